Background: an optimization exercise with open tools, aiming at small area. Do not read the settings as production practice.
RTL that was checked went through simulation tests only; none was proved equivalent to the original.
Order is by start time. A run may have started before the one above it ended, and the first run may already hold edits.
The series may have gaps, and a smaller design here may also do less where the tests do not look.
For runs 1 and 3, only the layout was checked, not whether the RTL still works.
Power figures rest on the tool's default switching activity, not on a simulated workload. No driver is modelled on the clock port, so clocking that relies on it looks cheaper here than on a real chip.

===== run.sh =====
#!/bin/bash
# synth_recipe.tcl (not shown) runs the flow's synth.tcl, then flattens the netlist and writes it again
# the make line also repeats each setting of config.mk as NAME=value (left out here)
make -C /OpenROAD-flow-scripts/flow DESIGN_CONFIG=/design/flow/config.mk WORK_HOME=/design/flow/orfs CLKGATE_MAP_FILE= SYNTH_SCRIPT=/design/flow/synth_recipe.tcl finish

===== config.mk =====
export PLATFORM = sky130hd
export DESIGN_NAME = cpu_top
export DESIGN_NICKNAME = cpu_top
export VERILOG_FILES = /design/flow/design.v
export SDC_FILE = /design/flow/constraint.sdc
export NUM_CORES = 8
export LEC_CHECK = 0
export CAP_MARGIN = 20
export CORE_MARGIN = 2
export CORE_UTILIZATION = 50
export GPL_ROUTABILITY_DRIVEN = 1
export PLACE_DENSITY = 0.6
export SLEW_MARGIN = 20

===== constraint.sdc =====
create_clock -name core_clock -period 12.0 [get_ports {clk_i}]
set_input_delay 2.4000 -clock core_clock [delete_from_list [all_inputs] [get_ports {clk_i}]]
set_output_delay 2.4000 -clock core_clock [all_outputs]
set_load 0.01 [all_outputs]

===== design.v =====
`default_nettype none
package cpu_pkg;
    typedef logic [32-1:0]                word_t;
    typedef logic [32-1:0]                instr_t;
    typedef logic [5-1:0]              reg_addr_t;
    typedef logic [$clog2(32)-1:0]  mem_index_t;    
    typedef logic [7:0]                          byte_t;
    typedef logic [$clog2(32/8)-1:0]      lane_t;
    typedef enum logic [1:0] {
        LOAD_IDLE,       
        LOAD_FILL,       
        LOAD_RUN         
    } load_state_t;
    typedef enum logic [1:0] {ALU_ADD, ALU_SUB, ALU_AND, ALU_OR} alu_op_t;
    typedef enum logic [1:0] {FWD_REG, FWD_EX_MEM, FWD_MEM_WB} fwd_sel_t;
    typedef struct packed {
        alu_op_t alu_op;
        logic    alu_src_imm;    
        logic    reg_write;
        logic    mem_read;
        logic    mem_write;
        logic    mem_to_reg;     
    } ctrl_t;
    typedef struct packed {
        ctrl_t     ctrl;
        word_t     rs1_data;
        word_t     rs2_data;
        word_t     imm;
        reg_addr_t rs1;
        reg_addr_t rs2;
        reg_addr_t rd;
    } id_ex_t;
    typedef struct packed {
        ctrl_t     ctrl;
        word_t     alu_result;   
        word_t     store_data;
        reg_addr_t rd;
    } ex_mem_t;
    typedef struct packed {
        logic      reg_write;
        reg_addr_t rd;
        word_t     data;
    } wb_t;
endpackage
`default_nettype wire
`timescale 1ns/1ps
`default_nettype none
module cpu_top (
    input  logic       clk_i,
    input  logic       reset,
    input  logic [7:0] instr_i,
    input  logic       data_or_reg_i,    
    input  logic [4:0] address_i,
    input  logic [1:0] vout_addr_i,
    output logic [7:0] value_o
);
    localparam int N = 31;                     
    localparam logic [1:0] ST_IDLE = 2'd0,     
                           ST_FILL = 2'd1,     
                           ST_RUN  = 2'd2,     
                           ST_DONE = 2'd3;     
    logic [1:0]  st_q;
    logic [1:0]  ph_q;           
    logic        started_q;      
    logic        lastx_q;        
    logic [31:0] w_q;            
    logic [31:0] a_q;            
    logic [5:0]  key_q;          
    logic        tv_q;           
    logic        fill, mode, clear;
    logic [7:0]  fbyte;
    assign fill  = (st_q == ST_FILL) && (instr_i != 8'hFF);
    assign fbyte = fill ? instr_i : 8'h00;
    assign mode  = (st_q == ST_DONE);
    assign clear = !started_q;
    always_ff @(posedge clk_i or posedge reset) begin
        if (reset) begin
            st_q      <= ST_IDLE;
            ph_q      <= 2'd0;
            started_q <= 1'b0;
            lastx_q   <= 1'b0;
        end else begin
            ph_q <= (st_q == ST_IDLE) ? 2'd0 : ph_q + 2'd1;
            if (st_q != ST_IDLE && ph_q == 2'd3) started_q <= 1'b1;
            case (st_q)
                ST_IDLE: if (instr_i == 8'hFE) st_q <= ST_FILL;
                ST_FILL: if (instr_i == 8'hFF) st_q <= ST_RUN;
                ST_RUN: begin
                    if (ph_q == 2'd0) lastx_q <= 1'b1;
                    if (ph_q == 2'd1 && lastx_q) st_q <= ST_DONE;
                end
                default: ;
            endcase
        end
    end
    always_ff @(posedge clk_i) begin
        w_q <= {fbyte, w_q[31:8]};
    end
    logic [31:0]  val_q [N];
    logic [5:0]   tag_q [N];
    logic [N-1:0] vld_q;
    logic [N-1:0] hit, kill;
    logic [5:0]   key, new_tag, next_key;
    logic [31:0]  look, new_val;
    logic         wr;
    always_ff @(posedge clk_i) begin
        val_q[0] <= wr ? new_val : val_q[N-1];
        tag_q[0] <= wr ? new_tag : tag_q[N-1];
        for (int p = 1; p < N; p++) begin
            val_q[p] <= val_q[p-1];
            tag_q[p] <= tag_q[p-1];
        end
        vld_q <= {vld_q[N-2:0] & ~kill[N-2:0], wr | (vld_q[N-1] & ~kill[N-1])};
    end
    assign key = mode ? {data_or_reg_i, address_i} : key_q;
    always_comb begin
        look = '0;
        for (int p = 0; p < N; p++) begin
            hit[p] = vld_q[p] && (tag_q[p] == key);
            look   = look | ({32{hit[p]}} & val_q[p]);
        end
    end
    assign kill = ({hit[N-1:1], 1'b0} & {N{tv_q}}) | {N{clear}};
    logic [6:0] opc3;
    logic       is_lw3;
    logic [6:0] asum3;
    assign opc3   = w_q[14:8];                           
    assign is_lw3 = (opc3 == 7'b0000011);
    assign asum3  = look[6:0] + {fbyte[2:0], w_q[31:28]};    
    logic [6:0]  opc;
    logic [2:0]  f3;
    logic [4:0]  rd;
    logic        is_addi, is_r, is_lw, is_sw, is_sub, is_and, is_or;
    logic [31:0] imm_i, bop, sum;
    logic [6:0]  asum0;
    assign opc = w_q[6:0];
    assign f3  = w_q[14:12];
    assign rd  = w_q[11:7];
    assign is_addi = (opc == 7'b0010011) && (f3 == 3'b000);
    assign is_r    = (opc == 7'b0110011) && (f3 == 3'b000 || f3 == 3'b111 || f3 == 3'b110);
    assign is_lw   = (opc == 7'b0000011);
    assign is_sw   = (opc == 7'b0100011);
    assign is_sub  = is_r && (f3 == 3'b000) && w_q[30];
    assign is_and  = is_r && (f3 == 3'b111);
    assign is_or   = is_r && (f3 == 3'b110);
    assign imm_i = {{20{w_q[31]}}, w_q[31:20]};
    assign bop   = is_r ? (is_sub ? ~look : look) : imm_i;
    assign sum   = a_q + bop + {31'd0, is_sub};
    assign asum0 = a_q[6:0] + {w_q[26:25], w_q[11:7]};   
    always_comb begin
        if (is_lw || is_sw) new_val = look;
        else if (is_and)    new_val = a_q & look;
        else if (is_or)     new_val = a_q | look;
        else                new_val = sum;
    end
    assign new_tag = is_sw ? {1'b0, asum0[6:2]} : {1'b1, rd};
    assign wr      = started_q && (ph_q == 2'd0) &&
                     (((is_addi || is_r || is_lw) && rd != 5'd0) || is_sw);
    always_comb begin
        case (ph_q)
            2'd2:    next_key = {1'b1, fbyte[3:0], w_q[31]};                 
            2'd3:    next_key = is_lw3 ? {1'b0, asum3[6:2]}                  
                                       : {1'b1, fbyte[0], w_q[31:28]};       
            default: next_key = new_tag;                                     
        endcase
    end
    always_ff @(posedge clk_i) begin
        a_q   <= look;
        key_q <= next_key;
        tv_q  <= wr;
    end
    assign value_o = mode ? look[{vout_addr_i, 3'b000} +: 8] : 8'h00;
endmodule
`default_nettype wire

==> results of run 1 <==
==> worst max-delay path, cell delays in order <==
cell and delay [ns]:
clkdlybuf4s50_1 0.46, mux2i_4 0.71, buf_4 0.35, xnor2_1 0.09, nor3_1 0.83, and2_2 0.75
buf_4 0.47, a222oi_1 0.18, nand3_1 0.14, or4_1 0.48, mux4_2 0.34, and2_1 0.21
clkdlybuf4s50_1 0.60
==> synthesized netlist by cell type, types with 7 or more instances <==
| library cell | count | area, µm² |
|---|---|---|
| nor4_1 | 8 | 50.1 |
| nor2_1 | 73 | 274 |
| xor2_1 | 103 | 902 |
| o2111ai_1 | 8 | 70.1 |
| ha_1 | 49 | 613 |
| nand2_1 | 110 | 413 |
| nor2b_1 | 7 | 43.8 |
| nand3_1 | 244 | 1220 |
| a221oi_1 | 37 | 324 |
| a21oi_1 | 85 | 425 |
| a21o_1 | 14 | 105 |
| nand3b_1 | 8 | 60.1 |
| or3_1 | 27 | 169 |
| a31oi_1 | 25 | 156 |
| inv_1 | 28 | 105 |
| a211oi_1 | 24 | 180 |
| xnor2_1 | 122 | 1070 |
| clkbuf_1 | 114 | 428 |
| a2111oi_0 | 33 | 289 |
| buf_4 | 24 | 180 |
| nand2b_1 | 11 | 68.8 |
| buf_6 | 9 | 101 |
| a22oi_1 | 197 | 1480 |
| buf_1 | 8 | 30.0 |
| nand4_1 | 75 | 469 |
| o21ai_0 | 41 | 205 |
| and4_1 | 37 | 324 |
| buf_2 | 51 | 255 |
| dfxtp_1 | 1280 | 25600 |
| a222oi_1 | 32 | 320 |
| and2_1 | 48 | 300 |
| and3_1 | 151 | 945 |
| or4_1 | 14 | 105 |
| o211ai_1 | 7 | 52.6 |
| nor3_1 | 72 | 360 |
| mux4_2 | 8 | 180 |
| a22o_1 | 68 | 596 |
==> state kept, by name (all words and copies together), names as in the netlist <==
| name | cells |
|---|---|
| a_q | 32 |
| key_q | 6 |
| val_q | 992 |
| started_q | 1 |
| lastx_q | 1 |
| tag_q | 186 |
| ph_q | 2 |
| w_q | 32 |
| tv_q | 1 |
| vld_q | 31 |
| st_q | 2 |
==> layer usage <==
metal  vias to the layer above  track usage  routed length (µm)
met3                       416        0.104               18100
met5                         -            0                   0
met4                         0        0.155                6940
met1                     14300        0.469               58300
li1                      12300            -                   -
met2                      2011        0.523               62000
==> metrics by stage <==
step                hold WS, ns  power, mW  utilization  cell area, µm²  setup WS (ns)
floorplan                 0.310       5.40            -           39500           3.91
global placement          0.313       6.02        0.523           41100           1.56
detailed placement        0.312       6.05        0.523           41100           1.59
CTS                       0.327       10.0        0.577           45400           1.59
global route              0.337       10.3        0.577           45400           1.52
finish                    0.324       10.0        0.577           45400           1.51
==> cell families after synthesis <==
logic type,share of synthesized area
buf+inv,0.0279
mux,0.00700
compound gates,0.119
flops,0.652
fa+ha+maj,0.0173
xor+xnor,0.0499
simple gates,0.126
==> worst paths after layout <==
check	to	depth (start not counted)	slack, ns
max	value_o[3]	13	1.51
max reg2reg	val_q[0][30]$_DFF_P_	24	3.31
min	w_q[8]$_DFF_P_	0	0.32
min reg2reg	w_q[8]$_DFF_P_	0	0.32
min in group asynchronous	ph_q[1]$_DFF_PP0_	2	1.92
max in group asynchronous	started_q$_DFFE_PP0P_	2	9.88
==> cell usage in the layout, fill, tap and decap left out, types with 32 or more instances in the layout <==
cell / Yosys / layout
nand3_1: 244 / 244
a2111oi_0: 33 / 33
xor2_1: 103 / 103
buf_4: 24 / 115
and2_1: 48 / 39
and3_1: 151 / 151
and4_1: 37 / 37
xnor2_1: 122 / 122
clkbuf_16: 0 / 123
nand4_1: 75 / 75
o21ai_0: 41 / 41
dfxtp_1: 1280 / 1279
a222oi_1: 32 / 32
nor2_1: 73 / 72
a22oi_1: 197 / 197
nand2_1: 110 / 110
ha_1: 49 / 49
a22o_1: 68 / 68
a21oi_1: 85 / 85
a221oi_1: 37 / 37
nor3_1: 72 / 52
==> area by class of cell <==
cell class	instances	area, µm²	share of cell area
diodes	6	15.0	0.000331
clock buffers	175	3550	0.0783
clock inverters	48	674	0.0149
inverters	29	109	0.00240
multi-input cells	1832	12800	0.283
flip-flops and latches	1286	25800	0.568
well taps	1050	1310	0.0290
repair buffers	140	1110	0.0245
==> power by group through the flow <==
| stage | clock network, mW | logic (mW) | registers, mW |
|---|---|---|---|
| after floorplan | 0 | 0.790 | 4.61 |
| after global placement | 0 | 1.35 | 4.67 |
| after detailed placement | 0 | 1.37 | 4.67 |
| after CTS | 4.05 | 1.38 | 4.58 |
| after global routing | 4.23 | 1.46 | 4.60 |
| final | 4.04 | 1.41 | 4.59 |
==> flow_summary.yaml, run 1 <==
status:
  status: "finished clean"
power_and_ir_drop:
  powerDensity_nw_per_um2: 221
  pwr-share-comb: 0.141
  intPower_mw: 7.27
  p_clk_frac: 0.402
  ir_drop_mv: 0.240
  p_leak_nw: 18.1
  power_switching_share: 0.276
  pwr-share-seq: 0.457
  power.switching_mw: 2.77
flow_run:
  cap_violations: 0
die:
  die_h_um: 285
  dieWidth_um: 285
  core_um2: 78600
  dieArea_um2: 81300
  fp-row-count: 103
  start_util: 0.503
  io_pins: 26
timing:
  fmax_mhz: 95.3
  slew_headroom: 0.151
  finalHoldViolations: 0
  finalSetupViolations: 0
  fin_crit_sh: 0.874
  finClkSkew_ns: 0.0366
  min_period_ns: 10.49
  tightestPinTransition_ns: 1.27
  maxSlewViolCount: 0
  rsz0062_at_grt: "false"
  finalSetupTns_ns: 0
clock_network:
  cts_hold_buf: 0
  postCtsSetupRepairBufs: 0
  clk_pin_slew_worst_paths_ns: 0.06
  cts_tree: "done"
  cts-htree-levels: 3
  cts-resized-gates: 0
  numCtsBuffers: 121
  clk_latency_ns: 0.69
  clkSinkCount: 1286
  cts_buffer_depth: 3
  root_buffer: "clkbuf_16"
place:
  dp_cells: 4337
  io_buffer_count: 25
  hpwlAfterDp_mm: 96.7
  gp_congestion: 0.955
global_routing:
  overflow: 0
  grt_max_degree: 44
  grtUsageTotal: 0.350
  grt_pass1_wl_mm: 205
  grt_pass1_vias: 28500
  antenna_found_initial: 3
setup_path:
  critPathLaunchType: "input pin"
  r2r-start: "st_q[0]$_DFFE_PP0P_"
  worstSetupPathType: "in2out"
  arrival_ns: 8.09
  critPathCaptureType: "output port"
  critical_path.max_fanout: 18
  required_ns: 9.60
  setup.worst_path.start: "address_i[1]"
yosys:
  syn_area_um2: 39500
  syn_avg_cell_area_um2: 11.8
  netlist_instances: 3353
  ys.flop_type: "dfxtp_1"
  ys_warn_count: 3
  synthArstFlopShare: 0.00467
  synth-seq-cells: 1286
  yosysUniqueCellTypes: 80
  synth_edf_count: 0
  synth_nets: 3422
  ys_seq_area_frac: 0.652
drt:
  routed_via_density: 6.37
  drt_iter0_drc: 4254
  ant_nets: 0
  vias: 29100
  drtPass1Iterations: 9
  wirelength_mm: 145
  drc: 0
  routedWlPerCell_um: 31.8
layout:
  syn2layout_area_growth_pct: 14.9
  fin_cells: 4566
  fillers: 6532
  drive_gt1_frac: 0.109
  layout.nets: 3479
worst_hold_path:
  hp-start: "w_q[16]$_DFF_P_"
  min_path_type: "reg2reg"
==> run 2: changes to the inputs <==
--- a/design.v
+++ b/design.v
@@ -64,7 +64,6 @@
     logic        started_q;      
     logic        lastx_q;        
     logic [31:0] w_q;            
-    logic [31:0] a_q;            
     logic [5:0]  key_q;          
     logic        tv_q;           
     logic        fill, mode, clear;
@@ -101,17 +100,22 @@
     logic [N-1:0] vld_q;
     logic [N-1:0] hit, kill;
     logic [5:0]   key, new_tag, next_key;
-    logic [31:0]  look, new_val;
-    logic         wr;
+    logic [31:0]  look, new_val, a;
+    logic         wr, w3;
     always_ff @(posedge clk_i) begin
-        val_q[0] <= wr ? new_val : val_q[N-1];
-        tag_q[0] <= wr ? new_tag : tag_q[N-1];
-        for (int p = 1; p < N; p++) begin
+        val_q[0] <= w3 ? look : val_q[N-1];
+        val_q[1] <= wr ? new_val : val_q[0];
+        tag_q[0] <= tag_q[N-1];
+        tag_q[1] <= wr ? new_tag : tag_q[0];
+        for (int p = 2; p < N; p++) begin
             val_q[p] <= val_q[p-1];
             tag_q[p] <= tag_q[p-1];
         end
-        vld_q <= {vld_q[N-2:0] & ~kill[N-2:0], wr | (vld_q[N-1] & ~kill[N-1])};
+        vld_q <= {vld_q[N-2:1] & ~kill[N-2:1],
+                  wr | (vld_q[0] & ~kill[0]),
+                  !w3 && vld_q[N-1] && !kill[N-1]};
     end
+    assign a   = val_q[0];
     assign key = mode ? {data_or_reg_i, address_i} : key_q;
     always_comb begin
         look = '0;
@@ -120,13 +124,14 @@
             look   = look | ({32{hit[p]}} & val_q[p]);
         end
     end
-    assign kill = ({hit[N-1:1], 1'b0} & {N{tv_q}}) | {N{clear}};
+    assign kill = ({hit[N-1:2], 1'b0, hit[0]} & {N{tv_q}}) | {N{clear}};
     logic [6:0] opc3;
     logic       is_lw3;
     logic [6:0] asum3;
     assign opc3   = w_q[14:8];                           
     assign is_lw3 = (opc3 == 7'b0000011);
     assign asum3  = look[6:0] + {fbyte[2:0], w_q[31:28]};    
+    assign w3     = (ph_q == 2'd3) && (opc3 != 7'd0);        
     logic [6:0]  opc;
     logic [2:0]  f3;
     logic [4:0]  rd;
@@ -145,12 +150,12 @@
     assign is_or   = is_r && (f3 == 3'b110);
     assign imm_i = {{20{w_q[31]}}, w_q[31:20]};
     assign bop   = is_r ? (is_sub ? ~look : look) : imm_i;
-    assign sum   = a_q + bop + {31'd0, is_sub};
-    assign asum0 = a_q[6:0] + {w_q[26:25], w_q[11:7]};   
+    assign sum   = a + bop + {31'd0, is_sub};
+    assign asum0 = a[6:0] + {w_q[26:25], w_q[11:7]};   
     always_comb begin
         if (is_lw || is_sw) new_val = look;
-        else if (is_and)    new_val = a_q & look;
-        else if (is_or)     new_val = a_q | look;
+        else if (is_and)    new_val = a & look;
+        else if (is_or)     new_val = a | look;
         else                new_val = sum;
     end
     assign new_tag = is_sw ? {1'b0, asum0[6:2]} : {1'b1, rd};
@@ -165,7 +170,6 @@
         endcase
     end
     always_ff @(posedge clk_i) begin
-        a_q   <= look;
         key_q <= next_key;
         tv_q  <= wr;
     end
--- a/config.mk
+++ b/config.mk
@@ -8,6 +8,8 @@
 export CAP_MARGIN = 20
 export CORE_MARGIN = 2
 export CORE_UTILIZATION = 50
+export CTS_CLUSTER_DIAMETER = 100
+export CTS_CLUSTER_SIZE = 25
 export GPL_ROUTABILITY_DRIVEN = 1
 export PLACE_DENSITY = 0.6
 export SLEW_MARGIN = 20
==> flow_summary.yaml, run 2 <==
drt:
  ant_nets: 0
  vias: 25700
  drt_iter0_drc: 3083
  routed_via_density: 6.19
  wirelength_mm: 118
  drtPass1Iterations: 6
  routedWlPerCell_um: 28.4
  drc: 0
yosys:
  synth_nets: 3227
  synth_most_common_cell: "dfxtp_1"
  syn_area_um2: 38500
  ys_warn_count: 3
  synth_top_cell_area_share: 0.650
  synth_commonest_cells: "dfxtp_1, a22oi_1, xor2_1, nand2_1, xnor2_1"
  ys_seq_area_frac: 0.653
  ys.flop_type: "dfxtp_1"
  yosysTopAreaCell: "dfxtp_1"
  syn_avg_cell_area_um2: 12.2
  synthArstFlopShare: 0.00478
  synth-seq-cells: 1254
  ys_top_cells_by_area: "dfxtp_1, a22oi_1, xor2_1"
  yosysUniqueCellTypes: 78
  synth_edf_count: 0
  netlist_instances: 3158
layout:
  fin_cells: 4150
  postLayoutCoreUtil: 0.540
  fillers: 6443
  regMostFlops: "val_q"
  drive_gt1_frac: 0.0689
  syn2layout_area_growth_pct: 6.74
  layout.nets: 3185
  reg_top3: "val_q x992, tag_q x186, w_q x32"
  largest_register_ffs: 992
  final_common_cell: "dfxtp_1"
  layout_common_cells: "dfxtp_1, a22oi_1, xor2_1"
clock_network:
  cts_tree: "done"
  clkSinkCount: 1254
  clk_pin_slew_worst_paths_ns: 0.10
  clk_latency_ns: 0.65
  cts_hold_buf: 0
  cts-resized-gates: 0
  postCtsSetupRepairBufs: 0
  root_buffer: "clkbuf_16"
  cts_buffer_depth: 3
  numCtsBuffers: 56
  cts-htree-levels: 2
timing:
  finalSetupTns_ns: 0
  rsz0062_at_grt: "false"
  finClkSkew_ns: 0.0192
  slew_headroom: 0.304
  hold_slack_ns: 0.337
  min_period_ns: 10.19
  maxSlewViolCount: 0
  finalHoldViolations: 0
  fin_crit_sh: 0.849
  fmax_mhz: 98.1
  finalSetupViolations: 0
  tightestPinTransition_ns: 1.04
global_routing:
  antenna_found_initial: 1
  grtUsageTotal: 0.294
  grt_pass1_vias: 25400
  overflow: 0
  grt_max_degree: 49
  grt_pass1_wl_mm: 171
die:
  fp-row-count: 101
  die_h_um: 281
  dieWidth_um: 281
  core_um2: 76100
  io_pins: 26
  dieArea_um2: 79200
  start_util: 0.506
flow_run:
  cap_violations: 0
setup_path:
  arrival_ns: 7.79
  critPathCaptureType: "output port"
  required_ns: 9.60
  critical_path.max_fanout: 19
  worstSetupPathType: "in2out"
  critPathLaunchType: "input pin"
status:
  status: "finished clean"
power_and_ir_drop:
  power.switching_mw: 2.09
  p_clk_frac: 0.270
  total_power_mw: 7.81
  powerDensity_nw_per_um2: 190
  power_switching_share: 0.268
  pwr-share-comb: 0.137
  intPower_mw: 5.72
  p_leak_nw: 15.9
  pwr-share-seq: 0.593
  ir_drop_mv: 0.204
place:
  gp_congestion: 0.914
  dp_cells: 4088
  io_buffer_count: 25
  hpwlAfterDp_mm: 73.5
worst_hold_path:
  min_path_type: "reg2reg"
## run 2: path summary, 6_finish.rpt
path	slack [ns]	cells after the start	startpoint	endpoint
worst max-delay path	1.81	13	address_i[0]	value_o[3]
worst min-delay path	0.34	0	w_q[16]$_DFF_P_	w_q[8]$_DFF_P_
worst max register to register	3.49	28	st_q[0]$_DFFE_PP0P_	val_q[1][24]$_DFF_P_
worst min register to register	0.34	0	w_q[16]$_DFF_P_	w_q[8]$_DFF_P_
max in group asynchronous	9.82	2	reset	st_q[0]$_DFFE_PP0P_
min in group asynchronous	1.96	2	reset	started_q$_DFFE_PP0P_
## run 2: critical path: stages
cell,delay (ns)
clkdlybuf4s50_1,0.45
mux2i_4,0.72
buf_4,0.31
xnor2_1,0.07
nor3_1,0.66
and2_2,0.87
buf_4,0.43
a22oi_1,0.11
nand4_1,0.14
or4_1,0.45
mux4_2,0.39
and2_1,0.14
clkdlybuf4s50_1,0.56
## run 2: kinds of logic (layout without fill, tap and decap cells)
family | count (synthesis) | after routing | share of synthesized area
multiplexers | 48 | 48 | 0.0169
AO/OA/AOI/OAI | 772 | 772 | 0.147
flip-flops | 1254 | 1254 | 0.653
AND/OR/NAND/NOR | 568 | 568 | 0.0803
buffers and inverters | 217 | 178 | 0.0286
other | 0 | 1 | 0
adder cells (fa/ha/maj) | 52 | 52 | 0.0172
XOR/XNOR | 247 | 247 | 0.0562
## run 2: final cells by class
class,count,area (µm²),area share
well taps,1030,1290,0.0314
clock buffers,60,1450,0.0353
multi-input cells,1687,12400,0.301
diodes,1,2.50,0.0000609
inverters,38,143,0.00347
repair buffers,79,668,0.0163
flip-flops and latches,1254,25100,0.612
clock inverters,1,20.0,0.000488
## run 2: through the flow
stage	setup WS [ns]	cell area (µm²)
after detailed placement	1.76	39600
after floorplan	4.18	38500
after global placement	1.76	39600
after global routing	1.70	41100
final	1.81	41100
after CTS	1.81	41100
## run 2: metal layers
layer | track usage | vias to the layer above | wire length, µm
met5 | 0 | - | 13
met4 | 0.107 | 2 | 4320
met3 | 0.0529 | 249 | 9910
met2 | 0.461 | 1316 | 52600
met1 | 0.406 | 12800 | 51100
li1 | - | 11300 | -
## run 2: power groups by stage
stage	logic (mW)	clock network (mW)	registers, mW
after detailed placement	1.06	0	4.71
after floorplan	0.790	0	4.63
after global placement	1.05	0	4.71
final	1.07	2.11	4.63
after global routing	1.16	2.27	4.65
after CTS	1.07	2.13	4.62
==> run 3: changes to the inputs <==
==> design.v (replaced) <==
`default_nettype none
package cpu_pkg;
    typedef logic [32-1:0]                word_t;
    typedef logic [32-1:0]                instr_t;
    typedef logic [5-1:0]              reg_addr_t;
    typedef logic [$clog2(32)-1:0]  mem_index_t;    
    typedef logic [7:0]                          byte_t;
    typedef logic [$clog2(32/8)-1:0]      lane_t;
    typedef enum logic [1:0] {
        LOAD_IDLE,       
        LOAD_FILL,       
        LOAD_RUN         
    } load_state_t;
    typedef enum logic [1:0] {ALU_ADD, ALU_SUB, ALU_AND, ALU_OR} alu_op_t;
    typedef enum logic [1:0] {FWD_REG, FWD_EX_MEM, FWD_MEM_WB} fwd_sel_t;
    typedef struct packed {
        alu_op_t alu_op;
        logic    alu_src_imm;    
        logic    reg_write;
        logic    mem_read;
        logic    mem_write;
        logic    mem_to_reg;     
    } ctrl_t;
    typedef struct packed {
        ctrl_t     ctrl;
        word_t     rs1_data;
        word_t     rs2_data;
        word_t     imm;
        reg_addr_t rs1;
        reg_addr_t rs2;
        reg_addr_t rd;
    } id_ex_t;
    typedef struct packed {
        ctrl_t     ctrl;
        word_t     alu_result;   
        word_t     store_data;
        reg_addr_t rd;
    } ex_mem_t;
    typedef struct packed {
        logic      reg_write;
        reg_addr_t rd;
        word_t     data;
    } wb_t;
endpackage
`default_nettype wire
`timescale 1ns/1ps
`default_nettype none
module log_lookup #(
    parameter int N = 31
) (
    input  logic [5:0]      key_i,
    input  logic [N-1:0]    vld_i,
    input  logic [6*N-1:0]  tag_i,       
    input  logic [32*N-1:0] val_i,       
    output logic [N-1:0]    hit_o,
    output logic [31:0]     val_o
);
    genvar p, b;
    generate
        for (p = 0; p < N; p++) begin : g_match
            tag_match u_match (
                .tag_i (tag_i[6*p +: 6]),
                .key_i (key_i),
                .vld_i (vld_i[p]),
                .hit_o (hit_o[p])
            );
        end
        for (b = 0; b < 32; b++) begin : g_sel
            logic [N-1:0] d;
            for (p = 0; p < N; p++) begin : g_d
                assign d[p] = val_i[32*p + b];
            end
            bit_select #(.N(N)) u_sel (
                .hit_i (hit_o),
                .d_i   (d),
                .y_o   (val_o[b])
            );
        end
    endgenerate
endmodule
module tag_match (
    input  logic [5:0] tag_i,
    input  logic [5:0] key_i,
    input  logic       vld_i,
    output logic       hit_o
);
    assign hit_o = vld_i && (tag_i == key_i);
endmodule
module aoi222 (
    input  logic a1, a2, b1, b2, c1, c2,
    output logic y
);
    assign y = ~((a1 & a2) | (b1 & b2) | (c1 & c2));
endmodule
module bit_select #(
    parameter int N = 31
) (
    input  logic [N-1:0] hit_i,
    input  logic [N-1:0] d_i,
    output logic         y_o
);
    localparam int G  = N / 3;               
    localparam int R  = N - 3 * G;           
    localparam int NG = G + R;               
    localparam int M  = (NG + 3) / 4;        
    logic [4*M-1:0] t_n;
    logic [M-1:0]   part;
    genvar k;
    generate
        for (k = 0; k < G; k++) begin : g_aoi
            aoi222 u_aoi (
                .a1 (hit_i[3*k]),   .a2 (d_i[3*k]),
                .b1 (hit_i[3*k+1]), .b2 (d_i[3*k+1]),
                .c1 (hit_i[3*k+2]), .c2 (d_i[3*k+2]),
                .y  (t_n[k])
            );
        end
        for (k = 0; k < R; k++) begin : g_rest
            assign t_n[G+k] = ~(hit_i[3*G+k] & d_i[3*G+k]);
        end
        if (4 * M > NG) begin : g_pad
            assign t_n[4*M-1:NG] = '1;
        end
        for (k = 0; k < M; k++) begin : g_nand
            assign part[k] = ~&t_n[4*k +: 4];
        end
    endgenerate
    assign y_o = |part;
endmodule
`default_nettype wire
`timescale 1ns/1ps
`default_nettype none
module alu (
    input  logic [31:0] a_i,         
    input  logic [31:0] b_i,         
    input  logic [11:0] imm_i,       
    input  logic        is_r_i,      
    input  logic        is_sub_i,
    input  logic        is_and_i,
    input  logic        is_or_i,
    input  logic        is_mem_i,    
    output logic [31:0] y_o
);
    logic [31:0] bop, sum;
    assign bop = is_r_i ? (is_sub_i ? ~b_i : b_i) : {{20{imm_i[11]}}, imm_i};
    bk_add32 u_add (
        .a_i   (a_i),
        .b_i   (bop),
        .cin_i (is_sub_i),
        .s_o   (sum)
    );
    always_comb begin
        if (is_mem_i)      y_o = b_i;
        else if (is_and_i) y_o = a_i & b_i;
        else if (is_or_i)  y_o = a_i | b_i;
        else               y_o = sum;
    end
endmodule
module bk_add32 (
    input  logic [31:0] a_i,
    input  logic [31:0] b_i,
    input  logic        cin_i,
    output logic [31:0] s_o
);
    localparam int L = 5;            
    logic [2*L-1:0][31:0] g;
    logic [2*L-1:0][31:0] p;
    logic [31:0] hs;                 
    assign hs   = a_i ^ b_i;
    assign g[0] = (a_i & b_i) | {31'd0, hs[0] & cin_i};
    assign p[0] = hs;
    genvar l, i;
    generate
        for (l = 0; l < L; l++) begin : g_up
            for (i = 0; i < 32; i++) begin : g_i
                if (((i + 1) % (2 << l)) == 0) begin : g_op
                    assign g[l+1][i] = g[l][i] | (p[l][i] & g[l][i - (1 << l)]);
                    assign p[l+1][i] = p[l][i] & p[l][i - (1 << l)];
                end else begin : g_pass
                    assign g[l+1][i] = g[l][i];
                    assign p[l+1][i] = p[l][i];
                end
            end
        end
        for (l = L - 2; l >= 0; l--) begin : g_dn
            for (i = 0; i < 32; i++) begin : g_i
                if (((i + 1) % (2 << l)) == (1 << l) && (i + 1) > (2 << l)) begin : g_op
                    assign g[2*L-1-l][i] = g[2*L-2-l][i] | (p[2*L-2-l][i] & g[2*L-2-l][i - (1 << l)]);
                    assign p[2*L-1-l][i] = p[2*L-2-l][i] & p[2*L-2-l][i - (1 << l)];
                end else begin : g_pass
                    assign g[2*L-1-l][i] = g[2*L-2-l][i];
                    assign p[2*L-1-l][i] = p[2*L-2-l][i];
                end
            end
        end
    endgenerate
    assign s_o = hs ^ {g[2*L-1][30:0], cin_i};
endmodule
`default_nettype wire
`timescale 1ns/1ps
`default_nettype none
module cpu_top (
    input  logic       clk_i,
    input  logic       reset,
    input  logic [7:0] instr_i,
    input  logic       data_or_reg_i,    
    input  logic [4:0] address_i,
    input  logic [1:0] vout_addr_i,
    output logic [7:0] value_o
);
    localparam int N = 31;                     
    localparam logic [1:0] ST_IDLE = 2'd0,     
                           ST_FILL = 2'd1,     
                           ST_RUN  = 2'd2,     
                           ST_DONE = 2'd3;     
    logic [1:0]  st_q;
    logic [1:0]  ph_q;           
    logic [23:0] w_q;            
    logic [5:0]  key_q;          
    logic        tv_q;           
    logic        fill, mode, clear;
    logic [7:0]  fbyte;
    assign fill  = (st_q == ST_FILL) && (instr_i != 8'hFF);
    assign fbyte = fill ? instr_i : 8'h00;     
    assign mode  = (st_q == ST_DONE);
    assign clear = (st_q == ST_IDLE);
    always_ff @(posedge clk_i or posedge reset) begin
        if (reset) begin
            st_q <= ST_IDLE;
            ph_q <= 2'd0;
        end else begin
            ph_q <= (st_q == ST_IDLE) ? 2'd0 : ph_q + 2'd1;
            case (st_q)
                ST_IDLE: if (instr_i == 8'hFE) st_q <= ST_FILL;
                ST_FILL: if (instr_i == 8'hFF) st_q <= ST_RUN;
                ST_RUN:  if (ph_q == 2'd0) st_q <= ST_DONE;
                default: ;
            endcase
        end
    end
    always_ff @(posedge clk_i) begin
        w_q <= {fbyte, w_q[23:8]};
    end
    logic [31:0]     val_q [N];
    logic [5:0]      tag_q [N];
    logic [N-1:0]    vld_q;
    logic [N-1:0]    hit, kill;
    logic [5:0]      key, new_tag;
    logic [31:0]     look, new_val, a;
    logic            wr, w2;
    logic [6*N-1:0]  tag_flat;
    logic [32*N-1:0] val_flat;
    always_ff @(posedge clk_i) begin
        val_q[0] <= w2 ? look : val_q[N-1];
        val_q[1] <= wr ? new_val : val_q[0];
        tag_q[0] <= tag_q[N-1];
        tag_q[1] <= wr ? new_tag : tag_q[0];
        for (int p = 2; p < N; p++) begin
            val_q[p] <= val_q[p-1];
            tag_q[p] <= tag_q[p-1];
        end
        vld_q <= {vld_q[N-2:1] & ~kill[N-2:1],
                  wr | (vld_q[0] & ~kill[0]),
                  !w2 && vld_q[N-1] && !kill[N-1]};
    end
    always_comb begin
        for (int p = 0; p < N; p++) begin
            tag_flat[6*p +: 6]   = tag_q[p];
            val_flat[32*p +: 32] = val_q[p];
        end
    end
    log_lookup #(.N(N)) u_lookup (
        .key_i (key),
        .vld_i (vld_q),
        .tag_i (tag_flat),
        .val_i (val_flat),
        .hit_o (hit),
        .val_o (look)
    );
    assign kill = ({hit[N-1:2], 1'b0, hit[0]} & {N{tv_q}}) | {N{clear}};
    logic [31:0] word;           
    logic [6:0]  opc;
    logic [2:0]  f3;
    logic [4:0]  rd;
    logic        is_addi, is_r, is_lw, is_sw, is_sub, is_and, is_or;
    logic [6:0]  asum;
    logic [4:0]  daddr;
    assign word = {fbyte, w_q};
    assign opc  = word[6:0];
    assign f3   = word[14:12];
    assign rd   = word[11:7];
    assign is_addi = (opc == 7'b0010011) && (f3 == 3'b000);
    assign is_r    = (opc == 7'b0110011) && (f3 == 3'b000 || f3 == 3'b111 || f3 == 3'b110);
    assign is_lw   = (opc == 7'b0000011);
    assign is_sw   = (opc == 7'b0100011);
    assign is_sub  = is_r && (f3 == 3'b000) && word[30];
    assign is_and  = is_r && (f3 == 3'b111);
    assign is_or   = is_r && (f3 == 3'b110);
    assign w2 = (ph_q == 2'd2) && (w_q[14:8] != 7'd0);     
    assign wr = (ph_q == 2'd3) && (((is_addi || is_r || is_lw) && rd != 5'd0) || is_sw);
    assign a     = val_q[0];     
    assign asum  = a[6:0] + (is_sw ? {word[26:25], word[11:7]} : word[26:20]);
    assign daddr = asum[6:2];
    alu u_alu (
        .a_i      (a),
        .b_i      (look),
        .imm_i    (word[31:20]),
        .is_r_i   (is_r),
        .is_sub_i (is_sub),
        .is_and_i (is_and),
        .is_or_i  (is_or),
        .is_mem_i (is_lw || is_sw),
        .y_o      (new_val)
    );
    assign new_tag = is_sw ? {1'b0, daddr} : {1'b1, rd};
    always_comb begin
        if (mode)               key = {data_or_reg_i, address_i};
        else if (ph_q == 2'd2)  key = {1'b1, fbyte[3:0], w_q[23]};             
        else if (ph_q == 2'd3)  key = is_lw ? {1'b0, daddr}                     
                                            : {1'b1, fbyte[0], w_q[23:20]};     
        else                    key = key_q;                                    
    end
    always_ff @(posedge clk_i) begin
        key_q <= new_tag;
        tv_q  <= wr;
    end
    assign value_o = mode ? look[{vout_addr_i, 3'b000} +: 8] : 8'h00;
endmodule
`default_nettype wire
--- a/config.mk
+++ b/config.mk
@@ -13,3 +13,4 @@
 export GPL_ROUTABILITY_DRIVEN = 1
 export PLACE_DENSITY = 0.6
 export SLEW_MARGIN = 20
+export SYNTH_HIERARCHICAL = 1
==> flow_summary.yaml, run 3 <==
power_and_ir_drop:
  p_leak_nw: 15.2
  powerDensity_nw_per_um2: 192
  ir_drop_mv: 0.222
  total_power_mw: 7.75
yosys:
  synth_top_cell_area_share: 0.676
  syn_avg_cell_area_um2: 13.3
  ys_warn_count: 10
  synth_most_common_cell: "dfxtp_1"
  synth_commonest_cells: "dfxtp_1, a222oi_1, nand2_1, xnor2_1, xor2_1"
  syn_area_um2: 36700
  ys.flop_type: "dfxtp_1"
  ys_top_cells_by_area: "dfxtp_1, a222oi_1, xnor2_1"
  yosysUniqueCellTypes: 76
  synth_nets: 2840
  synth-seq-cells: 1244
  synth_edf_count: 0
  yosysTopAreaCell: "dfxtp_1"
  ys_seq_area_frac: 0.679
  netlist_instances: 2765
  synthArstFlopShare: 0.00322
global_routing:
  antenna_found_initial: 0
  grt-busiest-layer: "met2"
  use_met3: 0.0360
  overflow: 0
  grtUsageTotal: 0.271
  grt_pass1_wl_mm: 154
  use_met1: 0.379
  grt_pass1_vias: 23800
  grt_max_degree: 67
  gr-usage-met2: 0.438
setup_path:
  critPathCaptureType: "output port"
  arrival_ns: 8.75
  critical_path.max_fanout: 31
  crit_slowest_cell: "a2111o_1"
  worstSetupPathType: "in2out"
  required_ns: 9.60
  path_cells: "clkdlybuf4s50_1 > and4_1 > a41oi_1 > and2_2 > ha_1 > nand2_1 > nor2_1 > a211oi_1 > o31ai_2 > xor2_1 > o41ai_4 > buf_12 > xnor2_1 > nand4_1 > nor4_4 > buf_4 > buf_4 > a222oi_1 > nand4_1 > a2111o_1 > mux4_2 > and2_1 > clkdlybuf4s50_1"
  slowest_delay_ns: 0.52
  critPathLaunchType: "input pin"
clock_network:
  cts_tree: "done"
  clkSinkCount: 1244
  postCtsSetupRepairBufs: 0
  cts-htree-levels: 2
  clk_pin_slew_worst_paths_ns: 0.09
  numCtsBuffers: 56
  root_buffer: "clkbuf_16"
  cts_hold_buf: 0
  cts_buffer_depth: 3
  clk_latency_ns: 0.67
  cts-resized-gates: 0
layout:
  final_area_um2: 40400
  layout.nets: 2931
  regMostFlops: "val_q"
  final_common_cell: "dfxtp_1"
  drive_gt1_frac: 0.0818
  layout_common_cells: "dfxtp_1, a222oi_1, nand2_1"
  reg_top3: "val_q x992, tag_q x186, vld_q x31"
  postLayoutCoreUtil: 0.555
  largest_register_ffs: 992
  fin_cells: 3822
  syn2layout_area_growth_pct: 10.0
  fillers: 6032
drt:
  routed_via_density: 6.20
  drtPass1Iterations: 8
  routedWlPerCell_um: 27.2
  vias: 23700
  ant_nets: 0
  drt_iter0_drc: 3397
  drc: 0
  wirelength_mm: 104
timing:
  fmax_mhz: 89.7
  finalSetupViolations: 0
  setup_ws_ns: 0.848
  finClkSkew_ns: 0.0335
  slew_headroom: 0.468
  rsz0062_at_grt: "false"
  min_period_ns: 11.15
  maxSlewViolCount: 0
  hold_slack_ns: 0.331
  finalHoldViolations: 0
  fin_crit_sh: 0.929
  finalSetupTns_ns: 0
  tightestPinTransition_ns: 0.792
place:
  hpwlAfterDp_mm: 61.8
  placed_area_um2: 38900
  io_buffer_count: 25
  gp_congestion: 0.877
  place_ws_ns: 0.907
  dp_cells: 3757
flow_run:
  cap_violations: 0
die:
  dieArea_um2: 75600
  die_h_um: 275
  start_util: 0.504
  dieWidth_um: 275
  io_pins: 26
  core_um2: 72800
  fp-row-count: 99
worst_hold_path:
  min_path_type: "reg2reg"
status:
  status: "finished clean"
-- run 3: where the power goes --
group | switching (mW) | internal [mW]
combinational | 0.834 | 0.502
clock | 1.24 | 0.889
sequential | 0.0604 | 4.22
total | 2.14 | 5.61
-- run 3: logic make-up (layout without fill, tap and decap cells) --
family	count (synthesis)	count (layout)	synth area share
AO/OA/AOI/OAI	600	600	0.143
other	0	2	0
XOR/XNOR	238	238	0.0568
adder cells (fa/ha/maj)	57	57	0.0229
buffers and inverters	156	252	0.0183
flip-flops	1244	1244	0.679
AND/OR/NAND/NOR	424	424	0.0634
multiplexers	46	46	0.0165
-- run 3: per-layer routing --
| layer | vias up | share of wire |
|---|---|---|
| li1 | 10600 | - |
| met1 | 11900 | 0.44 |
| met2 | 964 | 0.46 |
| met3 | 196 | 0.069 |
| met4 | 0 | 0.031 |
| met5 | - | 0 |
-- run 3: Yosys stat by module, one instance, submodules excluded, a selection --
module / flip-flops and latches / area, µm² / copies in the design
alu: 0 / 1580 / 1
aoi222: 0 / 10.0 / 320
bk_add32: 0 / 1360 / 1
cpu_top: 1244 / 27500 / 1
tag_match: 0 / 71.3 / 31
-- run 3: critical path: cells and delay by family --
family	cells	cell delay, ns
AO/OA/AOI/OAI	6	2.08
buffers and inverters	5	1.80
AND/OR/NAND/NOR	8	1.28
multiplexers	1	0.49
XOR/XNOR	2	0.33
adder cells (fa/ha/maj)	1	0.30
-- run 3: worst paths after layout --
| kind | startpoint | endpoint | slack (ns) | cells after the start |
|---|---|---|---|---|
| setup reg to reg | w_q[3]$_DFF_P_ | val_q[1][15]$_DFF_P_ | 2.34 | 35 |
| setup / recovery | instr_i[7] | value_o[4] | 0.85 | 23 |
| hold / removal | val_q[5][29]$_DFF_P_ | val_q[6][29]$_DFF_P_ | 0.33 | 0 |
| max in group asynchronous | reset | st_q[1]$_DFFE_PP0P_ | 9.89 | 2 |
| min in group asynchronous | reset | ph_q[1]$_DFF_PP0_ | 1.93 | 2 |
| hold reg to reg | val_q[5][29]$_DFF_P_ | val_q[6][29]$_DFF_P_ | 0.33 | 0 |
-- run 3: cell type report --
type / instances / area (µm²) / share of cell area
tap: 959 / 1200 / 0.0297
multi-input combinational: 1365 / 11500 / 0.285
sequential: 1244 / 24900 / 0.617
clock inverter: 5 / 115 / 0.00285
inverter: 100 / 375 / 0.00929
timing repair buffer: 89 / 856 / 0.0212
clock buffer: 58 / 1410 / 0.0349
antenna: 2 / 5.00 / 0.000124
==> run 4: changes to the inputs <==
--- a/design.v
+++ b/design.v
@@ -141,60 +141,84 @@
     input  logic        is_mem_i,    
     output logic [31:0] y_o
 );
-    logic [31:0] bop, sum;
-    assign bop = is_r_i ? (is_sub_i ? ~b_i : b_i) : {{20{imm_i[11]}}, imm_i};
-    bk_add32 u_add (
-        .a_i   (a_i),
-        .b_i   (bop),
+    logic [31:0] imm, hs, g, c;
+    logic        sel_sum, sel_g, sel_hs;
+    assign imm     = {{20{imm_i[11]}}, imm_i} & {32{!is_r_i}};
+    assign sel_sum = !is_and_i && !is_or_i && !is_mem_i;
+    assign sel_g   = is_and_i || is_or_i;
+    assign sel_hs  = is_or_i;
+    genvar i;
+    generate
+        for (i = 0; i < 32; i++) begin : g_bit
+            alu_bit u_bit (
+                .a_i       (a_i[i]),
+                .b_i       (b_i[i]),
+                .imm_i     (imm[i]),
+                .c_i       (c[i]),
+                .use_b_i   (is_r_i),
+                .inv_b_i   (is_sub_i),
+                .sel_sum_i (sel_sum),
+                .sel_g_i   (sel_g),
+                .sel_hs_i  (sel_hs),
+                .sel_b_i   (is_mem_i),
+                .hs_o      (hs[i]),
+                .g_o       (g[i]),
+                .y_o       (y_o[i])
+            );
+        end
+    endgenerate
+    cla_carry32 u_carry (
+        .g_i   (g),
+        .p_i   (hs),
         .cin_i (is_sub_i),
-        .s_o   (sum)
+        .c_o   (c)
     );
-    always_comb begin
-        if (is_mem_i)      y_o = b_i;
-        else if (is_and_i) y_o = a_i & b_i;
-        else if (is_or_i)  y_o = a_i | b_i;
-        else               y_o = sum;
-    end
 endmodule
-module bk_add32 (
-    input  logic [31:0] a_i,
-    input  logic [31:0] b_i,
+module alu_bit (
+    input  logic a_i,
+    input  logic b_i,
+    input  logic imm_i,          
+    input  logic c_i,            
+    input  logic use_b_i,
+    input  logic inv_b_i,
+    input  logic sel_sum_i,
+    input  logic sel_g_i,
+    input  logic sel_hs_i,
+    input  logic sel_b_i,
+    output logic hs_o,
+    output logic g_o,
+    output logic y_o
+);
+    logic bop;
+    assign bop  = (use_b_i & (b_i ^ inv_b_i)) | imm_i;
+    assign hs_o = a_i ^ bop;
+    assign g_o  = a_i & bop;
+    assign y_o  = (sel_sum_i & (hs_o ^ c_i)) | (sel_g_i & g_o) | (sel_hs_i & hs_o) | (sel_b_i & b_i);
+endmodule
+module cla_carry32 (
+    input  logic [31:0] g_i,
+    input  logic [31:0] p_i,
     input  logic        cin_i,
-    output logic [31:0] s_o
+    output logic [31:0] c_o
 );
-    localparam int L = 5;            
-    logic [2*L-1:0][31:0] g;
-    logic [2*L-1:0][31:0] p;
-    logic [31:0] hs;                 
-    assign hs   = a_i ^ b_i;
-    assign g[0] = (a_i & b_i) | {31'd0, hs[0] & cin_i};
-    assign p[0] = hs;
-    genvar l, i;
+    logic [8:0] bc;                  
+    logic [7:0] bg, bp;
+    assign bc[0] = cin_i;
+    genvar k, j;
     generate
-        for (l = 0; l < L; l++) begin : g_up
-            for (i = 0; i < 32; i++) begin : g_i
-                if (((i + 1) % (2 << l)) == 0) begin : g_op
-                    assign g[l+1][i] = g[l][i] | (p[l][i] & g[l][i - (1 << l)]);
-                    assign p[l+1][i] = p[l][i] & p[l][i - (1 << l)];
-                end else begin : g_pass
-                    assign g[l+1][i] = g[l][i];
-                    assign p[l+1][i] = p[l][i];
-                end
-            end
-        end
-        for (l = L - 2; l >= 0; l--) begin : g_dn
-            for (i = 0; i < 32; i++) begin : g_i
-                if (((i + 1) % (2 << l)) == (1 << l) && (i + 1) > (2 << l)) begin : g_op
-                    assign g[2*L-1-l][i] = g[2*L-2-l][i] | (p[2*L-2-l][i] & g[2*L-2-l][i - (1 << l)]);
-                    assign p[2*L-1-l][i] = p[2*L-2-l][i] & p[2*L-2-l][i - (1 << l)];
-                end else begin : g_pass
-                    assign g[2*L-1-l][i] = g[2*L-2-l][i];
-                    assign p[2*L-1-l][i] = p[2*L-2-l][i];
-                end
+        for (k = 0; k < 8; k++) begin : g_blk
+            assign bp[k] = &p_i[4*k +: 4];
+            assign bg[k] = g_i[4*k+3]
+                         | (p_i[4*k+3] & g_i[4*k+2])
+                         | (p_i[4*k+3] & p_i[4*k+2] & g_i[4*k+1])
+                         | (p_i[4*k+3] & p_i[4*k+2] & p_i[4*k+1] & g_i[4*k]);
+            assign bc[k+1] = bg[k] | (bp[k] & bc[k]);
+            assign c_o[4*k] = bc[k];
+            for (j = 1; j < 4; j++) begin : g_in
+                assign c_o[4*k+j] = g_i[4*k+j-1] | (p_i[4*k+j-1] & c_o[4*k+j-1]);
             end
         end
     endgenerate
-    assign s_o = hs ^ {g[2*L-1][30:0], cin_i};
 endmodule
 `default_nettype wire
 `timescale 1ns/1ps
@@ -215,7 +239,8 @@
                            ST_DONE = 2'd3;     
     logic [1:0]  st_q;
     logic [1:0]  ph_q;           
-    logic [23:0] w_q;            
+    logic [31:0] w_q;            
+    logic        pk_q;           
     logic [5:0]  key_q;          
     logic        tv_q;           
     logic        fill, mode, clear;
@@ -233,13 +258,13 @@
             case (st_q)
                 ST_IDLE: if (instr_i == 8'hFE) st_q <= ST_FILL;
                 ST_FILL: if (instr_i == 8'hFF) st_q <= ST_RUN;
-                ST_RUN:  if (ph_q == 2'd0) st_q <= ST_DONE;
+                ST_RUN:  if (ph_q == 2'd1) st_q <= ST_DONE;
                 default: ;
             endcase
         end
     end
     always_ff @(posedge clk_i) begin
-        w_q <= {fbyte, w_q[23:8]};
+        w_q <= {fbyte, w_q[31:8]};
     end
     logic [31:0]     val_q [N];
     logic [5:0]      tag_q [N];
@@ -247,11 +272,11 @@
     logic [N-1:0]    hit, kill;
     logic [5:0]      key, new_tag;
     logic [31:0]     look, new_val, a;
-    logic            wr, w2;
+    logic            wr, w3;
     logic [6*N-1:0]  tag_flat;
     logic [32*N-1:0] val_flat;
     always_ff @(posedge clk_i) begin
-        val_q[0] <= w2 ? look : val_q[N-1];
+        val_q[0] <= w3 ? look : val_q[N-1];
         val_q[1] <= wr ? new_val : val_q[0];
         tag_q[0] <= tag_q[N-1];
         tag_q[1] <= wr ? new_tag : tag_q[0];
@@ -261,7 +286,7 @@
         end
         vld_q <= {vld_q[N-2:1] & ~kill[N-2:1],
                   wr | (vld_q[0] & ~kill[0]),
-                  !w2 && vld_q[N-1] && !kill[N-1]};
+                  !w3 && vld_q[N-1] && !kill[N-1]};
     end
     always_comb begin
         for (int p = 0; p < N; p++) begin
@@ -285,7 +310,7 @@
     logic        is_addi, is_r, is_lw, is_sw, is_sub, is_and, is_or;
     logic [6:0]  asum;
     logic [4:0]  daddr;
-    assign word = {fbyte, w_q};
+    assign word = w_q;
     assign opc  = word[6:0];
     assign f3   = word[14:12];
     assign rd   = word[11:7];
@@ -296,8 +321,9 @@
     assign is_sub  = is_r && (f3 == 3'b000) && word[30];
     assign is_and  = is_r && (f3 == 3'b111);
     assign is_or   = is_r && (f3 == 3'b110);
-    assign w2 = (ph_q == 2'd2) && (w_q[14:8] != 7'd0);     
-    assign wr = (ph_q == 2'd3) && (((is_addi || is_r || is_lw) && rd != 5'd0) || is_sw);
+    assign w3 = (ph_q == 2'd3) && (w_q[14:8] != 7'd0);     
+    assign wr = (ph_q == 2'd0) && pk_q && !clear &&
+                (((is_addi || is_r || is_lw) && rd != 5'd0) || is_sw);
     assign a     = val_q[0];     
     assign asum  = a[6:0] + (is_sw ? {word[26:25], word[11:7]} : word[26:20]);
     assign daddr = asum[6:2];
@@ -315,14 +341,15 @@
     assign new_tag = is_sw ? {1'b0, daddr} : {1'b1, rd};
     always_comb begin
         if (mode)               key = {data_or_reg_i, address_i};
-        else if (ph_q == 2'd2)  key = {1'b1, fbyte[3:0], w_q[23]};             
-        else if (ph_q == 2'd3)  key = is_lw ? {1'b0, daddr}                     
-                                            : {1'b1, fbyte[0], w_q[23:20]};     
+        else if (ph_q == 2'd3)  key = {1'b1, w_q[27:23]};                       
+        else if (ph_q == 2'd0)  key = is_lw ? {1'b0, daddr}                     
+                                            : {1'b1, w_q[24:20]};               
         else                    key = key_q;                                    
     end
     always_ff @(posedge clk_i) begin
         key_q <= new_tag;
         tv_q  <= wr;
+        pk_q  <= w3;
     end
     assign value_o = mode ? look[{vout_addr_i, 3'b000} +: 8] : 8'h00;
 endmodule
==> flow_summary.yaml, run 4 <==
status:
  status: "finished clean"
place:
  io_buffer_count: 25
  hpwlAfterDp_mm: 61.5
  gp_congestion: 0.876
timing:
  fmax_mhz: 96.4
  hold_slack_ns: 0.336
  finalHoldViolations: 0
  finalSetupTns_ns: 0
  finClkSkew_ns: 0.0193
  maxSlewViolCount: 0
  min_period_ns: 10.37
  slew_headroom: 0.318
  fin_crit_sh: 0.864
  rsz0062_at_grt: "false"
  finalSetupViolations: 0
  tightestPinTransition_ns: 1.02
yosys:
  ys_warn_count: 9
  synth-xor-area-share: 0.0531
  syn_area_um2: 36700
  yosysUniqueCellTypes: 77
  synth_edf_count: 0
  synth_compound_area_frac: 0.149
  netlist_instances: 2777
  synth_commonest_cells: "dfxtp_1, a222oi_1, nand2_1, xor2_1, nand4_1"
  synth-adder-area-share: 0.0157
  muxShareOfSynthArea: 0.00727
  synth_most_common_cell: "dfxtp_1"
  synth_top_cell_area_share: 0.682
  ys_seq_area_frac: 0.685
  synth-simple-area-share: 0.0808
  ys_top_cells_by_area: "dfxtp_1, a222oi_1, xor2_1"
  syn_avg_cell_area_um2: 13.2
  synth_comb_area_leader: "compound AO/OA/AOI/OAI gates"
  ys.flop_type: "dfxtp_1"
  synthArstFlopShare: 0.00319
  yosysTopAreaCell: "dfxtp_1"
  synth_nets: 2841
  synth-seq-cells: 1253
die:
  io_pins: 26
  start_util: 0.504
  core_um2: 72700
  die_h_um: 275
  fp-row-count: 99
  dieArea_um2: 75500
  dieWidth_um: 275
clock_network:
  clkSinkCount: 1253
  cts_hold_buf: 0
  postCtsSetupRepairBufs: 0
  root_buffer: "clkbuf_16"
  numCtsBuffers: 56
  cts-htree-levels: 2
  cts-resized-gates: 0
  clk_pin_slew_worst_paths_ns: 0.10
  cts_buffer_depth: 3
  cts_tree: "done"
  clk_latency_ns: 0.65
drt:
  drt_iter0_drc: 3660
  routedWlPerCell_um: 26.7
  ant_nets: 0
  drc: 0
  wirelength_mm: 103
  routed_via_density: 6.20
  vias: 23900
  drtPass1Iterations: 10
setup_path:
  critPathCapture: "value_o[5]"
  r2r_end: "val_q[1][31]$_DFF_P_"
  arrival_ns: 7.97
  worstSetupPathType: "reg2out"
  critPathLaunchType: "flip-flop"
  r2r_slack_ns: 2.90
  r2r-start: "w_q[5]$_DFF_P_"
  required_ns: 9.60
  critical_path.max_fanout: 33
  rr_worst_depth: 35
  critPathCaptureType: "output port"
  setup.worst_path.start: "w_q[5]$_DFF_P_"
power_and_ir_drop:
  powerDensity_nw_per_um2: 200
  p_leak_nw: 15.9
  ir_drop_mv: 0.126
worst_hold_path:
  min_path_type: "reg2reg"
layout:
  final_common_cell: "dfxtp_1"
  drive_gt1_frac: 0.0753
  layout.nets: 2955
  largest_register_ffs: 992
  reg_top3: "val_q x992, tag_q x186, w_q x32"
  syn2layout_area_growth_pct: 9.89
  fillers: 5943
  regMostFlops: "val_q"
  layout_common_cells: "dfxtp_1, a222oi_1, nand2_1"
global_routing:
  grt_max_degree: 57
  grt_pass1_vias: 23600
  grtUsageTotal: 0.270
  antenna_found_initial: 2
  grt_pass1_wl_mm: 152
  overflow: 0
flow_run:
  cap_violations: 0
-- run 4: through the flow --
step / worst slack [ns] / cells / total power [mW] / area, µm² / utilization
6_report: 1.63 / 3854 / 8.05 / 40300 / 0.554
5_1_grt: 1.32 / 3853 / 8.37 / 40300 / 0.554
4_1_cts: 1.68 / 3853 / 8.09 / 40300 / 0.554
3_5_place_dp: 1.90 / 3792 / 6.06 / 38800 / 0.534
3_3_place_gp: 1.89 / 3792 / 6.03 / 38800 / 0.534
2_1_floorplan: 1.12 / 2777 / 5.56 / 36700 / -
-- run 4: worst max-delay path: stages, from the launching register on --
cell	delay, ns
dfxtp_1	0.43
or3b_4	0.45
nor2_8	0.19
inv_1	0.23
nand2_1	0.12
nand2_1	0.06
ha_1	0.40
a41oi_1	0.25
o21ai_0	0.16
a21oi_1	0.21
and3_1	0.20
o21ai_0	0.15
a221oi_4	0.58
buf_4	0.53
xnor2_1	0.14
nand4_1	0.16
nor4_4	0.05
buf_4	0.35
a222oi_1	0.75
nand4_1	0.18
a2111o_1	0.45
mux4_2	0.54
and2_1	0.19
clkdlybuf4s50_1	0.48
-- run 4: layer usage --
metal  vias up  global-route usage  wire [µm]
li1      10800                   -          -
met5         -                   0          0
met3       184              0.0484       8630
met2      1066               0.418      45500
met1     11900               0.386      45700
met4         0              0.0852       3220
-- run 4: cell type report --
class | instances | area [µm²] | area share
Timing Repair Buffer | 85 | 726 | 0.0180
Antenna cell | 1 | 2.50 | 0.0000621
Clock inverter | 3 | 27.5 | 0.000683
Sequential cell | 1253 | 25100 | 0.623
Tap cell | 959 | 1200 | 0.0298
Clock buffer | 58 | 1430 | 0.0355
Inverter | 54 | 203 | 0.00503
Multi-Input combinational cell | 1441 | 11600 | 0.288
-- run 4: kinds of logic (layout without fill, tap and decap cells) --
| group | Yosys count | after routing |
|---|---|---|
| XOR/XNOR | 222 | 222 |
| adder cells (fa/ha/maj) | 46 | 46 |
| flip-flops | 1253 | 1253 |
| multiplexers | 16 | 16 |
| AND/OR/NAND/NOR | 547 | 547 |
| other | 0 | 1 |
| buffers and inverters | 83 | 200 |
| AO/OA/AOI/OAI | 610 | 610 |
-- run 4: worst min-delay path by stage --
stage                                from         endpoint  slack [ns]  depth (start not counted)
after floorplan           w_q[18]$_DFF_P_  w_q[10]$_DFF_P_        0.31                          0
final                     w_q[16]$_DFF_P_   w_q[8]$_DFF_P_        0.34                          0
after detailed placement  w_q[16]$_DFF_P_   w_q[8]$_DFF_P_        0.31                          0
after CTS                 w_q[16]$_DFF_P_   w_q[8]$_DFF_P_        0.33                          0
after global routing      w_q[18]$_DFF_P_  w_q[10]$_DFF_P_        0.35                          0
after global placement    w_q[16]$_DFF_P_   w_q[8]$_DFF_P_        0.31                          0
-- run 4: Yosys stat by module, one instance, submodules excluded, excerpt --
module	flip-flops and latches	copies in the design	cells
alu	0	1	15
alu_bit	0	32	8
aoi222	0	320	1
cla_carry32	0	1	84
cpu_top	1253	1	1726
tag_match	0	31	8
-- run 4: power breakdown --
group / internal, mW / switching, mW
logic: 0.538 / 0.957
clock network: 0.854 / 1.23
registers: 4.35 / 0.126
total: 5.74 / 2.31
==> run 5: changes to the inputs <==
--- a/design.v
+++ b/design.v
@@ -277,7 +277,7 @@
     logic [32*N-1:0] val_flat;
     always_ff @(posedge clk_i) begin
         val_q[0] <= w3 ? look : val_q[N-1];
-        val_q[1] <= wr ? new_val : val_q[0];
+        val_q[1] <= new_val;
         tag_q[0] <= tag_q[N-1];
         tag_q[1] <= wr ? new_tag : tag_q[0];
         for (int p = 2; p < N; p++) begin
@@ -330,12 +330,12 @@
     alu u_alu (
         .a_i      (a),
         .b_i      (look),
-        .imm_i    (word[31:20]),
-        .is_r_i   (is_r),
-        .is_sub_i (is_sub),
-        .is_and_i (is_and),
-        .is_or_i  (is_or),
-        .is_mem_i (is_lw || is_sw),
+        .imm_i    (word[31:20] & {12{wr}}),
+        .is_r_i   (is_r && wr),
+        .is_sub_i (is_sub && wr),
+        .is_and_i (is_and && wr),
+        .is_or_i  (is_or && wr),
+        .is_mem_i ((is_lw || is_sw) && wr),
         .y_o      (new_val)
     );
     assign new_tag = is_sw ? {1'b0, daddr} : {1'b1, rd};
==> flow/run.sh (new file) <==
#!/bin/bash
# The standard layout, with two changes: the port buffers are the
# smallest buffer, and clock tree synthesis inserts no dummy loads.
# make's full output goes to flow_standard.log; ORFS keeps each
# step's log under orfs/logs/.
set -euo pipefail
bash standard.sh \
    "BUFFER_PORTS_ARGS=-buffer_cell sky130_fd_sc_hd__buf_1" \
    "CTS_ARGS=-sink_clustering_enable -repair_clock_nets -dont_use_dummy_load -sink_clustering_size 25 -sink_clustering_max_diameter 100" \
    finish > flow_standard.log 2>&1
==> standard.sh (new file) <==
#!/bin/bash
# synth_recipe.tcl (not shown) runs the flow's synth.tcl, then flattens the netlist and writes it again
# the make line also repeats each setting of config.mk as NAME=value (left out here)
make -C /OpenROAD-flow-scripts/flow DESIGN_CONFIG=/design/flow/config.mk WORK_HOME=/design/flow/orfs CLKGATE_MAP_FILE= SYNTH_SCRIPT=/design/flow/synth_recipe.tcl "${@:-finish}"
removed: run.sh
==> flow_summary.yaml, run 5 <==
status:
  status: "finished clean"
yosys:
  synth_nets: 2744
  synth_compound_area_frac: 0.144
  synth_comb_area_leader: "compound AO/OA/AOI/OAI gates"
  syn_avg_cell_area_um2: 13.5
  syn_area_um2: 36300
  synth-seq-cells: 1253
  synth_top_cell_area_share: 0.689
  yosysTopAreaCell: "dfxtp_1"
  synth_edf_count: 0
  synth-adder-area-share: 0.0159
  ys_warn_count: 9
  synth-simple-area-share: 0.0806
  synth_commonest_cells: "dfxtp_1, a222oi_1, nand2_1, xor2_1, nand4_1"
  ys_top_cells_by_area: "dfxtp_1, a222oi_1, xor2_1"
  synth_most_common_cell: "dfxtp_1"
  synthArstFlopShare: 0.00319
  yosysUniqueCellTypes: 80
  muxShareOfSynthArea: 0.00717
  synth-xor-area-share: 0.0541
  ys.flop_type: "dfxtp_1"
  netlist_instances: 2680
  ys_seq_area_frac: 0.692
setup_path:
  cp_num_buf_inv: 3
  crit_slowest_cell: "a221oi_4"
  required_ns: 9.60
  slowest_delay_ns: 0.89
  critPathLaunchType: "flip-flop"
  path_delay_family: "compound AO/OA/AOI/OAI gates"
  setup.worst_path.start: "w_q[4]$_DFF_P_"
  critPathCaptureType: "output port"
  r2r-start: "w_q[4]$_DFF_P_"
  worstSetupPathType: "reg2out"
  path_cells: "or3b_1 > nor2_2 > o21ai_0 > ha_1 > a21oi_1 > nand2_1 > a2111o_1 > nand3_1 > nand3_1 > a221oi_4 > buf_4 > xnor2_1 > nand4_1 > nor4_4 > buf_4 > a222oi_1 > nand4_1 > a2111o_1 > mux4_2 > and2_1 > buf_1"
  arrival_ns: 7.72
  critical_path.max_fanout: 33
place:
  dp_cells: 3677
  place_ws_ns: 2.61
  io_buffer_count: 25
  gp_congestion: 0.837
  hpwlAfterDp_mm: 56.5
layout:
  regMostFlops: "val_q"
  fin_cells: 3733
  postLayoutCoreUtil: 0.552
  layout_common_cells: "dfxtp_1, a222oi_1, nand2_1"
  final_common_cell: "dfxtp_1"
  reg_top3: "val_q x992, tag_q x186, w_q x32"
  diodes: 0
  layout.nets: 2849
  largest_register_ffs: 992
  syn2layout_area_growth_pct: 9.03
  drive_gt1_frac: 0.0708
die:
  dieArea_um2: 74700
  core_um2: 71600
  fp-row-count: 98
  dieWidth_um: 273
  die_h_um: 273
  start_util: 0.507
  io_pins: 26
timing:
  finalSetupViolations: 0
  rsz0062_at_grt: "false"
  fmax_mhz: 98.8
  finalHoldViolations: 0
  tightestPinTransition_ns: 1.19
  min_period_ns: 10.12
  finClkSkew_ns: 0.0476
  finalSetupTns_ns: 0
  maxSlewViolCount: 0
  slew_headroom: 0.204
  setup_ws_ns: 1.88
  fin_crit_sh: 0.843
clock_network:
  clk_latency_ns: 0.67
  clk_pin_slew_worst_paths_ns: 0.09
  cts-htree-levels: 2
  cts-resized-gates: 0
  cts_tree: "done"
  cts_hold_buf: 0
  root_buffer: "clkbuf_16"
  numCtsBuffers: 56
  cts_buffer_depth: 3
  clkSinkCount: 1253
  postCtsSetupRepairBufs: 0
flow_run:
  cap_violations: 0
power_and_ir_drop:
  total_power_mw: 7.66
  ir_drop_mv: 0.167
  powerDensity_nw_per_um2: 194
  p_leak_nw: 15.7
drt:
  routed_via_density: 6.19
  drc: 0
  routedWlPerCell_um: 26.4
  drt_iter0_drc: 3292
  ant_nets: 0
  vias: 23100
  drtPass1Iterations: 7
  wirelength_mm: 98.6
global_routing:
  antenna_found_initial: 0
  use_met3: 0.0351
  grtUsageTotal: 0.261
  use_met1: 0.366
  grt_pass1_wl_mm: 148
  grt_max_degree: 65
  gr-usage-met2: 0.423
  grt-busiest-layer: "met2"
  grt_pass1_vias: 23300
  overflow: 0
worst_hold_path:
  hp-start: "val_q[22][18]$_DFF_P_"
  min_path_type: "reg2reg"
==> run 5: cell count changes in the layout (fill, tap and decap cells not counted), sizes merged, moves of 3 or more <==
cell           delta
nand2            -74
inv              -32
and3             +30
a211oi           -29
clkdlybuf4s50    -25
buf              +11
and2             +10
o21ai             -6
and4              +3
nor3              -3
==> run 5: layout make-up <==
class	instances	area (µm²)
repair buffers	71	439
multi-input cells	1379	11300
well taps	950	1190
inverters	24	92.6
clock buffers	56	1400
fillers	6015	32100
flip-flops and latches	1253	25100
==> run 5: cells by family after synthesis <==
family                   count (synthesis)
AO/OA/AOI/OAI                          581
multiplexers                            15
flip-flops                            1253
AND/OR/NAND/NOR                        513
adder cells (fa/ha/maj)                 46
XOR/XNOR                               224
buffers and inverters                   48
==> run 5: final timing paths <==
kind	end	slack, ns	cells after the start
max in group asynchronous	st_q[1]$_DFFE_PP0P_	10.23	2
hold reg to reg	val_q[23][18]$_DFF_P_	0.31	0
hold / removal	val_q[23][18]$_DFF_P_	0.31	0
min in group asynchronous	ph_q[0]$_DFF_PP0_	1.61	2
setup / recovery	value_o[5]	1.88	21
setup reg to reg	val_q[1][30]$_DFF_P_	2.95	31
==> run 5: Yosys stat by module (local to each module, per instance), excerpt <==
module / flops+latches / copies in the design / area [µm²] / cells
cpu_top: 1253 / 1 / 27300 / 1629
cla_carry32: 0 / 1 / 622 / 84
alu: 0 / 1 / 138 / 15
tag_match: 0 / 31 / 71.3 / 8
alu_bit: 0 / 32 / 58.8 / 8
aoi222: 0 / 320 / 10.0 / 1
==> run 5: power by group <==
part	internal, mW	total [mW]	switching (mW)
combinational	0.438	1.27	0.834
clock	0.833	2.05	1.22
sequential	4.26	4.34	0.0745
==> run 5: worst register-to-register path: cells and delay by family, from the launching register on <==
| family | cells | cell delay [ns] |
|---|---|---|
| xor gates and xnor gates | 2 | 0.31 |
| and+or+nand+nor | 11 | 2.22 |
| adders and majority gates | 2 | 0.73 |
| buffers and inverters | 2 | 1.12 |
| DFF | 1 | 0.40 |
| AOI/OAI and AO/OA | 14 | 4.16 |
==> run 5: metal layers <==
layer  routed length [µm]  up-vias
met2                45600      826
met4                 2490        0
li1                     -    10400
met3                 6580      160
met1                44000    11700
met5                    0        -
==> run 5: metrics by stage <==
| step | instance area, µm² | hold slack [ns] |
|---|---|---|
| after detailed placement | 38200 | 0.314 |
| after global placement | 38200 | 0.311 |
| final | 39600 | 0.307 |
| after CTS | 39600 | 0.309 |
| after global routing | 39600 | 0.303 |
| after floorplan | 36300 | 0.310 |
==> run 6: changes to the inputs <==
==> flow/run.sh (replaced) <==
#!/bin/bash
# The standard layout (standard.sh) with three changes:
#  - the port buffers are the smallest buffer,
#  - clock tree synthesis inserts no dummy loads and clusters up
#    to 30 flip-flops within 80 um under each leaf buffer,
#  - after global routing, cells on paths with slack to spare are
#    sized down (ORFS's RECOVER_POWER).
# make's full output goes to flow_standard.log; ORFS keeps each
# step's own log under orfs/logs/.
set -euo pipefail
bash standard.sh \
    "BUFFER_PORTS_ARGS=-buffer_cell sky130_fd_sc_hd__buf_1" \
    "CTS_ARGS=-sink_clustering_enable -repair_clock_nets -dont_use_dummy_load -sink_clustering_size 30 -sink_clustering_max_diameter 80" \
    "RECOVER_POWER=100" \
    finish > flow_standard.log 2>&1
--- a/config.mk
+++ b/config.mk
@@ -7,10 +7,8 @@
 export LEC_CHECK = 0
 export CAP_MARGIN = 20
 export CORE_MARGIN = 2
-export CORE_UTILIZATION = 50
-export CTS_CLUSTER_DIAMETER = 100
-export CTS_CLUSTER_SIZE = 25
+export CORE_UTILIZATION = 70
 export GPL_ROUTABILITY_DRIVEN = 1
-export PLACE_DENSITY = 0.6
+export PLACE_DENSITY = 0.8
 export SLEW_MARGIN = 20
 export SYNTH_HIERARCHICAL = 1
==> flow_summary.yaml, run 6 <==
yosys:
  ys.flop_type: "dfxtp_1"
  synthArstFlopShare: 0.00319
  synth_most_common_cell: "dfxtp_1"
  yosysUniqueCellTypes: 80
  synth_top_cell_area_share: 0.689
  ys_warn_count: 9
  netlist_instances: 2680
  synth_comb_area_leader: "compound AO/OA/AOI/OAI gates"
  synth_commonest_cells: "dfxtp_1, a222oi_1, nand2_1, xor2_1, nand4_1"
  synth-adder-area-share: 0.0159
  syn_avg_cell_area_um2: 13.5
  synth_compound_area_frac: 0.144
  ys_seq_area_frac: 0.692
  syn_area_um2: 36300
  yosysTopAreaCell: "dfxtp_1"
  muxShareOfSynthArea: 0.00717
  synth-xor-area-share: 0.0541
  synth_nets: 2744
  synth-seq-cells: 1253
  synth-simple-area-share: 0.0806
  ys_top_cells_by_area: "dfxtp_1, a222oi_1, xor2_1"
  synth_edf_count: 0
timing:
  rsz0062_at_grt: "false"
  finalSetupTns_ns: 0
  setup_ws_ns: 1.37
  finClkSkew_ns: 0.0513
  min_period_ns: 10.63
  hold_slack_ns: 0.320
  finalHoldViolations: 0
  tightestPinTransition_ns: 2.77
  fin_crit_sh: 0.886
  maxSlewViolCount: 35
  slew_headroom: -0.848
  finalSetupViolations: 0
  fmax_mhz: 94.1
clock_network:
  cts-htree-levels: 2
  cts_buffer_depth: 3
  numCtsBuffers: 47
  clkSinkCount: 1253
  cts_tree: "done"
  root_buffer: "clkbuf_16"
  clk_pin_slew_worst_paths_ns: 0.11
  cts_hold_buf: 0
  cts-resized-gates: 0
  clk_latency_ns: 0.65
  postCtsSetupRepairBufs: 0
layout:
  syn2layout_area_growth_pct: 6.79
  final_common_cell: "dfxtp_1"
  diodes: 0
  largest_register_ffs: 992
  regMostFlops: "val_q"
  layout.nets: 2840
  reg_top3: "val_q x992, tag_q x186, w_q x32"
  drive_gt1_frac: 0.0598
  layout_common_cells: "dfxtp_1, a222oi_1, nand2_1"
  final_area_um2: 38700
global_routing:
  antenna_found_initial: 0
  grtUsageTotal: 0.355
  overflow: 0
  grt_pass1_wl_mm: 144
  grt_max_degree: 65
  grt_pass1_vias: 24000
drt:
  drt_iter0_drc: 3871
  drc: 0
  routed_via_density: 6.95
  wl_met1_mm: 38.0
  dr.max_layer_used: "met4"
  vias: 24000
  drtPass1Iterations: 10
  routedWlPerCell_um: 28.0
  ant_nets: 0
  route.met3.wl_mm: 10.3
  met2WireLength_mm: 44.1
  wirelength_mm: 96.6
place:
  placed_area_um2: 37800
  place_ws_ns: 2.85
  gp_congestion: 0.897
  io_buffer_count: 25
  hpwlAfterDp_mm: 54.3
power_and_ir_drop:
  power_switching_share: 0.273
  p_leak_nw: 15.5
  pwr-share-comb: 0.162
  powerDensity_nw_per_um2: 192
  power.switching_mw: 2.03
  pwr-share-seq: 0.584
  intPower_mw: 5.40
  p_clk_frac: 0.254
  total_power_mw: 7.43
  ir_drop_mv: 0.215
die:
  fp-row-count: 83
  dieArea_um2: 53700
  io_pins: 26
  core_um2: 51300
  start_util: 0.707
  dieWidth_um: 232
  die_h_um: 232
setup_path:
  required_ns: 9.60
  critical_path.max_fanout: 33
  critPathLaunchType: "flip-flop"
  critPathCaptureType: "output port"
  worstSetupPathType: "reg2out"
  arrival_ns: 8.23
status:
  status: "complete, but fails checks"
  failed_layout_checks: "max-capacitance violations, max-slew violations"
worst_hold_path:
  min_path_type: "reg2reg"
flow_run:
  cap_violations: 1
==> run 6: cell counts after synthesis <==
No cell type changed its count.
==> run 6: power by group through the flow <==
stage                     clock network [mW]  registers [mW]  logic [mW]
after floorplan                            0            4.40       0.877
after global placement                     0            4.42        1.22
after detailed placement                   0            4.43        1.25
after CTS                               1.88            4.34        1.26
after global routing                    2.02            4.35        1.30
final                                   1.89            4.34        1.20
==> run 6: area by class of cell <==
class	instances	area, µm²
Fill cell	3261	12600
Tap cell	680	851
Sequential cell	1253	25100
Multi-Input combinational cell	1379	11100
Clock buffer	47	1180
Timing Repair Buffer	71	438
Inverter	24	91.3
==> run 6: logic make-up (layout without fill, tap and decap cells) <==
kind of cell	Yosys count	count (layout)
simple gates	513	513
fa+ha+maj	46	46
compound gates	581	581
mux	15	15
xor+xnor	224	224
flops	1253	1253
buf+inv	48	142
==> run 6: path summary, 6_finish.rpt <==
kind / startpoint / to / slack (ns) / depth (start not counted)
max: w_q[5]$_DFF_P_ / value_o[5] / 1.37 / 23
min: val_q[19][11]$_DFF_P_ / val_q[20][11]$_DFF_P_ / 0.32 / 0
max reg2reg: w_q[5]$_DFF_P_ / val_q[1][27]$_DFF_P_ / 1.61 / 33
min reg2reg: val_q[19][11]$_DFF_P_ / val_q[20][11]$_DFF_P_ / 0.32 / 0
max in group asynchronous: reset / ph_q[1]$_DFF_PP0_ / 10.20 / 2
min in group asynchronous: reset / st_q[0]$_DFFE_PP0P_ / 1.64 / 2
==> run 6: critical path, cell delays in order (launching register included) <==
cell and delay, ns:
dfxtp_1 0.47, or3b_1 0.40, nor2_1 0.65, clkinvlp_2 0.75, nand2_1 0.21, nand2_1 0.08
ha_1 0.21, a21oi_1 0.25, nand2_1 0.09, a2111o_1 0.46, nand3_1 0.10, nand3_1 0.13
a221oi_4 0.30, buf_4 0.50, xnor2_1 0.14, nand4_1 0.22, nor4_4 0.05, buf_4 0.36
a222oi_1 0.58, nand4_1 0.22, a2111o_1 0.53, mux4_2 0.48, and2_0 0.22, buf_1 0.16
==> run 6: modules after synthesis (local to each module, per instance), excerpt <==
module       area (µm²)  flip-flops and latches  cells inside
cpu_top           27300                    1253          1629
cla_carry32         622                       0            84
alu                 138                       0            15
tag_match          71.3                       0             8
alu_bit            58.8                       0             8
aoi222             10.0                       0             1
==> run 6: layer usage <==
metal / vias up / GRT usage
met3: 316 / 0.0682
met1: 11800 / 0.473
met5: - / 0
met4: 0 / 0.157
met2: 1479 / 0.567
li1: 10400 / -
==> run 6: metrics by stage <==
stage | utilization | std cells
2_1_floorplan | - | 2680
5_1_grt | 0.755 | 3454
3_3_place_gp | 0.737 | 3406
6_report | 0.755 | 3454
3_5_place_dp | 0.737 | 3406
4_1_cts | 0.760 | 3453
==> run 7: changes to the inputs <==
--- a/design.v
+++ b/design.v
@@ -84,7 +84,15 @@
     input  logic       vld_i,
     output logic       hit_o
 );
-    assign hit_o = vld_i && (tag_i == key_i);
+    logic miss;
+    assign miss = !(vld_i && (tag_i == key_i));
+    hit_drv u_drv (.a_i (miss), .y_o (hit_o));
+endmodule
+module hit_drv (
+    input  logic a_i,
+    output logic y_o
+);
+    assign y_o = !a_i;
 endmodule
 module aoi222 (
     input  logic a1, a2, b1, b2, c1, c2,
==> flow/run.sh (replaced) <==
#!/bin/bash
# The standard layout (standard.sh) with two changes:
#  - the port buffers are the smallest buffer,
#  - clock tree synthesis inserts no dummy loads and clusters up
#    to 30 flip-flops within 80 um under each leaf buffer.
# make's full output goes to flow_standard.log; ORFS keeps each
# step's own log under orfs/logs/.
set -euo pipefail
bash standard.sh \
    "BUFFER_PORTS_ARGS=-buffer_cell sky130_fd_sc_hd__buf_1" \
    "CTS_ARGS=-sink_clustering_enable -repair_clock_nets -dont_use_dummy_load -sink_clustering_size 30 -sink_clustering_max_diameter 80" \
    finish > flow_standard.log 2>&1
==> flow_summary.yaml, run 7 <==
status:
  status: "finished clean"
timing:
  setup_ws_ns: 1.58
  fmax_mhz: 96.0
  slew_headroom: 0.272
  fin_crit_sh: 0.868
  rsz0062_at_grt: "false"
  tightestPinTransition_ns: 1.09
  finClkSkew_ns: 0.0736
  min_period_ns: 10.42
  finalSetupTns_ns: 0
  finalHoldViolations: 0
  maxSlewViolCount: 0
  finalSetupViolations: 0
setup_path:
  crit_slowest_cell: "clkinv_1"
  r2r-start: "w_q[5]$_DFF_P_"
  rr_worst_depth: 33
  critPathLaunchType: "flip-flop"
  r2r_slack_ns: 2.70
  path_cells: "or3b_1 > nor2_2 > inv_4 > nand2_1 > nand2_1 > ha_1 > and4_1 > o21ai_0 > o211ai_1 > xor2_1 > nand2_1 > a21oi_4 > buf_4 > xor2_1 > or4_1 > clkinv_1 > buf_4 > a222oi_1 > nand4_1 > a2111o_1 > mux4_2 > and2_1 > buf_1"
  r2r_end: "val_q[1][20]$_DFF_P_"
  critPathCaptureType: "output port"
  slowest_delay_ns: 0.74
  arrival_ns: 8.02
  critical_path.max_fanout: 17
  path_common_cell: "nand2_1"
  worstSetupPathType: "reg2out"
  required_ns: 9.60
clock_network:
  cts_tree: "done"
  clk_latency_ns: 0.65
  cts-resized-gates: 0
  clk_pin_slew_worst_paths_ns: 0.11
  cts-htree-levels: 2
  cts_buffer_depth: 3
  postCtsSetupRepairBufs: 0
  cts_hold_buf: 0
  root_buffer: "clkbuf_16"
  numCtsBuffers: 48
  clkSinkCount: 1253
worst_hold_path:
  min_to: "val_q[24][19]$_DFF_P_"
  hold_depth: 0
  hp-start: "val_q[23][19]$_DFF_P_"
  min_path_type: "reg2reg"
yosys:
  syn_area_um2: 36200
  synth_compound_area_frac: 0.145
  synth_most_common_cell: "dfxtp_1"
  synth-simple-area-share: 0.0764
  syn_avg_cell_area_um2: 13.4
  synth-adder-area-share: 0.0159
  ys_warn_count: 9
  synth_edf_count: 0
  ys_seq_area_frac: 0.693
  yosysTopAreaCell: "dfxtp_1"
  synth_nets: 2775
  ys_top_cells_by_area: "dfxtp_1, a222oi_1, xor2_1"
  synth_commonest_cells: "dfxtp_1, a222oi_1, nand2_1, xor2_1, nand4_1"
  yosysUniqueCellTypes: 79
  ys.flop_type: "dfxtp_1"
  synth_top_cell_area_share: 0.690
  muxShareOfSynthArea: 0.00718
  netlist_instances: 2711
  synth_comb_area_leader: "compound AO/OA/AOI/OAI gates"
  synth-seq-cells: 1253
  synth-xor-area-share: 0.0541
  synthArstFlopShare: 0.00319
layout:
  layout_common_cells: "dfxtp_1, a222oi_1, nand2_1"
  regMostFlops: "val_q"
  syn2layout_area_growth_pct: 6.87
  final_common_cell: "dfxtp_1"
  diodes: 0
  layout.nets: 2873
  largest_register_ffs: 992
  reg_top3: "val_q x992, tag_q x186, w_q x32"
  drive_gt1_frac: 0.0577
drt:
  wirelength_mm: 96.8
  ant_nets: 0
  vias: 24000
  drt_iter0_drc: 4172
  routedWlPerCell_um: 27.8
  routed_via_density: 6.87
  drc: 0
  drtPass1Iterations: 10
global_routing:
  overflow: 0
  antenna_found_initial: 0
  grt_max_degree: 65
  grt_pass1_vias: 23900
  grt_pass1_wl_mm: 144
  grtUsageTotal: 0.356
power_and_ir_drop:
  p_leak_nw: 15.7
  ir_drop_mv: 0.148
  powerDensity_nw_per_um2: 189
die:
  fp-row-count: 83
  dieArea_um2: 53600
  core_um2: 51200
  die_h_um: 232
  io_pins: 26
  start_util: 0.708
  dieWidth_um: 232
place:
  io_buffer_count: 25
  hpwlAfterDp_mm: 56.6
  place_ws_ns: 2.22
  gp_congestion: 0.905
flow_run:
  cap_violations: 0
==> run 7: cell count changes after synthesis <==
cell    before  now
or4_1        2   33
nor4_2      31    0
inv_1       23   54
==> run 7: how the worst max path moves through the flow <==
stage	from	to	slack (ns)	cells past startpoint
3_5_place_dp	address_i[3]	value_o[2]	2.22	16
4_1_cts	w_q[5]$_DFF_P_	value_o[2]	1.72	22
3_3_place_gp	address_i[3]	value_o[2]	2.29	16
5_1_grt	w_q[5]$_DFF_P_	value_o[2]	1.27	23
2_1_floorplan	address_i[4]	value_o[0]	1.50	11
6_report	w_q[5]$_DFF_P_	value_o[2]	1.58	23
==> run 7: cells by family after synthesis <==
logic type | Yosys count
AOI/OAI and AO/OA | 581
xor gates and xnor gates | 224
and+or+nand+nor | 513
DFF | 1253
buffers and inverters | 79
muxes | 15
adders and majority gates | 46
==> run 7: worst max-delay path: cells and delay by family, from the launching register on <==
| family | cells | cell delay, ns |
|---|---|---|
| buf+inv | 5 | 1.97 |
| mux | 1 | 0.52 |
| xor+xnor | 2 | 0.35 |
| fa+ha+maj | 1 | 0.43 |
| simple gates | 9 | 1.93 |
| flops | 1 | 0.43 |
| compound gates | 5 | 1.76 |
==> run 7: where the power goes <==
| group | switching, mW | leakage (nW) | internal (mW) |
|---|---|---|---|
| clock | 1.17 | 0.592 | 0.722 |
| sequential | 0.0773 | 10.2 | 4.26 |
| combinational | 0.671 | 4.98 | 0.425 |
==> run 7: area by class of cell <==
cell class | count | area, µm²
Tap cell | 680 | 851
Clock buffer | 48 | 1200
Sequential cell | 1253 | 25100
Timing Repair Buffer | 72 | 467
Inverter | 55 | 209
Multi-Input combinational cell | 1379 | 10900
Fill cell | 3296 | 12500
==> run 7: per-module statistics from Yosys (local to each module, per instance), a selection <==
module,flops+latches,times used,cells,area [µm²]
hit_drv,0,31,1,3.75
cpu_top,1253,1,1629,27300
tag_match,0,31,8,66.3
alu,0,1,15,138
cla_carry32,0,1,84,622
aoi222,0,320,1,10.0
==> run 7: per-stage QoR <==
step	instance area (µm²)	hold WS (ns)	power, mW	std cells	util
6_report	38700	0.295	7.33	3487	0.756
5_1_grt	38700	0.292	7.57	3487	0.756
4_1_cts	38700	0.296	7.34	3486	0.756
3_5_place_dp	37500	0.313	5.52	3438	0.732
3_3_place_gp	37500	0.309	5.49	3438	0.732
2_1_floorplan	36200	0.310	5.21	2711	-
==> run 7: metal layers <==
layer	global-route usage	part of all wire	vias to the layer above
li1	-	-	10500
met1	0.471	0.39	11900
met2	0.573	0.46	1373
met3	0.0700	0.11	254
met4	0.152	0.043	0
met5	0	0	-
==> run 8: changes to the inputs <==
--- a/design.v
+++ b/design.v
@@ -55,6 +55,7 @@
     output logic [N-1:0]    hit_o,
     output logic [31:0]     val_o
 );
+    logic [N-1:0] hit_hi;        
     genvar p, b;
     generate
         for (p = 0; p < N; p++) begin : g_match
@@ -62,7 +63,8 @@
                 .tag_i (tag_i[6*p +: 6]),
                 .key_i (key_i),
                 .vld_i (vld_i[p]),
-                .hit_o (hit_o[p])
+                .hit_o (hit_o[p]),
+                .hit2_o(hit_hi[p])
             );
         end
         for (b = 0; b < 32; b++) begin : g_sel
@@ -71,7 +73,7 @@
                 assign d[p] = val_i[32*p + b];
             end
             bit_select #(.N(N)) u_sel (
-                .hit_i (hit_o),
+                .hit_i (b < 16 ? hit_o : hit_hi),
                 .d_i   (d),
                 .y_o   (val_o[b])
             );
@@ -82,11 +84,13 @@
     input  logic [5:0] tag_i,
     input  logic [5:0] key_i,
     input  logic       vld_i,
-    output logic       hit_o
+    output logic       hit_o,
+    output logic       hit2_o
 );
     logic miss;
     assign miss = !(vld_i && (tag_i == key_i));
-    hit_drv u_drv (.a_i (miss), .y_o (hit_o));
+    hit_drv u_drv  (.a_i (miss), .y_o (hit_o));
+    hit_drv u_drv2 (.a_i (miss), .y_o (hit2_o));
 endmodule
 module hit_drv (
     input  logic a_i,
==> flow_summary.yaml, run 8 <==
status:
  status: "finished clean"
layout:
  layout.nets: 2873
  final_common_cell: "dfxtp_1"
  regArea_um2: 25100
  postLayoutCoreUtil: 0.753
  largest_register_ffs: 992
  reg_top3: "val_q x992, tag_q x186, w_q x32"
  layout_common_cells: "dfxtp_1, a222oi_1, nand2_1"
  fillers: 3317
  fin_cells: 3488
  final_area_um2: 38600
  syn2layout_area_growth_pct: 6.19
  regMostFlops: "val_q"
  multiInputGateArea_um2: 10900
  drive_gt1_frac: 0.0463
global_routing:
  grt_pass1_vias: 23900
  grt_pass1_wl_mm: 146
  overflow: 0
  antenna_found_initial: 1
  grtUsageTotal: 0.362
  grt_max_degree: 65
yosys:
  ys_top_cells_by_area: "dfxtp_1, a222oi_1, xor2_1"
  ys_seq_area_frac: 0.691
  synth-seq-cells: 1253
  ys_warn_count: 9
  synth_most_common_cell: "dfxtp_1"
  yosysUniqueCellTypes: 79
  synth-simple-area-share: 0.0762
  netlist_instances: 2742
  synth_commonest_cells: "dfxtp_1, a222oi_1, nand2_1, xor2_1, nand4_1"
  synth_comb_area_leader: "compound AO/OA/AOI/OAI gates"
  synth_compound_area_frac: 0.144
  syn_avg_cell_area_um2: 13.3
  ys.flop_type: "dfxtp_1"
  synth_nets: 2806
  muxShareOfSynthArea: 0.00716
  synth_top_cell_area_share: 0.688
  synth_edf_count: 0
  synth-xor-area-share: 0.0540
  synthArstFlopShare: 0.00319
  yosysTopAreaCell: "dfxtp_1"
  synth-adder-area-share: 0.0158
  syn_area_um2: 36400
drt:
  drt_iter0_drc: 4774
  routedWlPerCell_um: 28.3
  ant_nets: 0
  drtPass1Iterations: 10
  vias: 24300
  routed_via_density: 6.97
  drc: 0
  wirelength_mm: 98.8
timing:
  fmax_mhz: 93.1
  hold_slack_ns: 0.320
  slew_headroom: 0.189
  setup_ws_ns: 1.25
  rsz0062_at_grt: "false"
  fin_crit_sh: 0.896
  maxSlewViolCount: 0
  min_period_ns: 10.75
  finClkSkew_ns: 0.0787
  finalSetupTns_ns: 0
  tightestPinTransition_ns: 1.21
  finalHoldViolations: 0
  finalSetupViolations: 0
power_and_ir_drop:
  total_power_mw: 7.31
  ir_drop_mv: 0.268
  p_leak_nw: 16.0
  powerDensity_nw_per_um2: 189
clock_network:
  clk_pin_slew_worst_paths_ns: 0.08
  cts-resized-gates: 0
  cts_hold_buf: 0
  clkSinkCount: 1253
  cts-htree-levels: 2
  numCtsBuffers: 48
  postCtsSetupRepairBufs: 0
  cts_tree: "done"
  root_buffer: "clkbuf_16"
  clk_latency_ns: 0.64
  cts_buffer_depth: 3
die:
  io_pins: 26
  dieArea_um2: 53800
  die_h_um: 232
  start_util: 0.709
  core_um2: 51300
  dieWidth_um: 232
  fp-row-count: 83
place:
  hpwlAfterDp_mm: 60.7
  place_ws_ns: 2.50
  io_buffer_count: 25
  gp_congestion: 0.925
  dp_cells: 3436
  placed_area_um2: 37400
flow_run:
  cap_violations: 0
setup_path:
  critPathCaptureType: "output port"
  arrival_ns: 8.35
  r2r_slack_ns: 2.38
  critical_path.max_fanout: 17
  required_ns: 9.60
  critPathLaunchType: "flip-flop"
  worstSetupPathType: "reg2out"
worst_hold_path:
  min_path_type: "reg2reg"
[run 8: cell count changes after synthesis, sizes merged]
cell and change:
inv +31
[run 8: area by class of cell]
| cell class | instances | share of cell area |
|---|---|---|
| multi-input cells | 1379 | 0.282 |
| clock buffers | 48 | 0.0311 |
| diodes | 1 | 0.0000648 |
| repair buffers | 41 | 0.00603 |
| well taps | 680 | 0.0220 |
| inverters | 86 | 0.00843 |
| flip-flops and latches | 1253 | 0.650 |
[run 8: metal layers]
metal,GRT usage,wire [µm],vias to the layer above
met4,0.146,3940,2
li1,-,-,10500
met5,0,14,-
met2,0.540,43000,1601
met3,0.0831,12400,289
met1,0.512,39500,11900
[run 8: per-module statistics from Yosys, one instance, submodules excluded, a selection]
module | cells inside | flip-flops and latches | times used
alu | 15 | 0 | 1
cpu_top | 1629 | 1253 | 1
cla_carry32 | 84 | 0 | 1
alu_bit | 8 | 0 | 32
aoi222 | 1 | 0 | 320
hit_drv | 1 | 0 | 62
tag_match | 8 | 0 | 31
[run 8: final timing paths]
check	startpoint	endpoint	cells past startpoint
max	w_q[5]$_DFF_P_	value_o[2]	21
min	w_q[18]$_DFF_P_	w_q[10]$_DFF_P_	0
max reg2reg	w_q[5]$_DFF_P_	val_q[1][31]$_DFF_P_	31
min reg2reg	w_q[18]$_DFF_P_	w_q[10]$_DFF_P_	0
max in group asynchronous	reset	ph_q[0]$_DFF_PP0_	2
min in group asynchronous	reset	st_q[0]$_DFFE_PP0P_	2
[run 8: logic make-up after synthesis]
kind of cell	after synthesis
buf+inv	110
simple gates	513
mux	15
fa+ha+maj	46
compound gates	581
xor+xnor	224
flops	1253
[run 8: worst max-delay path, stage by stage (launching register included)]
cell,delay [ns]
dfxtp_1,0.43
or3b_1,0.42
nor2_2,0.44
o21ai_0,0.21
ha_1,0.38
a21oi_1,0.25
nand2_1,0.09
a2111o_1,0.44
nand3_1,0.09
nand3_1,0.12
a221oi_4,0.85
buf_4,0.45
xnor2_1,0.12
nand4_1,0.09
or4_1,0.15
clkinv_1,0.88
a222oi_1,0.70
nand4_1,0.15
a2111o_1,0.52
mux4_2,0.58
and2_1,0.20
buf_1,0.13
[run 8: power by group]
part	internal (mW)	total, mW	switching (mW)
clock network	0.722	1.90	1.17
logic	0.415	1.07	0.654
registers	4.26	4.34	0.0793
==> run 9: changes to the inputs <==
--- a/design.v
+++ b/design.v
@@ -253,8 +253,6 @@
     logic [1:0]  ph_q;           
     logic [31:0] w_q;            
     logic        pk_q;           
-    logic [5:0]  key_q;          
-    logic        tv_q;           
     logic        fill, mode, clear;
     logic [7:0]  fbyte;
     assign fill  = (st_q == ST_FILL) && (instr_i != 8'hFF);
@@ -284,7 +282,7 @@
     logic [N-1:0]    hit, kill;
     logic [5:0]      key, new_tag;
     logic [31:0]     look, new_val, a;
-    logic            wr, w3;
+    logic            wr, w3, drop;
     logic [6*N-1:0]  tag_flat;
     logic [32*N-1:0] val_flat;
     always_ff @(posedge clk_i) begin
@@ -314,7 +312,8 @@
         .hit_o (hit),
         .val_o (look)
     );
-    assign kill = ({hit[N-1:2], 1'b0, hit[0]} & {N{tv_q}}) | {N{clear}};
+    assign drop = (ph_q == 2'd1) && !mode && vld_q[1];
+    assign kill = ({hit[N-1:2], 1'b0, hit[0]} & {N{drop}}) | {N{clear}};
     logic [31:0] word;           
     logic [6:0]  opc;
     logic [2:0]  f3;
@@ -356,11 +355,9 @@
         else if (ph_q == 2'd3)  key = {1'b1, w_q[27:23]};                       
         else if (ph_q == 2'd0)  key = is_lw ? {1'b0, daddr}                     
                                             : {1'b1, w_q[24:20]};               
-        else                    key = key_q;                                    
+        else                    key = tag_q[1];                                 
     end
     always_ff @(posedge clk_i) begin
-        key_q <= new_tag;
-        tv_q  <= wr;
         pk_q  <= w3;
     end
     assign value_o = mode ? look[{vout_addr_i, 3'b000} +: 8] : 8'h00;
==> flow_summary.yaml, run 9 <==
power_and_ir_drop:
  p_leak_nw: 16.0
  powerDensity_nw_per_um2: 188
  ir_drop_mv: 0.200
place:
  placed_area_um2: 37300
  gp_congestion: 0.905
  hpwlAfterDp_mm: 61.8
  io_buffer_count: 25
worst_hold_path:
  min_path_type: "reg2reg"
  hp-start: "val_q[4][10]$_DFF_P_"
  hold_depth: 0
yosys:
  syn_area_um2: 36200
  synth_commonest_cells: "dfxtp_1, a222oi_1, nand2_1, xor2_1, nand4_1"
  synthArstFlopShare: 0.00321
  synth_top_cell_area_share: 0.686
  synth_nets: 2802
  syn_avg_cell_area_um2: 13.2
  ys_warn_count: 9
  synth-seq-cells: 1246
  ys.flop_type: "dfxtp_1"
  ys_seq_area_frac: 0.689
  synth_most_common_cell: "dfxtp_1"
  ys_top_cells_by_area: "dfxtp_1, a222oi_1, xor2_1"
  yosysUniqueCellTypes: 80
  netlist_instances: 2738
  yosysTopAreaCell: "dfxtp_1"
  synth_edf_count: 0
drt:
  wirelength_mm: 100
  vias: 24300
  routed_via_density: 6.97
  drc: 0
  routedWlPerCell_um: 28.7
  drt_iter0_drc: 4647
  ant_nets: 0
  drtPass1Iterations: 8
die:
  core_um2: 51200
  io_pins: 26
  dieArea_um2: 53600
  fp-row-count: 83
  dieWidth_um: 231
  die_h_um: 231
  start_util: 0.708
flow_run:
  cap_violations: 0
setup_path:
  critPathLaunchType: "flip-flop"
  critPathCaptureType: "output port"
  setup.worst_path.start: "w_q[5]$_DFF_P_"
  critical_path.max_fanout: 17
  worstSetupPathType: "reg2out"
  required_ns: 9.60
  rr_worst_depth: 29
  r2r-start: "w_q[5]$_DFF_P_"
  arrival_ns: 8.12
layout:
  reg_top3: "val_q x992, tag_q x186, w_q x32"
  layout_common_cells: "dfxtp_1, a222oi_1, nand2_1"
  largest_register_ffs: 992
  final_common_cell: "dfxtp_1"
  layout.nets: 2871
  regMostFlops: "val_q"
  final_area_um2: 38500
  syn2layout_area_growth_pct: 6.32
  fillers: 3280
  drive_gt1_frac: 0.0485
timing:
  maxSlewViolCount: 0
  finalSetupTns_ns: 0
  tightestPinTransition_ns: 1.25
  fmax_mhz: 95.1
  finalSetupViolations: 0
  slew_headroom: 0.166
  rsz0062_at_grt: "false"
  finalHoldViolations: 0
  min_period_ns: 10.52
  fin_crit_sh: 0.876
  finClkSkew_ns: 0.0484
global_routing:
  grt_pass1_vias: 24100
  grt_pass1_wl_mm: 149
  grtUsageTotal: 0.369
  antenna_found_initial: 2
  overflow: 0
  grt_max_degree: 65
clock_network:
  clkSinkCount: 1246
  cts-htree-levels: 2
  root_buffer: "clkbuf_16"
  numCtsBuffers: 47
  postCtsSetupRepairBufs: 0
  cts_tree: "done"
  cts_hold_buf: 0
  clk_pin_slew_worst_paths_ns: 0.11
  cts-resized-gates: 0
  cts_buffer_depth: 3
  clk_latency_ns: 0.65
status:
  status: "finished clean"
-- run 9: cell types whose count changed after synthesis, moves of 4 or more --
cell,change
and3_1,-30
a21oi_1,+29
dfxtp_1,-7
nand2_1,-7
clkbuf_1,-5
buf_2,+4
o21ai_0,+4
-- run 9: per-stage QoR --
step           setup WS [ns]  power [mW]  utilization  instances  hold slack (ns)
2_1_floorplan           1.96        5.14            -       2738            0.310
3_5_place_dp            2.52        5.45        0.728       3434            0.314
5_1_grt                 1.12        7.48        0.752       3485            0.338
6_report                1.48        7.24        0.752       3486            0.319
4_1_cts                 1.79        7.23        0.751       3481            0.327
3_3_place_gp            2.79        5.40        0.728       3434            0.310
-- run 9: cell families after synthesis --
group	synth area share
fa+ha+maj	0.0159
buf+inv	0.0122
simple gates	0.0720
xor+xnor	0.0539
compound gates	0.149
flops	0.689
mux	0.00791
-- run 9: metal layers --
layer,GRT usage,vias to the layer above,share of wire
met5,0,-,0.00012
li1,-,10500,-
met2,0.565,1520,0.44
met3,0.0992,275,0.12
met1,0.506,12000,0.40
met4,0.134,2,0.038
-- run 9: critical path, stage by stage (launching register included) --
cell and delay, ns:
dfxtp_1 0.47, nor4b_4 0.34, nand2_1 0.34, mux2_2 0.37, ha_1 0.31, and3_1 0.20
nand3_1 0.16, a21boi_1 0.24, mux2i_1 0.25, o21ai_0 0.18, a221oi_4 0.96, xor2_1 0.23
or4_1 0.17, clkinv_1 0.92, a222oi_1 0.86, nand4_1 0.16, a2111o_1 0.45, mux4_2 0.46
and2_1 0.23, buf_1 0.15
-- run 9: cell type report --
cell class / count / area, µm² / share of cell area
multi-input combinational: 1383 / 10900 / 0.283
timing repair buffer: 44 / 289 / 0.00750
sequential: 1246 / 25000 / 0.648
tap: 680 / 851 / 0.0221
inverter: 85 / 319 / 0.00828
antenna: 1 / 2.50 / 0.0000650
clock buffer: 47 / 1180 / 0.0305
-- run 9: where the power goes --
group	leakage, nW	internal, mW	total (mW)	switching (mW)
registers	10.1	4.23	4.31	0.0792
logic	5.28	0.409	1.06	0.649
clock network	0.579	0.709	1.87	1.16
total	16.0	5.35	7.24	1.89
-- run 9: modules after synthesis (local to each module, per instance), excerpt --
module,flops+latches,area [µm²],times used
tag_match,0,66.3,31
hit_drv,0,3.75,62
alu,0,138,1
aoi222,0,10.0,320
cpu_top,1246,27200,1
alu_bit,0,58.8,32
cla_carry32,0,622,1
-- run 9: path summary, 6_finish.rpt --
kind / slack (ns) / endpoint
worst max-delay path: 1.48 / value_o[0]
worst min-delay path: 0.32 / val_q[5][10]$_DFF_P_
worst max register to register: 2.40 / val_q[1][31]$_DFF_P_
worst min register to register: 0.32 / val_q[5][10]$_DFF_P_
max in group asynchronous: 10.16 / ph_q[1]$_DFF_PP0_
min in group asynchronous: 1.67 / st_q[1]$_DFFE_PP0P_
==> run 10: changes to the inputs <==
--- a/design.v
+++ b/design.v
@@ -251,8 +251,7 @@
                            ST_DONE = 2'd3;     
     logic [1:0]  st_q;
     logic [1:0]  ph_q;           
-    logic [31:0] w_q;            
-    logic        pk_q;           
+    logic [23:0] w_q;            
     logic        fill, mode, clear;
     logic [7:0]  fbyte;
     assign fill  = (st_q == ST_FILL) && (instr_i != 8'hFF);
@@ -268,13 +267,13 @@
             case (st_q)
                 ST_IDLE: if (instr_i == 8'hFE) st_q <= ST_FILL;
                 ST_FILL: if (instr_i == 8'hFF) st_q <= ST_RUN;
-                ST_RUN:  if (ph_q == 2'd1) st_q <= ST_DONE;
+                ST_RUN:  if (ph_q == 2'd0) st_q <= ST_DONE;
                 default: ;
             endcase
         end
     end
     always_ff @(posedge clk_i) begin
-        w_q <= {fbyte, w_q[31:8]};
+        w_q <= {fbyte, w_q[23:8]};
     end
     logic [31:0]     val_q [N];
     logic [5:0]      tag_q [N];
@@ -282,11 +281,11 @@
     logic [N-1:0]    hit, kill;
     logic [5:0]      key, new_tag;
     logic [31:0]     look, new_val, a;
-    logic            wr, w3, drop;
+    logic            wr, w2, drop;
     logic [6*N-1:0]  tag_flat;
     logic [32*N-1:0] val_flat;
     always_ff @(posedge clk_i) begin
-        val_q[0] <= w3 ? look : val_q[N-1];
+        val_q[0] <= w2 ? look : val_q[N-1];
         val_q[1] <= new_val;
         tag_q[0] <= tag_q[N-1];
         tag_q[1] <= wr ? new_tag : tag_q[0];
@@ -296,7 +295,7 @@
         end
         vld_q <= {vld_q[N-2:1] & ~kill[N-2:1],
                   wr | (vld_q[0] & ~kill[0]),
-                  !w3 && vld_q[N-1] && !kill[N-1]};
+                  !w2 && vld_q[N-1] && !kill[N-1]};
     end
     always_comb begin
         for (int p = 0; p < N; p++) begin
@@ -312,7 +311,7 @@
         .hit_o (hit),
         .val_o (look)
     );
-    assign drop = (ph_q == 2'd1) && !mode && vld_q[1];
+    assign drop = (ph_q == 2'd0) && !mode && vld_q[1];
     assign kill = ({hit[N-1:2], 1'b0, hit[0]} & {N{drop}}) | {N{clear}};
     logic [31:0] word;           
     logic [6:0]  opc;
@@ -321,7 +320,7 @@
     logic        is_addi, is_r, is_lw, is_sw, is_sub, is_and, is_or;
     logic [6:0]  asum;
     logic [4:0]  daddr;
-    assign word = w_q;
+    assign word = {fbyte, w_q};
     assign opc  = word[6:0];
     assign f3   = word[14:12];
     assign rd   = word[11:7];
@@ -332,9 +331,8 @@
     assign is_sub  = is_r && (f3 == 3'b000) && word[30];
     assign is_and  = is_r && (f3 == 3'b111);
     assign is_or   = is_r && (f3 == 3'b110);
-    assign w3 = (ph_q == 2'd3) && (w_q[14:8] != 7'd0);     
-    assign wr = (ph_q == 2'd0) && pk_q && !clear &&
-                (((is_addi || is_r || is_lw) && rd != 5'd0) || is_sw);
+    assign w2 = (ph_q == 2'd2) && (w_q[14:8] != 7'd0);     
+    assign wr = (ph_q == 2'd3) && (((is_addi || is_r || is_lw) && rd != 5'd0) || is_sw);
     assign a     = val_q[0];     
     assign asum  = a[6:0] + (is_sw ? {word[26:25], word[11:7]} : word[26:20]);
     assign daddr = asum[6:2];
@@ -352,14 +350,11 @@
     assign new_tag = is_sw ? {1'b0, daddr} : {1'b1, rd};
     always_comb begin
         if (mode)               key = {data_or_reg_i, address_i};
-        else if (ph_q == 2'd3)  key = {1'b1, w_q[27:23]};                       
-        else if (ph_q == 2'd0)  key = is_lw ? {1'b0, daddr}                     
-                                            : {1'b1, w_q[24:20]};               
+        else if (ph_q == 2'd2)  key = {1'b1, fbyte[3:0], w_q[23]};             
+        else if (ph_q == 2'd3)  key = is_lw ? {1'b0, daddr}                     
+                                            : {1'b1, fbyte[0], w_q[23:20]};     
         else                    key = tag_q[1];                                 
     end
-    always_ff @(posedge clk_i) begin
-        pk_q  <= w3;
-    end
     assign value_o = mode ? look[{vout_addr_i, 3'b000} +: 8] : 8'h00;
 endmodule
 `default_nettype wire
==> flow_summary.yaml, run 10 <==
status:
  status: "finished clean"
power_and_ir_drop:
  intPower_mw: 5.26
  power.switching_mw: 1.80
  p_clk_frac: 0.264
  powerDensity_nw_per_um2: 185
  p_leak_nw: 15.7
  pwr-share-seq: 0.595
  ir_drop_mv: 0.161
  power_switching_share: 0.255
  pwr-share-comb: 0.141
timing:
  min_period_ns: 10.86
  maxSlewViolCount: 0
  tightestPinTransition_ns: 1.30
  fmax_mhz: 92.1
  finalHoldViolations: 0
  slew_headroom: 0.130
  fin_crit_sh: 0.905
  finClkSkew_ns: 0.0580
  rsz0062_at_grt: "false"
  finalSetupTns_ns: 0
  finalSetupViolations: 0
global_routing:
  grt_pass1_wl_mm: 147
  overflow: 0
  grtUsageTotal: 0.365
  grt_max_degree: 65
  antenna_found_initial: 2
  grt_pass1_vias: 24000
clock_network:
  cts-resized-gates: 0
  cts_buffer_depth: 3
  cts-htree-levels: 2
  clk_latency_ns: 0.65
  numCtsBuffers: 47
  clk_pin_slew_worst_paths_ns: 0.09
  cts_tree: "done"
  postCtsSetupRepairBufs: 0
  root_buffer: "clkbuf_16"
  cts_hold_buf: 0
  clkSinkCount: 1237
layout:
  final_area_um2: 38200
  drive_gt1_frac: 0.0574
  reg_top3: "val_q x992, tag_q x186, vld_q x31"
  regArea_um2: 24800
  fillers: 3338
  syn2layout_area_growth_pct: 6.30
  regMostFlops: "val_q"
  diodes: 0
  largest_register_ffs: 992
  layout.nets: 2800
  layout_common_cells: "dfxtp_1, a222oi_1, xor2_1"
  multiInputGateArea_um2: 10900
  final_common_cell: "dfxtp_1"
setup_path:
  worstSetupPathType: "in2out"
  critPathCapture: "value_o[0]"
  rr_worst_depth: 32
  critPathCaptureType: "output port"
  required_ns: 9.60
  arrival_ns: 8.46
  setup.worst_path.start: "instr_i[5]"
  crit_slowest_cell: "o21ai_4"
  slowest_delay_ns: 0.71
  r2r_slack_ns: 3.17
  r2r-start: "w_q[4]$_DFF_P_"
  path_cells: "buf_1 > and4_1 > a31oi_1 > nand2_1 > inv_1 > ha_1 > a31oi_1 > xnor2_1 > o21ai_4 > buf_12 > xnor2_1 > nand4_1 > or4_1 > inv_1 > a222oi_1 > nand4_1 > a2111o_1 > mux4_2 > and2_1 > buf_1"
  critical_path.max_fanout: 17
  r2r_end: "val_q[1][30]$_DFF_P_"
  critPathLaunchType: "input pin"
place:
  gp_congestion: 0.907
  placed_area_um2: 37000
  hpwlAfterDp_mm: 61.2
  io_buffer_count: 25
yosys:
  ys_seq_area_frac: 0.689
  yosysUniqueCellTypes: 78
  synthArstFlopShare: 0.00323
  ys_warn_count: 9
  synth_edf_count: 0
  netlist_instances: 2668
  synth-seq-cells: 1237
  synth_commonest_cells: "dfxtp_1, a222oi_1, xor2_1, nand2_1, nand4_1"
  synth_top_cell_area_share: 0.686
  syn_avg_cell_area_um2: 13.5
  synth_most_common_cell: "dfxtp_1"
  synth_nets: 2730
  yosysTopAreaCell: "dfxtp_1"
  syn_area_um2: 36000
  ys.flop_type: "dfxtp_1"
  ys_top_cells_by_area: "dfxtp_1, a222oi_1, xor2_1"
die:
  start_util: 0.704
  fp-row-count: 83
  dieArea_um2: 53200
  dieWidth_um: 231
  die_h_um: 231
  core_um2: 51100
  io_pins: 26
worst_hold_path:
  min_path_type: "reg2reg"
  hp-start: "w_q[18]$_DFF_P_"
drt:
  routed_via_density: 6.96
  vias: 23800
  drt_iter0_drc: 4084
  drc: 0
  routedWlPerCell_um: 28.8
  wirelength_mm: 98.5
  ant_nets: 0
  drtPass1Iterations: 9
flow_run:
  cap_violations: 0
==> run 10: power groups by stage <==
stage	Clock (mW)	Sequential [mW]	Combinational, mW
2_1_floorplan	0	4.27	0.739
5_1_grt	2.00	4.21	1.08
4_1_cts	1.87	4.20	0.986
3_3_place_gp	0	4.29	0.945
6_report	1.87	4.21	0.994
3_5_place_dp	0	4.30	0.978
==> run 10: cells by family (layout without fill, tap and decap cells) <==
kind of cell	after synthesis	in the layout	share of synthesized area
flops	1237	1237	0.689
compound gates	608	608	0.149
simple gates	407	407	0.0651
xor+xnor	223	223	0.0543
buf+inv	107	175	0.0117
fa+ha+maj	44	44	0.0153
mux	42	42	0.0156
==> run 10: worst min path at each step <==
stage | cells past startpoint | slack, ns | endpoint
after floorplan | 0 | 0.31 | w_q[10]$_DFF_P_
after global placement | 0 | 0.31 | w_q[8]$_DFF_P_
after detailed placement | 0 | 0.32 | w_q[9]$_DFF_P_
after CTS | 0 | 0.33 | val_q[24][26]$_DFF_P_
after global routing | 0 | 0.34 | w_q[10]$_DFF_P_
final | 0 | 0.33 | w_q[10]$_DFF_P_
==> run 10: cell type report <==
class / instances / share of cell area
clock buffer: 47 / 0.0308
inverter: 85 / 0.00835
multi-input combinational: 1324 / 0.284
sequential: 1237 / 0.648
tap: 680 / 0.0223
timing repair buffer: 43 / 0.00632
==> run 10: metrics by stage <==
step / total power, mW / std cells / hold slack [ns] / setup slack, ns / utilization
detailed placement: 5.27 / 3369 / 0.318 / 1.37 / 0.725
global route: 7.29 / 3416 / 0.341 / 0.860 / 0.748
CTS: 7.06 / 3416 / 0.329 / 1.33 / 0.748
global placement: 5.24 / 3369 / 0.311 / 1.53 / 0.725
finish: 7.07 / 3416 / 0.333 / 1.14 / 0.748
floorplan: 5.01 / 2668 / 0.310 / 0.979 / -
==> run 10: modules after synthesis (local to each module, per instance), excerpt <==
| module | flops+latches | area [µm²] |
|---|---|---|
| tag_match | 0 | 66.3 |
| alu_bit | 0 | 58.8 |
| alu | 0 | 138 |
| cla_carry32 | 0 | 622 |
| cpu_top | 1237 | 26900 |
| aoi222 | 0 | 10.0 |
| hit_drv | 0 | 3.75 |
==> run 10: worst max-delay path: cells and delay by family <==
family / cells / cell delay [ns]
muxes: 1 / 0.53
xor gates and xnor gates: 2 / 0.27
buffers and inverters: 5 / 1.13
AOI/OAI and AO/OA: 5 / 2.66
and+or+nand+nor: 6 / 1.15
adders and majority gates: 1 / 0.27
==> run 10: routing by layer <==
metal | vias to the layer above | global-route usage | share of wire | wire length, µm
met2 | 1394 | 0.591 | 0.46 | 45100
met4 | 4 | 0.186 | 0.056 | 5560
met5 | - | 0 | 0.00031 | 31
li1 | 10300 | - | - | -
met3 | 315 | 0.0704 | 0.099 | 9720
met1 | 11800 | 0.470 | 0.39 | 38000

separate check: timing with driven ports:
In the flow no input, the clock included, has a driving cell. The finished layouts below were timed again as built, in two steps.
Step 1 sets driving cells, clkbuf_16 on the clock port and buf_2 on the other inputs (assumed; they add their load-dependent delay and slew).
Step 2, shift: input delay + t, output delay - t, t = (earliest + latest rising clock arrival at the registers) / 2. This alone moves slack from input paths to output paths.
a / b / c = ideal ports / drivers / drivers and shift; a / b = the first two.
run | t (ns) | setup slack, ns | latest minus earliest clock arrival (ns) | cell pins on the clock port's net
run 1 | 0.746 | 1.506 / 1.467 / 1.467 | 0.039 / 0.039 | 1
run 2 | 0.706 | 1.809 / 1.786 / 1.702 | 0.020 / 0.020 | 1
run 3 | 0.714 | 0.848 / 0.824 / 0.824 | 0.040 / 0.040 | 1
run 4 | 0.706 | 1.627 / 1.565 / 1.826 | 0.020 / 0.019 | 1
run 5 | 0.710 | 1.879 / 1.815 / 2.508 | 0.048 / 0.048 | 1
run 6 | 0.693 | 1.371 / 1.307 / 1.609 | 0.051 / 0.052 | 1
run 7 | 0.678 | 1.581 / 1.519 / 2.188 | 0.073 / 0.074 | 1
run 8 | 0.664 | 1.253 / 1.194 / 1.858 | 0.079 / 0.078 | 1
run 9 | 0.690 | 1.483 / 1.420 / 2.109 | 0.049 / 0.049 | 1
run 10 | 0.679 | 1.140 / 1.118 / 1.118 | 0.059 / 0.058 | 1
For run 2, which loses most, drivers alone change the setup slack by -0.023 ns; drivers and shift together by -0.107 ns.
